From an optimization exercise on the open Yosys and OpenROAD flow, aimed at small area, a short achievable clock period and few clock cycles per item; shortcuts taken in it are not production practice.
At most, simulation tests tie the RTL to the original design; equivalence was not proved.
Order is by start time. A run may have started before the one above it ended, and the first run may already hold edits.
Not every run is shown, and edits may drop behaviour that the tests do not exercise.
Function not checked in run 3: the RTL went through the layout flow alone.

==> flow/design.v <==
package cc20_pkg;
	localparam int DOUBLE_ROUNDS_DEF = 10;
	localparam int CFG_IDX_W = 3;
	localparam int CFG_DATA_W = 64;
	localparam logic [CFG_IDX_W-1:0] REG_KEY0 = 3'd0;
	localparam logic [CFG_IDX_W-1:0] REG_KEY1 = 3'd1;
	localparam logic [CFG_IDX_W-1:0] REG_KEY2 = 3'd2;
	localparam logic [CFG_IDX_W-1:0] REG_KEY3 = 3'd3;
	localparam logic [CFG_IDX_W-1:0] REG_NONCE_LO = 3'd4;
	localparam logic [CFG_IDX_W-1:0] REG_NONCE_HI = 3'd5;
	localparam logic [CFG_IDX_W-1:0] REG_INIT_CTR = 3'd6;
	localparam logic [31:0] SIGMA0 = 32'h61707865;
	localparam logic [31:0] SIGMA1 = 32'h3320646e;
	localparam logic [31:0] SIGMA2 = 32'h79622d32;
	localparam logic [31:0] SIGMA3 = 32'h6b206574;
	localparam int QDEPTH = 2;
	typedef logic [15:0][31:0] cc_state_t;
	typedef struct packed {
		logic [63:0] data;
		logic [3:0] count;
		logic [2:0] pos;
		logic new_block;
		logic [31:0] ctr;
	} cc_cmd_t;
endpackage
import cc20_pkg::*;
module cc20_front
(
	input logic clk,
	input logic arst_n,
	input logic in_valid,
	output logic in_ready,
	input logic [68:0] in_payload,
	input logic [31:0] init_ctr,
	output logic cmd_valid,
	input logic cmd_ready,
	output cc20_pkg::cc_cmd_t cmd
);
	logic [2:0] pos_q;
	logic ready_q;
	logic [31:0] ctr_q;
	logic start;
	logic need_block;
	logic [2:0] pos_eff;
	logic [31:0] ctr_eff;
	assign start = in_payload[4];
	assign pos_eff = start ? 3'd0 : pos_q;
	assign need_block = start || !ready_q;
	assign ctr_eff = start ? init_ctr : ctr_q;
	assign cmd_valid = in_valid;
	assign in_ready = cmd_ready;
	assign cmd.data = in_payload[68:5];
	assign cmd.count = in_payload[3:0];
	assign cmd.pos = pos_eff;
	assign cmd.new_block = need_block;
	assign cmd.ctr = ctr_eff;
	always_ff @(posedge clk or negedge arst_n) begin
		if (!arst_n) begin
			pos_q <= '0;
			ready_q <= 1'b0;
			ctr_q <= '0;
		end else if (in_valid && cmd_ready) begin
			pos_q <= pos_eff + 3'd1;
			ready_q <= (pos_eff != 3'd7);
			if (need_block)
				ctr_q <= ctr_eff + 32'd1;
		end
	end
endmodule
import cc20_pkg::*;
module cc20_queue
(
	input logic clk,
	input logic arst_n,
	input logic in_valid,
	output logic in_ready,
	input cc20_pkg::cc_cmd_t in_cmd,
	output logic out_valid,
	input logic out_ready,
	output cc20_pkg::cc_cmd_t out_cmd
);
	logic [103:0] mem_q [QDEPTH];
	logic rd_q, wr_q;
	logic [1:0] cnt_q;
	logic push, pop;
	assign in_ready = cnt_q != 2'(QDEPTH);
	assign out_valid = cnt_q != 2'd0;
	assign out_cmd = mem_q[rd_q];
	assign push = in_valid && in_ready;
	assign pop = out_valid && out_ready;
	always_ff @(posedge clk) begin
		if (push)
			mem_q[wr_q] <= in_cmd;
	end
	always_ff @(posedge clk or negedge arst_n) begin
		if (!arst_n) begin
			rd_q <= 1'b0;
			wr_q <= 1'b0;
			cnt_q <= '0;
		end else begin
			if (push)
				wr_q <= ~wr_q;
			if (pop)
				rd_q <= ~rd_q;
			cnt_q <= cnt_q + 2'(push) - 2'(pop);
		end
	end
endmodule
import cc20_pkg::*;
module cc20_back
#(
	parameter int DOUBLE_ROUNDS = DOUBLE_ROUNDS_DEF
) (
	input logic clk,
	input logic arst_n,
	input logic cmd_valid,
	output logic cmd_ready,
	input cc20_pkg::cc_cmd_t cmd,
	input logic [255:0] key,
	input logic [95:0] nonce,
	output logic out_valid,
	input logic out_ready,
	output logic [67:0] out_payload
);
	function automatic logic [31:0] rotl(input logic [31:0] v, input int s);
		rotl = (v << s) | (v >> (32 - s));
	endfunction
	function automatic logic [127:0] quarter(input logic [127:0] x);
		logic [31:0] a, b, c, d;
		a = x[31:0]; b = x[63:32]; c = x[95:64]; d = x[127:96];
		a = a + b; d = rotl(d ^ a, 16);
		c = c + d; b = rotl(b ^ c, 12);
		a = a + b; d = rotl(d ^ a, 8);
		c = c + d; b = rotl(b ^ c, 7);
		quarter = {d, c, b, a};
	endfunction
	function automatic logic [63:0] byte_mask(input logic [3:0] cnt);
		logic [63:0] m;
		m = '0;
		for (int i = 0; i < 8; i++) begin
			if (cnt > 4'(i))
				m[i*8 +: 8] = 8'hff;
		end
		byte_mask = m;
	endfunction
	localparam int RW = $clog2(2 * DOUBLE_ROUNDS + 1);
	logic [511:0] init_q, work_q, block_q;
	logic busy_q;
	logic gen_done_q;
	logic [RW-1:0] round_q;
	logic out_valid_q;
	logic [67:0] out_q;
	logic [511:0] rnd;
	logic [511:0] init_c;
	logic [63:0] ks;
	logic can_out;
	logic gen_start;
	logic last_round;
	assign init_c = {nonce[95:64], nonce[63:32], nonce[31:0], cmd.ctr, key[255:224],
		key[223:192], key[191:160], key[159:128], key[127:96], key[95:64], key[63:32],
		key[31:0], SIGMA3, SIGMA2, SIGMA1, SIGMA0};
	always_comb begin
		logic [127:0] q0, q1, q2, q3;
		rnd = work_q;
		if (!round_q[0]) begin
			q0 = quarter({work_q[384 +: 32], work_q[256 +: 32], work_q[128 +: 32], work_q[0 +: 32]});
			q1 = quarter({work_q[416 +: 32], work_q[288 +: 32], work_q[160 +: 32], work_q[32 +: 32]});
			q2 = quarter({work_q[448 +: 32], work_q[320 +: 32], work_q[192 +: 32], work_q[64 +: 32]});
			q3 = quarter({work_q[480 +: 32], work_q[352 +: 32], work_q[224 +: 32], work_q[96 +: 32]});
			{rnd[384 +: 32], rnd[256 +: 32], rnd[128 +: 32], rnd[0 +: 32]} = q0;
			{rnd[416 +: 32], rnd[288 +: 32], rnd[160 +: 32], rnd[32 +: 32]} = q1;
			{rnd[448 +: 32], rnd[320 +: 32], rnd[192 +: 32], rnd[64 +: 32]} = q2;
			{rnd[480 +: 32], rnd[352 +: 32], rnd[224 +: 32], rnd[96 +: 32]} = q3;
		end else begin
			q0 = quarter({work_q[480 +: 32], work_q[320 +: 32], work_q[160 +: 32], work_q[0 +: 32]});
			q1 = quarter({work_q[384 +: 32], work_q[352 +: 32], work_q[192 +: 32], work_q[32 +: 32]});
			q2 = quarter({work_q[416 +: 32], work_q[256 +: 32], work_q[224 +: 32], work_q[64 +: 32]});
			q3 = quarter({work_q[448 +: 32], work_q[288 +: 32], work_q[128 +: 32], work_q[96 +: 32]});
			{rnd[480 +: 32], rnd[320 +: 32], rnd[160 +: 32], rnd[0 +: 32]} = q0;
			{rnd[384 +: 32], rnd[352 +: 32], rnd[192 +: 32], rnd[32 +: 32]} = q1;
			{rnd[416 +: 32], rnd[256 +: 32], rnd[224 +: 32], rnd[64 +: 32]} = q2;
			{rnd[448 +: 32], rnd[288 +: 32], rnd[128 +: 32], rnd[96 +: 32]} = q3;
		end
	end
	assign ks = block_q[{cmd.pos, 6'd0} +: 64];
	assign can_out = !out_valid_q || out_ready;
	assign gen_start = cmd_valid && !busy_q && cmd.new_block && !gen_done_q;
	assign last_round = busy_q && round_q == RW'(2 * DOUBLE_ROUNDS - 1);
	assign cmd_ready = cmd_valid && !busy_q && (!cmd.new_block || gen_done_q) && can_out;
	assign out_valid = out_valid_q;
	assign out_payload = out_q;
	always_ff @(posedge clk) begin
		if (gen_start) begin
			init_q <= init_c;
			work_q <= init_c;
		end else if (busy_q) begin
			work_q <= rnd;
		end
		if (last_round) begin
			for (int k = 0; k < 16; k++)
				block_q[32*k +: 32] <= rnd[32*k +: 32] + init_q[32*k +: 32];
		end
		if (cmd_ready)
			out_q <= {(cmd.data ^ ks) & byte_mask(cmd.count), cmd.count};
	end
	always_ff @(posedge clk or negedge arst_n) begin
		if (!arst_n) begin
			busy_q <= 1'b0;
			gen_done_q <= 1'b0;
			round_q <= '0;
			out_valid_q <= 1'b0;
		end else begin
			if (gen_start) begin
				busy_q <= 1'b1;
				round_q <= '0;
			end else if (busy_q) begin
				round_q <= round_q + RW'(1);
				if (last_round)
					busy_q <= 1'b0;
			end
			if (last_round)
				gen_done_q <= 1'b1;
			else if (cmd_ready)
				gen_done_q <= 1'b0;
			if (cmd_ready)
				out_valid_q <= 1'b1;
			else if (out_ready)
				out_valid_q <= 1'b0;
		end
	end
endmodule
import cc20_pkg::*;
module chacha20_stream_cipher
#(
	parameter int DOUBLE_ROUNDS = DOUBLE_ROUNDS_DEF
) (
	input logic clk,
	input logic arst_n,
	input logic cfg_we,
	input logic [CFG_IDX_W-1:0] cfg_idx,
	input logic [CFG_DATA_W-1:0] cfg_wdata,
	input logic in_valid,
	output logic in_ready,
	input logic [68:0] in_payload,
	output logic out_valid,
	input logic out_ready,
	output logic [67:0] out_payload
);
	logic [255:0] key_q;
	logic [95:0] nonce_q;
	logic [31:0] init_ctr_q;
	logic f_valid, f_ready, b_valid, b_ready;
	cc20_pkg::cc_cmd_t f_cmd, b_cmd;
	always_ff @(posedge clk or negedge arst_n) begin
		if (!arst_n) begin
			key_q <= '0;
			nonce_q <= '0;
			init_ctr_q <= '0;
		end else if (cfg_we) begin
			case (cfg_idx)
				REG_KEY0: key_q[63:0] <= cfg_wdata;
				REG_KEY1: key_q[127:64] <= cfg_wdata;
				REG_KEY2: key_q[191:128] <= cfg_wdata;
				REG_KEY3: key_q[255:192] <= cfg_wdata;
				REG_NONCE_LO: nonce_q[63:0] <= cfg_wdata;
				REG_NONCE_HI: nonce_q[95:64] <= cfg_wdata[31:0];
				REG_INIT_CTR: init_ctr_q <= cfg_wdata[31:0];
				default: ;
			endcase
		end
	end
	cc20_front u_front (
		.clk(clk), .arst_n(arst_n), .in_valid(in_valid), .in_ready(in_ready), .in_payload(in_payload), .init_ctr(init_ctr_q),
		.cmd_valid(f_valid), .cmd_ready(f_ready), .cmd(f_cmd)
	);
	cc20_queue u_queue (
		.clk(clk), .arst_n(arst_n), .in_valid(f_valid), .in_ready(f_ready),
		.in_cmd(f_cmd), .out_valid(b_valid), .out_ready(b_ready), .out_cmd(b_cmd)
	);
	cc20_back #(.DOUBLE_ROUNDS(DOUBLE_ROUNDS)) u_back (
		.clk(clk), .arst_n(arst_n), .cmd_valid(b_valid), .cmd_ready(b_ready),
		.cmd(b_cmd), .key(key_q), .nonce(nonce_q), .out_valid(out_valid), .out_ready(out_ready), .out_payload(out_payload)
	);
endmodule
==> flow/run.sh <==
#!/bin/bash
# synth_recipe.tcl (not shown) runs the flow's synth.tcl, then flattens the netlist and writes it again
# the make line also repeats each setting of config.mk as NAME=value (left out here)
make -C /OpenROAD-flow-scripts/flow DESIGN_CONFIG=/design/flow/config.mk WORK_HOME=/design/flow/orfs CLKGATE_MAP_FILE= SYNTH_SCRIPT=/design/flow/synth_recipe.tcl finish
==> flow/config.mk <==
export PLATFORM = sky130hd
export DESIGN_NAME = chacha20_stream_cipher
export DESIGN_NICKNAME = chacha20_stream_cipher
export VERILOG_FILES = /design/flow/design.v
export SDC_FILE = /design/flow/constraint.sdc
export NUM_CORES = 4
export LEC_CHECK = 0
export CAP_MARGIN = 20
export CELL_PAD_IN_SITES_DETAIL_PLACEMENT = 1
export CELL_PAD_IN_SITES_GLOBAL_PLACEMENT = 2
export CORE_MARGIN = 2
export CORE_UTILIZATION = 25
export PLACE_DENSITY = 0.3
export SETUP_SLACK_MARGIN = 1.0
export SLEW_MARGIN = 20
==> flow/constraint.sdc <==
create_clock -name core_clock -period 24.0 [get_ports {clk}]
set_input_delay 4.8000 -clock core_clock [delete_from_list [all_inputs] [get_ports {clk}]]
set_output_delay 4.8000 -clock core_clock [all_outputs]
set_load 0.01 [all_outputs]
==> flow_summary.html, run 1 <==
<table>
<tr><th>Metric</th><th>Value</th></tr>
<tr><th colspan="2">Yosys</th></tr>
<tr><td>Sequential fraction of the synthesis area</td><td>0.3721</td></tr>
<tr><td>Synth area leader</td><td>edfxtp_1</td></tr>
<tr><td>Post-synthesis register bit count</td><td>2116</td></tr>
<tr><td>Top cells by area, synth</td><td>edfxtp_1 (29%), ha_1 (11%), xnor2_1 (6.8%)</td></tr>
<tr><td>Share of the synthesized area in the top cell type</td><td>0.2893</td></tr>
<tr><td>Synthesized instance count</td><td>15700</td></tr>
<tr><td>Commonest cells in the synthesized netlist</td><td>edfxtp_1 (1556), ha_1 (1383), xnor2_1 (1247)</td></tr>
<tr><td>Syn_nets</td><td>17260</td></tr>
<tr><td>Cell with the most instances after synthesis</td><td>edfxtp_1</td></tr>
<tr><td>Flip-flop cell with the highest count after synthesis</td><td>edfxtp_1</td></tr>
<tr><td>Number of library cell types mapped by synthesis</td><td>106</td></tr>
<tr><td>Yosys warnings</td><td>4</td></tr>
<tr><td>Post-synthesis average cell area</td><td>10.29 µm²</td></tr>
<tr><td>Number of flops mapped to enable cells by yosys</td><td>1556</td></tr>
<tr><td>Proportion of register bits with asynchronous set or reset after synthesis</td><td>0.2042</td></tr>
<tr><td>Cell area after technology mapping</td><td>161500 µm²</td></tr>
<tr><th colspan="2">Run status</th></tr>
<tr><td>Outcome</td><td>finished clean</td></tr>
<tr><th colspan="2">Routing</th></tr>
<tr><td>Average detailed-routed wire length per instance</td><td>52.61 µm</td></tr>
<tr><td>Drc violations</td><td>0</td></tr>
<tr><td>DRT Wirelength</td><td>1347000 µm</td></tr>
<tr><td>Average via count per standard cell</td><td>5.898</td></tr>
<tr><td>Count of TritonRoute iterations in the first routing pass</td><td>6</td></tr>
<tr><td>Antenna Violating Nets Remaining</td><td>0</td></tr>
<tr><td>Vias</td><td>151000</td></tr>
<tr><td>First DRT Iteration DRCs</td><td>22160</td></tr>
<tr><th colspan="2">Global routing</th></tr>
<tr><td>GRT met2 Usage</td><td>0.5506</td></tr>
<tr><td>Largest net degree at the start of global routing</td><td>112</td></tr>
<tr><td>Met3 GRT Util</td><td>0.08923</td></tr>
<tr><td>Antenna violations before repair</td><td>346</td></tr>
<tr><td>Global route hottest layer</td><td>met2</td></tr>
<tr><td>Grt total ovfl</td><td>0</td></tr>
<tr><td>First-pass GRT wire length</td><td>1662000 µm</td></tr>
<tr><td>Total global routing track utilization</td><td>0.3974</td></tr>
<tr><td>Global routing usage on met1</td><td>0.5315</td></tr>
<tr><td>Via count of the first global-routing pass</td><td>142000</td></tr>
<tr><th colspan="2">Clock network</th></tr>
<tr><td>Max H-tree Level</td><td>5</td></tr>
<tr><td>CTS tree</td><td>done</td></tr>
<tr><td>CTS clock-pin slew for the worst setup and hold paths</td><td>0.06 ns</td></tr>
<tr><td>Number of buffers on the longest clock path</td><td>4</td></tr>
<tr><td>CTS Buf Count</td><td>290</td></tr>
<tr><td>Root Buffer Master</td><td>clkbuf_16</td></tr>
<tr><td>Setup Buffers After CTS</td><td>0</td></tr>
<tr><td>Number of sinks on the clock net</td><td>2116</td></tr>
<tr><td>Clock latency at the later pin of the worst-skew pair</td><td>1.04 ns</td></tr>
<tr><th colspan="2">Run</th></tr>
<tr><td>Number of violations of the max-capacitance limit</td><td>0</td></tr>
<tr><th colspan="2">STA</th></tr>
<tr><td>Endpoints failing setup</td><td>0</td></tr>
<tr><td>F_max</td><td>0.04349 GHz</td></tr>
<tr><td>Slew margin rel.</td><td>0.04233</td></tr>
<tr><td>Fin Setup TNS</td><td>0 ns</td></tr>
<tr><td>Hold Fails Final Rpt</td><td>0</td></tr>
<tr><td>Transition at the pin with the smallest max-transition slack</td><td>1.432 ns</td></tr>
<tr><td>RSZ-0062 raised after global routing</td><td>true</td></tr>
<tr><td>Final worst clock skew</td><td>0.1052 ns</td></tr>
<tr><td>Final slew viol count</td><td>0</td></tr>
<tr><td>Min Tclk post-route</td><td>22.99 ns</td></tr>
<tr><td>Final Cycle Share</td><td>0.9581</td></tr>
<tr><th colspan="2">Critical path</th></tr>
<tr><td>Most used cell, CP</td><td>a21oi_1</td></tr>
<tr><td>CP peak stage delay</td><td>1.00 ns</td></tr>
<tr><td>Startpoint class of the critical path</td><td>flip-flop</td></tr>
<tr><td>Class of the most critical setup path</td><td>reg -&gt; reg</td></tr>
<tr><td>CP arrival</td><td>23.76 ns</td></tr>
<tr><td>Crit-path max FO</td><td>6</td></tr>
<tr><td>Required time of the critical path</td><td>24.76 ns</td></tr>
<tr><td>Cell with the largest stage delay on the worst path</td><td>xnor2_1</td></tr>
<tr><td>Setup crit end kind</td><td>flip-flop</td></tr>
<tr><th colspan="2">Die</th></tr>
<tr><td>Horizontal die dimension</td><td>807.8 µm</td></tr>
<tr><td>Initial core utilization</td><td>0.2506</td></tr>
<tr><td>Number of placement rows</td><td>295</td></tr>
<tr><td>Die boundary height</td><td>807.8 µm</td></tr>
<tr><td>Core ar.</td><td>644500 µm²</td></tr>
<tr><td>Die area</td><td>652600 µm²</td></tr>
<tr><td>Number of I/O pins</td><td>211</td></tr>
<tr><th colspan="2">Layout</th></tr>
<tr><td>Share of layout cells above drive strength 1</td><td>0.1408</td></tr>
<tr><td>Final layout net count</td><td>17990</td></tr>
<tr><td>Post-synthesis to final-layout area growth</td><td>18.47%</td></tr>
<tr><th colspan="2">Place</th></tr>
<tr><td>Count of input and output buffers</td><td>210</td></tr>
<tr><td>Total half-perimeter wirelength after legalization and detailed placement</td><td>1157000 µm</td></tr>
<tr><td>Placer's final routability congestion estimate</td><td>1.077</td></tr>
<tr><th colspan="2">Worst hold path</th></tr>
<tr><td>Path type of the worst min-delay path</td><td>reg -&gt; reg</td></tr>
</table>
-- per-stage QoR --
step	cell area, µm²	instances	worst slack [ns]	hold slack, ns	utilization
finish	191400	25600	1.005	0.4584	0.2969
global placement	179200	24700	1.335	0.4508	0.2781
CTS	190200	25260	1.252	0.4454	0.2952
floorplan	161500	15700	6.088	0.4330	-
global route	190900	25420	0.9692	0.4619	0.2962
detailed placement	180300	24730	1.399	0.4533	0.2797
-- final cells by class --
type | instances | area (µm²)
fill | 72010 | 453100
inverter | 486 | 1849
tap | 8613 | 10780
clock inverter | 160 | 1931
timing repair buffer | 853 | 7138
sequential | 2116 | 60110
antenna | 327 | 818.3
clock buffer | 375 | 8024
multi-input combinational | 12670 | 100700
-- state kept, by name (all words and copies together), names as in the netlist, 2 cells and up --
name	cells
u_front.ctr_q	32
u_back.init_q	384
u_back.block_q	512
u_back.work_q	512
u_back.out_q	68
init_ctr_q	32
key_q	256
u_queue.mem_q	208
nonce_q	96
u_queue.cnt_q	2
u_back.round_q	5
u_front.pos_q	3
-- layout by cell type (no fill, tap or decap), types with 180 or more instances in the layout --
cell type        netlist  layout
diode_2                0     327
nand2_1             1089    1086
a22o_1               356     356
mux2i_1              265     238
nor3_1               248     236
ha_1                1383    1383
o21a_1               199     199
xnor2_1             1247    1104
inv_1                482     480
edfxtp_1            1556    1556
xor2_1              1100     989
a21o_1               547     547
clkbuf_16              0     296
nor2_1               986     980
nand3_1              273     273
buf_4                  0     601
a21oi_1             1171    1155
o21ai_0              762     749
mux2_2               568     568
dfrtp_1              432     429
clkdlybuf4s50_1        0     180
-- layer usage --
metal | vias to the layer above | wire length [µm]
met1 | 80050 | 568800
met5 | - | 349
li1 | 60140 | -
met2 | 8901 | 538800
met3 | 1822 | 116900
met4 | 56 | 121900
-- kinds of logic after synthesis --
kind of cell               Yosys count  share of synthesized area
xor gates and xnor gates          2429                     0.1389
adders and majority gates         1427                     0.1126
muxes                              961                    0.07387
DFF                               2116                     0.3721
AOI/OAI and AO/OA                 4309                     0.1786
and+or+nand+nor                   3544                     0.1027
buffers and inverters              909                    0.02133
-- what timing repair did --
item | CTS | global route
hold buffers | 0 | 0
resized for setup | 0 | 7
endpoints found under the setup margin | 0 | 8
-- critical path: cells and delay by family, from the launching register on --
family	cells	cell delay, ns
AO/OA/AOI/OAI	34	11.50
XOR/XNOR	9	4.38
AND/OR/NAND/NOR	11	2.67
adder cells (fa/ha/maj)	6	2.36
buffers and inverters	4	0.76
flip-flops	1	0.60
multiplexers	1	0.38
-- final timing paths --
path	from	to	slack [ns]	cells past startpoint
setup reg to reg	u_back.work_q[128]	u_back.block_q[158]	1.01	65
hold reg to reg	key_q[43]	u_back.init_q[171]	0.46	0
max in group asynchronous	arst_n	key_q[151]	17.19	5
hold / removal	key_q[43]	u_back.init_q[171]	0.46	0
min in group asynchronous	arst_n	u_queue.cnt_q[0]	3.67	1
setup / recovery	u_back.work_q[128]	u_back.block_q[158]	1.01	65
Testbench counts, summed over its fixed seeds: cycles 9,461, words 2,260.
Power of run 1 is left out: the tool's default activity adds up to more than one toggle a clock period on the data nets, which glitch-free logic cannot reach.
==> run 2: changes to the inputs <==
==> flow/design.v (replaced) <==
package cc20_pkg;
	localparam int CFG_IDX_W = 3;
	localparam int CFG_DATA_W = 64;
	localparam logic [31:0] SIGMA0 = 32'h61707865;
	localparam logic [31:0] SIGMA1 = 32'h3320646e;
	localparam logic [31:0] SIGMA2 = 32'h79622d32;
	localparam logic [31:0] SIGMA3 = 32'h6b206574;
endpackage
module cc20_front
(
	input logic clk,
	input logic cfg_we,
	input logic [2:0] cfg_idx,
	input logic [63:0] cfg_wdata,
	output logic [255:0] key,
	output logic [95:0] nonce,
	output logic [31:0] init_ctr
);
	always_ff @(posedge clk) begin
		if (cfg_we) begin
			case (cfg_idx)
				3'd0: key[63:0] <= cfg_wdata;
				3'd1: key[127:64] <= cfg_wdata;
				3'd2: key[191:128] <= cfg_wdata;
				3'd3: key[255:192] <= cfg_wdata;
				3'd4: nonce[63:0] <= cfg_wdata;
				3'd5: nonce[95:64] <= cfg_wdata[31:0];
				3'd6: init_ctr <= cfg_wdata[31:0];
				default: ;
			endcase
		end
	end
endmodule
module cc20_add32
(
	input logic [31:0] a,
	input logic [31:0] b,
	output logic [31:0] s
);
	always_comb begin
		logic [31:0] g, p, g2, p2;
		g = a & b;
		p = a ^ b;
		for (int l = 0; l < 5; l++) begin
			g2 = g;
			p2 = p;
			for (int i = 0; i < 32; i++) begin
				if (i[l]) begin
					g2[i] = g[i] | (p[i] & g[((i >> l) << l) - 1]);
					p2[i] = p[i] & p[((i >> l) << l) - 1];
				end
			end
			g = g2;
			p = p2;
		end
		s = a ^ b ^ {g[30:0], 1'b0};
	end
endmodule
import cc20_pkg::*;
module cc20_quarter
(
	input logic [31:0] a,
	input logic [31:0] b,
	input logic [31:0] c,
	input logic [31:0] d,
	output logic [31:0] ao,
	output logic [31:0] bo,
	output logic [31:0] co,
	output logic [31:0] do_
);
	logic [31:0] a1, c1, s1, s2, s3, s4, d1, b1;
	cc20_add32 u_a1 (.a(a), .b(b), .s(a1));
	assign s1 = d ^ a1;
	assign d1 = {s1[15:0], s1[31:16]};
	cc20_add32 u_c1 (.a(c), .b(d1), .s(c1));
	assign s2 = b ^ c1;
	assign b1 = {s2[19:0], s2[31:20]};
	cc20_add32 u_a2 (.a(a1), .b(b1), .s(ao));
	assign s3 = d1 ^ ao;
	assign do_ = {s3[23:0], s3[31:24]};
	cc20_add32 u_c2 (.a(c1), .b(do_), .s(co));
	assign s4 = b1 ^ co;
	assign bo = {s4[24:0], s4[31:25]};
endmodule
module cc20_back
(
	input logic clk,
	input logic arst_n,
	input logic load,             
	input logic [31:0] load_ctr,
	input logic [255:0] key,
	input logic [95:0] nonce,
	input logic [31:0] ctr,       
	input logic [2:0] slot,
	output logic done,            
	output logic [63:0] ks
);
	logic [511:0] st_q;
	logic [511:0] init_c;
	logic [511:0] rnd;
	logic [127:0] q [4];
	logic [4:0] round_q;
	logic busy_q;
	logic [63:0] st_slot, in_slot;
	assign init_c = {nonce, load_ctr, key, SIGMA3, SIGMA2, SIGMA1, SIGMA0};
	for (genvar j = 0; j < 4; j++) begin : g_lane
		cc20_quarter u_q (
			.a(st_q[32*j +: 32]), .b(st_q[32*(4+j) +: 32]), .c(st_q[32*(8+j) +: 32]), .d(st_q[32*(12+j) +: 32]),
			.ao(q[j][31:0]), .bo(q[j][63:32]), .co(q[j][95:64]), .do_(q[j][127:96])
		);
	end
	always_comb begin
		for (int r = 0; r < 4; r++)
			for (int j = 0; j < 4; j++)
				rnd[32*(4*r+j) +: 32] = q[(r - j) & 3][32*r +: 32];
	end
	assign done = busy_q && round_q == 5'd19;
	always_ff @(posedge clk) begin
		if (load)
			st_q <= init_c;
		else if (busy_q)
			st_q <= rnd;
	end
	always_ff @(posedge clk or negedge arst_n) begin
		if (!arst_n) begin
			busy_q <= 1'b0;
			round_q <= '0;
		end else if (load) begin
			busy_q <= 1'b1;
			round_q <= '0;
		end else if (busy_q) begin
			round_q <= round_q + 5'd1;
			if (round_q == 5'd19)
				busy_q <= 1'b0;
		end
	end
	always_comb begin
		st_slot = st_q[{slot, 6'd0} +: 64];
		case (slot)
			3'd0: in_slot = {SIGMA1, SIGMA0};
			3'd1: in_slot = {SIGMA3, SIGMA2};
			3'd2: in_slot = key[63:0];
			3'd3: in_slot = key[127:64];
			3'd4: in_slot = key[191:128];
			3'd5: in_slot = key[255:192];
			3'd6: in_slot = {nonce[31:0], ctr};
			default: in_slot = nonce[95:32];
		endcase
	end
	cc20_add32 u_ff0 (.a(st_slot[31:0]), .b(in_slot[31:0]), .s(ks[31:0]));
	cc20_add32 u_ff1 (.a(st_slot[63:32]), .b(in_slot[63:32]), .s(ks[63:32]));
endmodule
import cc20_pkg::*;
module chacha20_stream_cipher
(
	input logic clk,
	input logic arst_n,
	input logic cfg_we,
	input logic [CFG_IDX_W-1:0] cfg_idx,
	input logic [CFG_DATA_W-1:0] cfg_wdata,
	input logic in_valid,
	output logic in_ready,
	input logic [68:0] in_payload,
	output logic out_valid,
	input logic out_ready,
	output logic [67:0] out_payload
);
	function automatic logic [63:0] byte_mask(input logic [3:0] cnt);
		logic [63:0] m;
		m = '0;
		for (int i = 0; i < 8; i++) begin
			if (cnt > 4'(i))
				m[i*8 +: 8] = 8'hff;
		end
		byte_mask = m;
	endfunction
	logic [255:0] key_q;
	logic [95:0] nonce_q;
	logic [31:0] init_ctr_q;
	logic [31:0] ctr_q;       
	logic [2:0] pos_q;        
	logic kv_q;               
	logic fresh_q;            
	logic gen_q;              
	logic out_valid_q;
	logic [67:0] out_q;
	logic done;
	logic [63:0] ks;
	logic load;
	logic [31:0] load_ctr;
	logic start_in;
	logic acc;
	logic out_free;
	logic want_start;
	cc20_front u_front (
		.clk(clk), .cfg_we(cfg_we), .cfg_idx(cfg_idx), .cfg_wdata(cfg_wdata),
		.key(key_q), .nonce(nonce_q), .init_ctr(init_ctr_q)
	);
	assign start_in = in_payload[4];
	assign out_free = !out_valid_q || out_ready;
	assign in_ready = kv_q && out_free && (!start_in || fresh_q);
	assign acc = in_valid && in_ready;
	assign want_start = in_valid && start_in && !fresh_q;
	assign load = !cfg_we && (want_start || (acc && pos_q == 3'd7));
	assign load_ctr = want_start ? init_ctr_q : ctr_q + 32'd1;
	cc20_back u_back (
		.clk(clk), .arst_n(arst_n), .load(load), .load_ctr(load_ctr), .key(key_q), .nonce(nonce_q),
		.ctr(ctr_q), .slot(pos_q), .done(done), .ks(ks)
	);
	always_ff @(posedge clk) begin
		if (load)
			ctr_q <= load_ctr;
		if (acc)
			out_q <= {(in_payload[68:5] ^ ks) & byte_mask(in_payload[3:0]), in_payload[3:0]};
	end
	always_ff @(posedge clk or negedge arst_n) begin
		if (!arst_n) begin
			pos_q <= '0;
			kv_q <= 1'b0;
			fresh_q <= 1'b0;
			gen_q <= 1'b0;
			out_valid_q <= 1'b0;
		end else begin
			if (cfg_we) begin
				kv_q <= 1'b0;
				fresh_q <= 1'b0;
				gen_q <= 1'b0;
			end else if (load) begin
				kv_q <= 1'b0;
				gen_q <= 1'b1;
				pos_q <= '0;
				fresh_q <= want_start;
			end else if (done) begin
				kv_q <= 1'b1;
				gen_q <= 1'b0;
			end else if (acc) begin
				pos_q <= pos_q + 3'd1;
				fresh_q <= 1'b0;
			end
			if (out_free)
				out_valid_q <= acc;
		end
	end
	assign out_valid = out_valid_q;
	assign out_payload = out_q;
endmodule
==> flow/flow/run.sh (new file) <==
#!/bin/bash
# Standard ORFS layout; repair_timing aims for extra setup slack so that the
# achieved clock period is shorter than the target period.
set -euo pipefail
bash standard.sh SETUP_SLACK_MARGIN=13 finish > standard_flow.log 2>&1
==> flow/standard.sh (new file) <==
#!/bin/bash
# synth_recipe.tcl (not shown) runs the flow's synth.tcl, then flattens the netlist and writes it again
# the make line also repeats each setting of config.mk as NAME=value (left out here)
make -C /OpenROAD-flow-scripts/flow DESIGN_CONFIG=/design/flow/config.mk WORK_HOME=/design/flow/orfs CLKGATE_MAP_FILE= SYNTH_SCRIPT=/design/flow/synth_recipe.tcl "${@:-finish}"
==> flow/config.mk (replaced) <==
export PLATFORM = sky130hd
export DESIGN_NAME = chacha20_stream_cipher
export DESIGN_NICKNAME = chacha20_stream_cipher
export VERILOG_FILES = /design/flow/design.v
export SDC_FILE = /design/flow/constraint.sdc
export NUM_CORES = 4
export LEC_CHECK = 0
export CAP_MARGIN = 40
export CELL_PAD_IN_SITES_DETAIL_PLACEMENT = 0
export CELL_PAD_IN_SITES_GLOBAL_PLACEMENT = 1
export CORE_MARGIN = 2
export CORE_UTILIZATION = 35
export PLACE_DENSITY = 0.45
export SETUP_SLACK_MARGIN = 5
export SLEW_MARGIN = 40
removed: flow/run.sh
==> run 2 against run 1 <==
Net effect: still clean; worst setup slack improved by 11 ns; die area is 69% lower; final area fell by 52%; utilization up 17 points; critical path depth fell by 13; clock skew down 0.067 ns; sequential cell count decreased by 1108.
==> flow_summary.html, run 2 <==
<table>
<tr><th>Metric</th><th>Value</th></tr>
<tr><th colspan="2">Routing</th></tr>
<tr><td>First DRT Iteration DRCs</td><td>10710</td></tr>
<tr><td>Average via count per standard cell</td><td>6.428</td></tr>
<tr><td>Antenna Violating Nets Remaining</td><td>0</td></tr>
<tr><td>DRT Wirelength</td><td>477400 µm</td></tr>
<tr><td>Drc violations</td><td>0</td></tr>
<tr><td>Average detailed-routed wire length per instance</td><td>48.70 µm</td></tr>
<tr><td>Vias</td><td>63010</td></tr>
<tr><td>Count of TritonRoute iterations in the first routing pass</td><td>9</td></tr>
<tr><th colspan="2">Layout</th></tr>
<tr><td>Share of layout cells above drive strength 1</td><td>0.2641</td></tr>
<tr><td>Most flops, register</td><td>u_back.st_q</td></tr>
<tr><td>Final layout net count</td><td>7797</td></tr>
<tr><td>Cell area after layout</td><td>91940 µm²</td></tr>
<tr><td>Largest registers</td><td>u_back.st_q x512, u_front.key x256, u_front.nonce x96</td></tr>
<tr><td>Leading cell type in the layout, fill and taps excluded</td><td>edfxtp_1</td></tr>
<tr><td>Post-synthesis to final-layout area growth</td><td>32.89%</td></tr>
<tr><td>Flip-flop count of the largest register after layout</td><td>512</td></tr>
<tr><td>Commonest cells after routing, fill and taps aside</td><td>edfxtp_1 (868), nand2_1 (662), ha_1 (480), buf_4 (453), nor2_1 (372)</td></tr>
<tr><th colspan="2">Place</th></tr>
<tr><td>Count of input and output buffers</td><td>210</td></tr>
<tr><td>Standard cell area after detailed placement</td><td>77040 µm²</td></tr>
<tr><td>Placer's final routability congestion estimate</td><td>1.141</td></tr>
<tr><td>Total half-perimeter wirelength after legalization and detailed placement</td><td>391000 µm</td></tr>
<tr><th colspan="2">Critical path</th></tr>
<tr><td>Most used cell, CP</td><td>buf_4</td></tr>
<tr><td>Class of the most critical setup path</td><td>reg -&gt; reg</td></tr>
<tr><td>FF-to-FF Start</td><td>u_back.st_q[205]</td></tr>
<tr><td>CP arrival</td><td>12.41 ns</td></tr>
<tr><td>Reg2Reg Setup Slack</td><td>12.12 ns</td></tr>
<tr><td>Required time of the critical path</td><td>24.53 ns</td></tr>
<tr><td>Crit-path max FO</td><td>5</td></tr>
<tr><td>Cell with the largest stage delay on the worst path</td><td>edfxtp_1</td></tr>
<tr><td>CP peak stage delay</td><td>0.56 ns</td></tr>
<tr><td>Critical R2R Capture</td><td>u_back.st_q[227]</td></tr>
<tr><td>Startpoint class of the critical path</td><td>flip-flop</td></tr>
<tr><td>Setup crit end kind</td><td>flip-flop</td></tr>
<tr><td>Worst setup path start</td><td>u_back.st_q[205]</td></tr>
<tr><td>Worst-case reg-to-reg path depth</td><td>52</td></tr>
<tr><th colspan="2">Global routing</th></tr>
<tr><td>Grt total ovfl</td><td>0</td></tr>
<tr><td>Largest net degree at the start of global routing</td><td>148</td></tr>
<tr><td>Total global routing track utilization</td><td>0.4614</td></tr>
<tr><td>Antenna violations before repair</td><td>88</td></tr>
<tr><td>Via count of the first global-routing pass</td><td>58040</td></tr>
<tr><td>First-pass GRT wire length</td><td>602900 µm</td></tr>
<tr><th colspan="2">Die</th></tr>
<tr><td>Number of placement rows</td><td>163</td></tr>
<tr><td>Core ar.</td><td>196800 µm²</td></tr>
<tr><td>Die boundary height</td><td>448.6 µm</td></tr>
<tr><td>Horizontal die dimension</td><td>448.6 µm</td></tr>
<tr><td>Die area</td><td>201200 µm²</td></tr>
<tr><td>Number of I/O pins</td><td>211</td></tr>
<tr><td>Initial core utilization</td><td>0.3515</td></tr>
<tr><th colspan="2">Clock network</th></tr>
<tr><td>Total of hold buffers inserted after clock tree synthesis</td><td>0</td></tr>
<tr><td>Clock latency at the later pin of the worst-skew pair</td><td>0.83 ns</td></tr>
<tr><td>Number of buffers on the longest clock path</td><td>3</td></tr>
<tr><td>CTS clock-pin slew for the worst setup and hold paths</td><td>0.07 ns</td></tr>
<tr><td>CTS Buf Count</td><td>133</td></tr>
<tr><td>Number of sinks on the clock net</td><td>1008</td></tr>
<tr><td>CTS tree</td><td>done</td></tr>
<tr><td>Max H-tree Level</td><td>4</td></tr>
<tr><td>Root Buffer Master</td><td>clkbuf_16</td></tr>
<tr><th colspan="2">Yosys</th></tr>
<tr><td>Yosys warnings</td><td>5</td></tr>
<tr><td>Synth area leader</td><td>edfxtp_1</td></tr>
<tr><td>Commonest cells in the synthesized netlist</td><td>edfxtp_1 (868), nand2_1 (672), ha_1 (548)</td></tr>
<tr><td>Flip-flop cell with the highest count after synthesis</td><td>edfxtp_1</td></tr>
<tr><td>Sequential fraction of the synthesis area</td><td>0.4181</td></tr>
<tr><td>Post-synthesis register bit count</td><td>1008</td></tr>
<tr><td>Top cells by area, synth</td><td>edfxtp_1 (38%), ha_1 (9.9%), xnor2_1 (6.6%)</td></tr>
<tr><td>Share of the synthesized area in the top cell type</td><td>0.3767</td></tr>
<tr><td>Cell with the most instances after synthesis</td><td>edfxtp_1</td></tr>
<tr><td>Post-synthesis average cell area</td><td>10.92 µm²</td></tr>
<tr><td>Number of flops mapped to enable cells by yosys</td><td>868</td></tr>
<tr><td>Syn_nets</td><td>7117</td></tr>
<tr><td>Cell area after technology mapping</td><td>69190 µm²</td></tr>
<tr><td>Proportion of register bits with asynchronous set or reset after synthesis</td><td>0.01190</td></tr>
<tr><td>Number of library cell types mapped by synthesis</td><td>84</td></tr>
<tr><td>Synthesized instance count</td><td>6338</td></tr>
<tr><th colspan="2">STA</th></tr>
<tr><td>Endpoints failing setup</td><td>0</td></tr>
<tr><td>Final worst clock skew</td><td>0.03833 ns</td></tr>
<tr><td>RSZ-0062 raised after global routing</td><td>true</td></tr>
<tr><td>Fin Setup TNS</td><td>0 ns</td></tr>
<tr><td>Slew margin rel.</td><td>0.2204</td></tr>
<tr><td>F_max</td><td>0.08417 GHz</td></tr>
<tr><td>Min Tclk post-route</td><td>11.88 ns</td></tr>
<tr><td>Final Hold Slack</td><td>0.4814 ns</td></tr>
<tr><td>Hold Fails Final Rpt</td><td>0</td></tr>
<tr><td>Final Cycle Share</td><td>0.4950</td></tr>
<tr><td>Final slew viol count</td><td>0</td></tr>
<tr><td>Transition at the pin with the smallest max-transition slack</td><td>1.169 ns</td></tr>
<tr><th colspan="2">Worst hold path</th></tr>
<tr><td>Hold Startpoint</td><td>u_back.st_q[1]</td></tr>
<tr><td>Number of cells on the worst hold path</td><td>2</td></tr>
<tr><td>Path type of the worst min-delay path</td><td>reg -&gt; reg</td></tr>
<tr><td>Capture endpoint of the worst hold path</td><td>u_back.st_q[1]</td></tr>
<tr><th colspan="2">Run</th></tr>
<tr><td>Number of violations of the max-capacitance limit</td><td>0</td></tr>
<tr><th colspan="2">Run status</th></tr>
<tr><td>Outcome</td><td>finished clean</td></tr>
</table>
## run 2: cell type report
| class | count | area [µm²] |
|---|---|---|
| fill | 18290 | 104900 |
| multi-input combinational | 4891 | 47300 |
| sequential | 1008 | 28940 |
| timing repair buffer | 778 | 7207 |
| clock buffer | 165 | 3617 |
| tap | 2640 | 3303 |
| inverter | 206 | 802.0 |
| clock inverter | 79 | 679.4 |
| antenna | 35 | 87.58 |
## run 2: logic make-up after synthesis
| family | count (synthesis) | share of synthesized area |
|---|---|---|
| compound gates | 1522 | 0.1506 |
| simple gates | 1483 | 0.09268 |
| xor+xnor | 1049 | 0.1376 |
| flops | 1008 | 0.4181 |
| fa+ha+maj | 638 | 0.1251 |
| buf+inv | 439 | 0.02382 |
| mux | 199 | 0.05208 |
## run 2: repair_timing
item                       CTS  global route
gates resized for setup    732           403
cloned                       0             0
setup endpoints to repair  358           178
hold endpoints to repair     0             0
setup buffers              244           155
pin swaps                  267           272
## run 2: critical path: cells and delay by family (launching register included)
| family | cells | cell delay [ns] |
|---|---|---|
| buf+inv | 9 | 1.55 |
| compound gates | 26 | 5.71 |
| flops | 1 | 0.56 |
| fa+ha+maj | 4 | 1.18 |
| simple gates | 4 | 0.47 |
| xor+xnor | 9 | 2.07 |
## run 2: per-layer routing
| metal | track usage | up-vias | part of all wire |
|---|---|---|---|
| li1 | - | 24680 | - |
| met1 | 0.5980 | 32300 | 0.39 |
| met2 | 0.6056 | 4879 | 0.38 |
| met3 | 0.2167 | 1092 | 0.15 |
| met4 | 0.2992 | 52 | 0.080 |
| met5 | 0.01539 | - | 0.0016 |
## run 2: worst max-delay path by stage
stage / cells after the start / to
floorplan: 45 / u_back.st_q[227]
global placement: 45 / u_back.st_q[158]
detailed placement: 44 / u_back.st_q[157]
CTS: 50 / u_back.st_q[230]
global route: 52 / u_back.st_q[227]
finish: 52 / u_back.st_q[227]
## run 2: through the flow
step	setup WS, ns	cells	util
after floorplan	13.74	6338	-
after global routing	12.10	9775	0.4668
after global placement	6.462	9108	0.3827
after detailed placement	7.668	9121	0.3915
after CTS	12.52	9609	0.4476
final	12.12	9802	0.4672
Testbench counts for the RTL of run 2, summed over its fixed seeds: cycles 9,144, words 2,260.
Power of run 2 is left out for the same reason.
==> run 3: changes to the inputs <==
--- a/flow/design.v
+++ b/flow/design.v
@@ -183,5 +183,7 @@
 	logic fresh_q;            
-	logic gen_q;              
 	logic out_valid_q;
 	logic [67:0] out_q;
+	logic sk_valid_q;         
+	logic sk_raw_q;           
+	logic [67:0] sk_q;
 	logic done;
@@ -191,5 +193,8 @@
 	logic start_in;
-	logic acc;
+	logic acc, acc_raw, cook;
 	logic out_free;
 	logic want_start;
+	logic [63:0] x_data;
+	logic [3:0] x_cnt;
+	logic [67:0] cooked;
 	cc20_front u_front (
@@ -200,6 +205,8 @@
 	assign out_free = !out_valid_q || out_ready;
-	assign in_ready = kv_q && out_free && (!start_in || fresh_q);
+	assign in_ready = kv_q && !sk_valid_q;
 	assign acc = in_valid && in_ready;
-	assign want_start = in_valid && start_in && !fresh_q;
-	assign load = !cfg_we && (want_start || (acc && pos_q == 3'd7));
+	assign acc_raw = acc && start_in && !fresh_q;
+	assign cook = sk_valid_q && sk_raw_q && kv_q;
+	assign want_start = (in_valid && start_in && !fresh_q && !sk_valid_q) || (sk_raw_q && !fresh_q);
+	assign load = !cfg_we && (want_start || ((acc && !acc_raw) || cook) && pos_q == 3'd7);
 	assign load_ctr = want_start ? init_ctr_q : ctr_q + 32'd1;
@@ -209,2 +216,5 @@
 	);
+	assign x_data = sk_raw_q ? sk_q[67:4] : in_payload[68:5];
+	assign x_cnt = sk_raw_q ? sk_q[3:0] : in_payload[3:0];
+	assign cooked = {(x_data ^ ks) & byte_mask(x_cnt), x_cnt};
 	always_ff @(posedge clk) begin
@@ -212,4 +222,6 @@
 			ctr_q <= load_ctr;
-		if (acc)
-			out_q <= {(in_payload[68:5] ^ ks) & byte_mask(in_payload[3:0]), in_payload[3:0]};
+		if (out_free)
+			out_q <= (sk_valid_q && !sk_raw_q) ? sk_q : cooked;
+		if (!sk_valid_q || cook)
+			sk_q <= acc_raw ? {in_payload[68:5], in_payload[3:0]} : cooked;
 	end
@@ -220,4 +232,5 @@
 			fresh_q <= 1'b0;
-			gen_q <= 1'b0;
 			out_valid_q <= 1'b0;
+			sk_valid_q <= 1'b0;
+			sk_raw_q <= 1'b0;
 		end else begin
@@ -226,6 +239,4 @@
 				fresh_q <= 1'b0;
-				gen_q <= 1'b0;
 			end else if (load) begin
 				kv_q <= 1'b0;
-				gen_q <= 1'b1;
 				pos_q <= '0;
@@ -234,4 +245,3 @@
 				kv_q <= 1'b1;
-				gen_q <= 1'b0;
-			end else if (acc) begin
+			end else if ((acc && !acc_raw) || cook) begin
 				pos_q <= pos_q + 3'd1;
@@ -240,3 +250,12 @@
 			if (out_free)
-				out_valid_q <= acc;
+				out_valid_q <= (sk_valid_q && !sk_raw_q) || cook || (acc && !acc_raw);
+			if (acc && (acc_raw || !out_free)) begin
+				sk_valid_q <= 1'b1;
+				sk_raw_q <= acc_raw;
+			end else if (cook) begin
+				sk_valid_q <= !out_free;
+				sk_raw_q <= 1'b0;
+			end else if (out_free && !sk_raw_q) begin
+				sk_valid_q <= 1'b0;
+			end
 		end
--- a/flow/flow/run.sh
+++ b/flow/flow/run.sh
@@ -4,2 +4,2 @@
 set -euo pipefail
-bash standard.sh SETUP_SLACK_MARGIN=13 finish > standard_flow.log 2>&1
+bash standard.sh SETUP_SLACK_MARGIN=15 finish > standard_flow.log 2>&1
==> run 3 against run 2 <==
Net effect: via count up 11%; highest routed layer unchanged; first-iteration DRC count up 1.6%; largest cell class unchanged; clock skew up 0.037 ns; sequential cell count up 70; global-route usage up 1.4 points.
==> flow_summary.html, run 3 <==
<table>
<tr><th>Metric</th><th>Value</th></tr>
<tr><th colspan="2">Routing</th></tr>
<tr><td>Count of TritonRoute iterations in the first routing pass</td><td>9</td></tr>
<tr><td>Average detailed-routed wire length per instance</td><td>49.15 µm</td></tr>
<tr><td>Antenna Violating Nets Remaining</td><td>0</td></tr>
<tr><td>DRT Wirelength</td><td>527900 µm</td></tr>
<tr><td>Vias</td><td>69710</td></tr>
<tr><td>First DRT Iteration DRCs</td><td>10880</td></tr>
<tr><td>Average via count per standard cell</td><td>6.489</td></tr>
<tr><td>Drc violations</td><td>0</td></tr>
<tr><th colspan="2">STA</th></tr>
<tr><td>F_max</td><td>0.07984 GHz</td></tr>
<tr><td>Final worst clock skew</td><td>0.07555 ns</td></tr>
<tr><td>Endpoints failing setup</td><td>0</td></tr>
<tr><td>Slew margin rel.</td><td>0.2527</td></tr>
<tr><td>Transition at the pin with the smallest max-transition slack</td><td>1.121 ns</td></tr>
<tr><td>Final Hold Slack</td><td>0.4839 ns</td></tr>
<tr><td>Fin Setup TNS</td><td>0 ns</td></tr>
<tr><td>Min Tclk post-route</td><td>12.53 ns</td></tr>
<tr><td>RSZ-0062 raised after global routing</td><td>true</td></tr>
<tr><td>Final Cycle Share</td><td>0.5219</td></tr>
<tr><td>Final slew viol count</td><td>0</td></tr>
<tr><td>Hold Fails Final Rpt</td><td>0</td></tr>
<tr><th colspan="2">Global routing</th></tr>
<tr><td>Via count of the first global-routing pass</td><td>63900</td></tr>
<tr><td>Grt total ovfl</td><td>0</td></tr>
<tr><td>Largest net degree at the start of global routing</td><td>128</td></tr>
<tr><td>First-pass GRT wire length</td><td>665100 µm</td></tr>
<tr><td>Total global routing track utilization</td><td>0.4751</td></tr>
<tr><td>Antenna violations before repair</td><td>84</td></tr>
<tr><th colspan="2">Place</th></tr>
<tr><td>Placer's final routability congestion estimate</td><td>1.128</td></tr>
<tr><td>Count of input and output buffers</td><td>210</td></tr>
<tr><td>Placed insts</td><td>9854</td></tr>
<tr><td>Total half-perimeter wirelength after legalization and detailed placement</td><td>421300 µm</td></tr>
<tr><th colspan="2">Critical path</th></tr>
<tr><td>Setup crit end kind</td><td>flip-flop</td></tr>
<tr><td>Most used cell, CP</td><td>a21oi_4</td></tr>
<tr><td>Required time of the critical path</td><td>24.57 ns</td></tr>
<tr><td>CP peak stage delay</td><td>0.70 ns</td></tr>
<tr><td>Reg2Reg Setup Slack</td><td>11.47 ns</td></tr>
<tr><td>CP arrival</td><td>13.09 ns</td></tr>
<tr><td>Class of the most critical setup path</td><td>reg -&gt; reg</td></tr>
<tr><td>Crit-path max FO</td><td>6</td></tr>
<tr><td>Cell with the largest stage delay on the worst path</td><td>fa_2</td></tr>
<tr><td>Startpoint class of the critical path</td><td>flip-flop</td></tr>
<tr><th colspan="2">Die</th></tr>
<tr><td>Die boundary height</td><td>465.5 µm</td></tr>
<tr><td>Number of placement rows</td><td>169</td></tr>
<tr><td>Core ar.</td><td>211900 µm²</td></tr>
<tr><td>Die area</td><td>216700 µm²</td></tr>
<tr><td>Initial core utilization</td><td>0.3518</td></tr>
<tr><td>Number of I/O pins</td><td>211</td></tr>
<tr><td>Horizontal die dimension</td><td>465.5 µm</td></tr>
<tr><th colspan="2">Yosys</th></tr>
<tr><td>Top cells by area, synth</td><td>edfxtp_1 (38%), ha_1 (9.2%), xor2_1 (5.9%)</td></tr>
<tr><td>Number of flops mapped to enable cells by yosys</td><td>936</td></tr>
<tr><td>Post-synthesis register bit count</td><td>1078</td></tr>
<tr><td>Share of synthesized cell area in and, or, nand and nor gates</td><td>0.1007</td></tr>
<tr><td>Flip-flop cell with the highest count after synthesis</td><td>edfxtp_1</td></tr>
<tr><td>XOR/XNOR share of the synthesized area</td><td>0.1293</td></tr>
<tr><td>Proportion of register bits with asynchronous set or reset after synthesis</td><td>0.01299</td></tr>
<tr><td>Adder-cell area share of the yosys netlist</td><td>0.1162</td></tr>
<tr><td>Synth area leader</td><td>edfxtp_1</td></tr>
<tr><td>Post-synthesis average cell area</td><td>10.76 µm²</td></tr>
<tr><td>Commonest cells in the synthesized netlist</td><td>nand2_1 (941), edfxtp_1 (936), ha_1 (548)</td></tr>
<tr><td>Cell area after technology mapping</td><td>74540 µm²</td></tr>
<tr><td>Syn_nets</td><td>7709</td></tr>
<tr><td>Share of the synthesized area in the top cell type</td><td>0.3771</td></tr>
<tr><td>Mux cell area share after synthesis</td><td>0.06612</td></tr>
<tr><td>Cell with the most instances after synthesis</td><td>nand2_1</td></tr>
<tr><td>Yosys warnings</td><td>5</td></tr>
<tr><td>Dominant combinational cell family by area after synthesis</td><td>compound AO/OA/AOI/OAI gates</td></tr>
<tr><td>Sequential fraction of the synthesis area</td><td>0.4161</td></tr>
<tr><td>Number of library cell types mapped by synthesis</td><td>94</td></tr>
<tr><td>Synthesized instance count</td><td>6930</td></tr>
<tr><td>Compound-cell area share of the yosys netlist</td><td>0.1474</td></tr>
<tr><th colspan="2">Layout</th></tr>
<tr><td>Leading cell type in the layout, fill and taps excluded</td><td>edfxtp_1</td></tr>
<tr><td>Flip-flop count of the largest register after layout</td><td>512</td></tr>
<tr><td>Commonest cells after routing, fill and taps aside</td><td>edfxtp_1 (936), nand2_1 (920), buf_4 (502), ha_1 (496), nor2_1 (340)</td></tr>
<tr><td>Final layout net count</td><td>8524</td></tr>
<tr><td>Post-synthesis to final-layout area growth</td><td>35.48%</td></tr>
<tr><td>Non-filler instance count after layout</td><td>10740</td></tr>
<tr><td>Share of layout cells above drive strength 1</td><td>0.2924</td></tr>
<tr><td>Most flops, register</td><td>u_back.st_q</td></tr>
<tr><td>Fillers</td><td>19410</td></tr>
<tr><td>Largest registers</td><td>u_back.st_q x512, u_front.key x256, u_front.nonce x96</td></tr>
<tr><th colspan="2">Clock network</th></tr>
<tr><td>Max H-tree Level</td><td>4</td></tr>
<tr><td>Total of hold buffers inserted after clock tree synthesis</td><td>0</td></tr>
<tr><td>Number of buffers on the longest clock path</td><td>3</td></tr>
<tr><td>Number of sinks on the clock net</td><td>1078</td></tr>
<tr><td>CTS Buf Count</td><td>141</td></tr>
<tr><td>CTS tree</td><td>done</td></tr>
<tr><td>CTS clock-pin slew for the worst setup and hold paths</td><td>0.06 ns</td></tr>
<tr><td>Root Buffer Master</td><td>clkbuf_16</td></tr>
<tr><td>Clock latency at the later pin of the worst-skew pair</td><td>0.86 ns</td></tr>
<tr><th colspan="2">Run</th></tr>
<tr><td>Number of violations of the max-capacitance limit</td><td>0</td></tr>
<tr><th colspan="2">Worst hold path</th></tr>
<tr><td>Path type of the worst min-delay path</td><td>reg -&gt; reg</td></tr>
<tr><th colspan="2">Run status</th></tr>
<tr><td>Outcome</td><td>finished clean</td></tr>
</table>
[run 3: cell types whose count changed after synthesis, sizes merged, moves of 32 or more]
| cell | change |
|---|---|
| nand2 | +270 |
| mux2i | +57 |
| clkbuf | +33 |
| edfxtp | +68 |
| mux2 | +67 |
| a22o | -32 |
| o21ai | +116 |
[run 3: final timing paths]
check | from | end | cells after the start
worst max register to register | u_back.st_q[195] | u_back.st_q[230] | 49
max in group asynchronous | arst_n | pos_q[2] | 1
min in group asynchronous | arst_n | u_back.round_q[2] | 1
worst max-delay path | u_back.st_q[195] | u_back.st_q[230] | 49
worst min-delay path | u_back.st_q[97] | u_back.st_q[97] | 2
worst min register to register | u_back.st_q[97] | u_back.st_q[97] | 2
[run 3: cell type report]
cell class	count	area (µm²)	share of cell area
clock inverters	79	827.0	0.008189
diodes	63	157.7	0.001561
flip-flops and latches	1078	31040	0.3074
clock buffers	177	3870	0.03832
repair buffers	943	8820	0.08733
multi-input cells	5371	51920	0.5141
well taps	2821	3530	0.03495
inverters	210	829.5	0.008214
[run 3: cell families (layout without fill, tap and decap cells)]
group,count (synthesis),in the layout
and+or+nand+nor,1750,1750
AOI/OAI and AO/OA,1623,1623
DFF,1078,1078
xor gates and xnor gates,1037,1037
adders and majority gates,638,638
buffers and inverters,481,1409
muxes,323,323
other,0,63
[run 3: routing by layer]
layer,share of wire,wire length [µm],track usage,vias to the layer above
li1,-,-,-,27060
met1,0.35,185200,0.5597,35370
met2,0.40,212800,0.6684,5627
met3,0.12,63210,0.1589,1637
met4,0.13,66640,0.4655,16
met5,0.00019,102,0,-
[run 3: worst max-delay path: cells and delay by family (launching register included)]
family          cells  cell delay, ns
fa+ha+maj           7            2.79
xor+xnor            4            1.03
compound gates     25            5.40
simple gates        6            1.22
flops               1            0.56
buf+inv             7            1.16
[run 3: timing repair]
item                                    in CTS  in global routing
setup buffers                              403                159
endpoints found under the setup margin     449                362
hold endpoints to repair                     0                  0
resized for setup                         1111                399
pin swaps                                  414                352
[run 3: metrics by stage]
step           worst slack [ns]  utilization  instance area [µm²]
2_1_floorplan             14.18            -                75220
3_3_place_gp              8.098       0.3841                81390
3_5_place_dp              8.804       0.3894                82500
4_1_cts                   11.52       0.4582                97080
5_1_grt                   11.37       0.4761               100900
6_report                  11.47       0.4767               101000
Power of run 3 is left out for the same reason.
==> run 4: changes to the inputs <==
==> flow/design.v: back to that of run 2 <==
--- a/flow/flow/run.sh
+++ b/flow/flow/run.sh
@@ -4,2 +4,2 @@
 set -euo pipefail
-bash standard.sh SETUP_SLACK_MARGIN=15 finish > standard_flow.log 2>&1
+bash standard.sh SETUP_SLACK_MARGIN=14 finish > standard_flow.log 2>&1
--- a/flow/config.mk
+++ b/flow/config.mk
@@ -7,3 +7,3 @@
 export LEC_CHECK = 0
-export CAP_MARGIN = 40
+export CAP_MARGIN = 30
 export CELL_PAD_IN_SITES_DETAIL_PLACEMENT = 0
@@ -11,5 +11,5 @@
 export CORE_MARGIN = 2
-export CORE_UTILIZATION = 35
-export PLACE_DENSITY = 0.45
+export CORE_UTILIZATION = 45
+export PLACE_DENSITY = 0.55
 export SETUP_SLACK_MARGIN = 5
-export SLEW_MARGIN = 40
+export SLEW_MARGIN = 30
==> run 4 against run 3 <==
Net effect: global-route usage rose by 6.1 points; register-to-register slack improved by 0.83 ns; worst setup slack better by 0.83 ns; critical path type unchanged.
==> flow_summary.html, run 4 <==
<table>
<tr><th>Metric</th><th>Value</th></tr>
<tr><th colspan="2">Run status</th></tr>
<tr><td>Outcome</td><td>finished clean</td></tr>
<tr><th colspan="2">Yosys</th></tr>
<tr><td>Proportion of register bits with asynchronous set or reset after synthesis</td><td>0.01190</td></tr>
<tr><td>Post-synthesis average cell area</td><td>10.92 µm²</td></tr>
<tr><td>Compound-cell area share of the yosys netlist</td><td>0.1506</td></tr>
<tr><td>Syn_nets</td><td>7117</td></tr>
<tr><td>Adder-cell area share of the yosys netlist</td><td>0.1251</td></tr>
<tr><td>Mux cell area share after synthesis</td><td>0.05208</td></tr>
<tr><td>Number of flops mapped to enable cells by yosys</td><td>868</td></tr>
<tr><td>Synthesized instance count</td><td>6338</td></tr>
<tr><td>Post-synthesis register bit count</td><td>1008</td></tr>
<tr><td>Cell with the most instances after synthesis</td><td>edfxtp_1</td></tr>
<tr><td>Commonest cells in the synthesized netlist</td><td>edfxtp_1 (868), nand2_1 (672), ha_1 (548)</td></tr>
<tr><td>Sequential fraction of the synthesis area</td><td>0.4181</td></tr>
<tr><td>Flip-flop cell with the highest count after synthesis</td><td>edfxtp_1</td></tr>
<tr><td>Dominant combinational cell family by area after synthesis</td><td>compound AO/OA/AOI/OAI gates</td></tr>
<tr><td>Number of library cell types mapped by synthesis</td><td>84</td></tr>
<tr><td>Synth area leader</td><td>edfxtp_1</td></tr>
<tr><td>Share of the synthesized area in the top cell type</td><td>0.3767</td></tr>
<tr><td>XOR/XNOR share of the synthesized area</td><td>0.1376</td></tr>
<tr><td>Top cells by area, synth</td><td>edfxtp_1 (38%), ha_1 (9.9%), xnor2_1 (6.6%)</td></tr>
<tr><td>Yosys warnings</td><td>5</td></tr>
<tr><td>Cell area after technology mapping</td><td>69190 µm²</td></tr>
<tr><td>Share of synthesized cell area in and, or, nand and nor gates</td><td>0.09268</td></tr>
<tr><th colspan="2">Place</th></tr>
<tr><td>Count of input and output buffers</td><td>210</td></tr>
<tr><td>Placed insts</td><td>8483</td></tr>
<tr><td>Placer's final routability congestion estimate</td><td>1.159</td></tr>
<tr><td>Standard cell area after detailed placement</td><td>74850 µm²</td></tr>
<tr><td>Worst setup slack before clock tree synthesis</td><td>8.425 ns</td></tr>
<tr><td>Total half-perimeter wirelength after legalization and detailed placement</td><td>345100 µm</td></tr>
<tr><th colspan="2">Layout</th></tr>
<tr><td>Commonest cells after routing, fill and taps aside</td><td>edfxtp_1 (868), nand2_1 (648), buf_4 (503), ha_1 (463), nor2_1 (358)</td></tr>
<tr><td>Fillers</td><td>12190</td></tr>
<tr><td>Flip-flop count of the largest register after layout</td><td>512</td></tr>
<tr><td>Most flops, register</td><td>u_back.st_q</td></tr>
<tr><td>Final layout net count</td><td>7924</td></tr>
<tr><td>Non-filler instance count after layout</td><td>9311</td></tr>
<tr><td>Post-synthesis to final-layout area growth</td><td>35.35%</td></tr>
<tr><td>Cell area after layout</td><td>93640 µm²</td></tr>
<tr><td>Leading cell type in the layout, fill and taps excluded</td><td>edfxtp_1</td></tr>
<tr><td>Share of layout cells above drive strength 1</td><td>0.3043</td></tr>
<tr><td>Largest registers</td><td>u_back.st_q x512, u_front.key x256, u_front.nonce x96</td></tr>
<tr><th colspan="2">Global routing</th></tr>
<tr><td>Total global routing track utilization</td><td>0.5364</td></tr>
<tr><td>Grt total ovfl</td><td>0</td></tr>
<tr><td>Via count of the first global-routing pass</td><td>59020</td></tr>
<tr><td>Antenna violations before repair</td><td>59</td></tr>
<tr><td>First-pass GRT wire length</td><td>551900 µm</td></tr>
<tr><td>Largest net degree at the start of global routing</td><td>208</td></tr>
<tr><th colspan="2">Run</th></tr>
<tr><td>Number of violations of the max-capacitance limit</td><td>0</td></tr>
<tr><th colspan="2">Routing</th></tr>
<tr><td>Vias</td><td>65570</td></tr>
<tr><td>First DRT Iteration DRCs</td><td>12610</td></tr>
<tr><td>Average detailed-routed wire length per instance</td><td>46.49 µm</td></tr>
<tr><td>Antenna Violating Nets Remaining</td><td>0</td></tr>
<tr><td>Average via count per standard cell</td><td>7.042</td></tr>
<tr><td>DRT Wirelength</td><td>432800 µm</td></tr>
<tr><td>Count of TritonRoute iterations in the first routing pass</td><td>13</td></tr>
<tr><td>Drc violations</td><td>0</td></tr>
<tr><th colspan="2">STA</th></tr>
<tr><td>Final Cycle Share</td><td>0.4873</td></tr>
<tr><td>Endpoints failing setup</td><td>0</td></tr>
<tr><td>RSZ-0062 raised after global routing</td><td>true</td></tr>
<tr><td>Transition at the pin with the smallest max-transition slack</td><td>1.264 ns</td></tr>
<tr><td>Hold Fails Final Rpt</td><td>0</td></tr>
<tr><td>F_max</td><td>0.08550 GHz</td></tr>
<tr><td>Fin Setup TNS</td><td>0 ns</td></tr>
<tr><td>Min Tclk post-route</td><td>11.70 ns</td></tr>
<tr><td>Slew margin rel.</td><td>0.1574</td></tr>
<tr><td>Final slew viol count</td><td>0</td></tr>
<tr><td>Final worst clock skew</td><td>0.06965 ns</td></tr>
<tr><td>Final setup slack of the worst path</td><td>12.30 ns</td></tr>
<tr><th colspan="2">Critical path</th></tr>
<tr><td>Cell with the largest stage delay on the worst path</td><td>xor2_1</td></tr>
<tr><td>CP arrival</td><td>12.24 ns</td></tr>
<tr><td>Setup crit end kind</td><td>flip-flop</td></tr>
<tr><td>Class of the most critical setup path</td><td>reg -&gt; reg</td></tr>
<tr><td>Required time of the critical path</td><td>24.54 ns</td></tr>
<tr><td>Most used cell, CP</td><td>xor2_1</td></tr>
<tr><td>Startpoint class of the critical path</td><td>flip-flop</td></tr>
<tr><td>CP peak stage delay</td><td>0.86 ns</td></tr>
<tr><td>Crit-path max FO</td><td>4</td></tr>
<tr><th colspan="2">Die</th></tr>
<tr><td>Core ar.</td><td>152300 µm²</td></tr>
<tr><td>Number of I/O pins</td><td>211</td></tr>
<tr><td>Die boundary height</td><td>396.1 µm</td></tr>
<tr><td>Initial core utilization</td><td>0.4544</td></tr>
<tr><td>Horizontal die dimension</td><td>396.1 µm</td></tr>
<tr><td>Number of placement rows</td><td>143</td></tr>
<tr><td>Die area</td><td>156900 µm²</td></tr>
<tr><th colspan="2">Clock network</th></tr>
<tr><td>Number of sinks on the clock net</td><td>1008</td></tr>
<tr><td>Max H-tree Level</td><td>3</td></tr>
<tr><td>CTS clock-pin slew for the worst setup and hold paths</td><td>0.06 ns</td></tr>
<tr><td>CTS Buf Count</td><td>115</td></tr>
<tr><td>Total of hold buffers inserted after clock tree synthesis</td><td>0</td></tr>
<tr><td>Number of buffers on the longest clock path</td><td>3</td></tr>
<tr><td>Clock latency at the later pin of the worst-skew pair</td><td>0.83 ns</td></tr>
<tr><td>Root Buffer Master</td><td>clkbuf_16</td></tr>
<tr><td>CTS tree</td><td>done</td></tr>
<tr><th colspan="2">Worst hold path</th></tr>
<tr><td>Path type of the worst min-delay path</td><td>reg -&gt; reg</td></tr>
</table>
## run 4: cell types whose count changed after synthesis, sizes merged, moves of 24 or more
cell    change
o21ai     -116
nor2       +24
nand2     -270
edfxtp     -68
xnor2      +31
a22o       +32
mux2i      -57
mux2       -67
clkbuf     -33
## run 4: critical path, delay by kind of cell (launching register included)
kind,cells,cell delay (ns)
adders and majority gates,7,2.12
DFF,1,0.36
AOI/OAI and AO/OA,19,4.64
and+or+nand+nor,4,0.46
buffers and inverters,7,1.09
xor gates and xnor gates,8,2.69
## run 4: final timing paths
check	startpoint	endpoint	slack, ns	depth (start not counted)
worst max-delay path	u_back.st_q[192]	u_back.st_q[229]	12.30	45
worst min-delay path	u_back.st_q[65]	u_back.st_q[65]	0.49	2
max in group asynchronous	arst_n	pos_q[1]	19.26	1
worst min register to register	u_back.st_q[65]	u_back.st_q[65]	0.49	2
worst max register to register	u_back.st_q[192]	u_back.st_q[229]	12.30	45
min in group asynchronous	arst_n	out_valid_q	4.33	1
## run 4: area by class of cell
type | instances | area [µm²] | share of cell area
multi-input combinational | 4891 | 48850 | 0.5217
sequential | 1008 | 28950 | 0.3091
timing repair buffer | 923 | 8596 | 0.09179
clock buffer | 130 | 2934 | 0.03133
tap | 2030 | 2540 | 0.02712
clock inverter | 82 | 853.3 | 0.009113
inverter | 206 | 817.0 | 0.008725
antenna | 41 | 102.6 | 0.001096
## run 4: kinds of logic (layout without fill, tap and decap cells)
family	Yosys count	count (layout)
flip-flops	1008	1008
AND/OR/NAND/NOR	1483	1483
adder cells (fa/ha/maj)	638	638
other	0	41
XOR/XNOR	1049	1049
multiplexers	199	199
buffers and inverters	439	1341
AO/OA/AOI/OAI	1522	1522
## run 4: per-stage QoR
step	util	hold slack [ns]
CTS	0.5861	0.4832
global placement	0.4885	0.4607
detailed placement	0.4916	0.4725
finish	0.6150	0.4902
global route	0.6144	0.5083
floorplan	-	0.4442
## run 4: per-layer routing
layer,up-vias,track usage,part of all wire
met2,6829,0.6858,0.37
met1,32300,0.6674,0.34
met4,40,0.3732,0.096
met3,1481,0.3104,0.19
met5,-,0,0.00072
li1,24930,-,-
## run 4: timing repair
action | in CTS | in global routing
resized for setup | 1291 | 472
pin swaps | 474 | 385
setup buffers | 384 | 190
endpoints found under the hold margin | 0 | 0
endpoints found under the setup margin | 421 | 237
Testbench counts for the RTL of run 4, summed over its fixed seeds: cycles 9,144, words 2,260.
Power of run 4 is left out for the same reason.
==> run 5: changes to the inputs <==
--- a/flow/flow/run.sh
+++ b/flow/flow/run.sh
@@ -4,2 +4,2 @@
 set -euo pipefail
-bash standard.sh SETUP_SLACK_MARGIN=14 finish > standard_flow.log 2>&1
+bash standard.sh SETUP_SLACK_MARGIN=13 finish > standard_flow.log 2>&1
--- a/flow/config.mk
+++ b/flow/config.mk
@@ -11,4 +11,4 @@
 export CORE_MARGIN = 2
-export CORE_UTILIZATION = 45
-export PLACE_DENSITY = 0.55
+export CORE_UTILIZATION = 55
+export PLACE_DENSITY = 0.65
 export SETUP_SLACK_MARGIN = 5
==> run 5 against run 4 <==
Net effect: critical path depth down 4; first-iteration DRC count grew 22%; worst setup slack got worse by 0.0035 ns; sequential cell count stayed put; final area decreased by 7.7%; critical endpoint is now u_back.st_q[230]; maximum frequency is essentially flat; highest routed layer unchanged; global-route usage rose by 7.3 points; clock skew is 0.022 ns lower; register-to-register slack about the same; non-clock buffer count fell by 284; sequential share of layout area rose by 2.6 points; die area decreased by 18%.
==> flow_summary.html, run 5 <==
<table>
<tr><th>Metric</th><th>Value</th></tr>
<tr><th colspan="2">Critical path</th></tr>
<tr><td>Kind of cell adding the most delay to the critical path</td><td>compound AO/OA/AOI/OAI gates</td></tr>
<tr><td>Cell with the largest stage delay on the worst path</td><td>xnor2_2</td></tr>
<tr><td>Required time of the critical path</td><td>24.57 ns</td></tr>
<tr><td>Worst-case reg-to-reg path depth</td><td>41</td></tr>
<tr><td>Reg2Reg Setup Slack</td><td>12.30 ns</td></tr>
<tr><td>FF-to-FF Start</td><td>u_back.st_q[205]</td></tr>
<tr><td>CP peak stage delay</td><td>0.64 ns</td></tr>
<tr><td>Bufs and invs on worst path</td><td>2</td></tr>
<tr><td>Critical R2R Capture</td><td>u_back.st_q[230]</td></tr>
<tr><td>Setup crit end kind</td><td>flip-flop</td></tr>
<tr><td>Class of the most critical setup path</td><td>reg -&gt; reg</td></tr>
<tr><td>CP arrival</td><td>12.27 ns</td></tr>
<tr><td>Crit-path max FO</td><td>5</td></tr>
<tr><td>Startpoint class of the critical path</td><td>flip-flop</td></tr>
<tr><th colspan="2">Clock network</th></tr>
<tr><td>CTS tree</td><td>done</td></tr>
<tr><td>Number of sinks on the clock net</td><td>1008</td></tr>
<tr><td>Root Buffer Master</td><td>clkbuf_16</td></tr>
<tr><td>Clock latency at the later pin of the worst-skew pair</td><td>0.81 ns</td></tr>
<tr><td>CTS Buf Count</td><td>108</td></tr>
<tr><td>Max H-tree Level</td><td>3</td></tr>
<tr><td>CTS clock-pin slew for the worst setup and hold paths</td><td>0.07 ns</td></tr>
<tr><td>Number of buffers on the longest clock path</td><td>3</td></tr>
<tr><th colspan="2">Place</th></tr>
<tr><td>Total half-perimeter wirelength after legalization and detailed placement</td><td>318700 µm</td></tr>
<tr><td>Placer's final routability congestion estimate</td><td>1.297</td></tr>
<tr><td>Count of input and output buffers</td><td>210</td></tr>
<tr><th colspan="2">Yosys</th></tr>
<tr><td>Number of library cell types mapped by synthesis</td><td>84</td></tr>
<tr><td>Flip-flop cell with the highest count after synthesis</td><td>edfxtp_1</td></tr>
<tr><td>Top cells by area, synth</td><td>edfxtp_1 (38%), ha_1 (9.9%), xnor2_1 (6.6%)</td></tr>
<tr><td>Yosys warnings</td><td>5</td></tr>
<tr><td>Syn_nets</td><td>7117</td></tr>
<tr><td>Cell area after technology mapping</td><td>69190 µm²</td></tr>
<tr><td>Synthesized instance count</td><td>6338</td></tr>
<tr><td>Proportion of register bits with asynchronous set or reset after synthesis</td><td>0.01190</td></tr>
<tr><td>Sequential fraction of the synthesis area</td><td>0.4181</td></tr>
<tr><td>Commonest cells in the synthesized netlist</td><td>edfxtp_1 (868), nand2_1 (672), ha_1 (548)</td></tr>
<tr><td>Synth area leader</td><td>edfxtp_1</td></tr>
<tr><td>Number of flops mapped to enable cells by yosys</td><td>868</td></tr>
<tr><td>Post-synthesis average cell area</td><td>10.92 µm²</td></tr>
<tr><td>Cell with the most instances after synthesis</td><td>edfxtp_1</td></tr>
<tr><td>Share of the synthesized area in the top cell type</td><td>0.3767</td></tr>
<tr><td>Post-synthesis register bit count</td><td>1008</td></tr>
<tr><th colspan="2">Layout</th></tr>
<tr><td>Fillers</td><td>9387</td></tr>
<tr><td>Post-synthesis to final-layout area growth</td><td>24.97%</td></tr>
<tr><td>Leading cell type in the layout, fill and taps excluded</td><td>edfxtp_1</td></tr>
<tr><td>Flip-flop count of the largest register after layout</td><td>512</td></tr>
<tr><td>Final layout net count</td><td>7633</td></tr>
<tr><td>Commonest cells after routing, fill and taps aside</td><td>edfxtp_1 (868), nand2_1 (664), ha_1 (490), buf_4 (384), nor2_1 (382)</td></tr>
<tr><td>Most flops, register</td><td>u_back.st_q</td></tr>
<tr><td>Largest registers</td><td>u_back.st_q x512, u_front.key x256, u_front.nonce x96</td></tr>
<tr><td>Share of layout cells above drive strength 1</td><td>0.2214</td></tr>
<tr><th colspan="2">STA</th></tr>
<tr><td>Endpoints failing setup</td><td>0</td></tr>
<tr><td>Fin Setup TNS</td><td>0 ns</td></tr>
<tr><td>Final Cycle Share</td><td>0.4875</td></tr>
<tr><td>Hold Fails Final Rpt</td><td>0</td></tr>
<tr><td>Final slew viol count</td><td>0</td></tr>
<tr><td>Min Tclk post-route</td><td>11.70 ns</td></tr>
<tr><td>Transition at the pin with the smallest max-transition slack</td><td>1.376 ns</td></tr>
<tr><td>Final worst clock skew</td><td>0.04766 ns</td></tr>
<tr><td>RSZ-0062 raised after global routing</td><td>true</td></tr>
<tr><td>F_max</td><td>0.08548 GHz</td></tr>
<tr><td>Slew margin rel.</td><td>0.07950</td></tr>
<tr><th colspan="2">Global routing</th></tr>
<tr><td>Antenna violations before repair</td><td>82</td></tr>
<tr><td>Largest net degree at the start of global routing</td><td>177</td></tr>
<tr><td>First-pass GRT wire length</td><td>513600 µm</td></tr>
<tr><td>Via count of the first global-routing pass</td><td>57090</td></tr>
<tr><td>Grt total ovfl</td><td>0</td></tr>
<tr><td>Total global routing track utilization</td><td>0.6098</td></tr>
<tr><th colspan="2">Routing</th></tr>
<tr><td>Antenna Violating Nets Remaining</td><td>0</td></tr>
<tr><td>Drc violations</td><td>0</td></tr>
<tr><td>Vias</td><td>67400</td></tr>
<tr><td>Average detailed-routed wire length per instance</td><td>46.75 µm</td></tr>
<tr><td>Average via count per standard cell</td><td>7.767</td></tr>
<tr><td>Count of TritonRoute iterations in the first routing pass</td><td>20</td></tr>
<tr><td>DRT Wirelength</td><td>405700 µm</td></tr>
<tr><td>First DRT Iteration DRCs</td><td>15350</td></tr>
<tr><th colspan="2">Die</th></tr>
<tr><td>Core ar.</td><td>125200 µm²</td></tr>
<tr><td>Die boundary height</td><td>358.7 µm</td></tr>
<tr><td>Initial core utilization</td><td>0.5524</td></tr>
<tr><td>Number of placement rows</td><td>130</td></tr>
<tr><td>Horizontal die dimension</td><td>358.7 µm</td></tr>
<tr><td>Number of I/O pins</td><td>211</td></tr>
<tr><td>Die area</td><td>128600 µm²</td></tr>
<tr><th colspan="2">Worst hold path</th></tr>
<tr><td>Capture endpoint of the worst hold path</td><td>u_back.st_q[65]</td></tr>
<tr><td>Number of cells on the worst hold path</td><td>2</td></tr>
<tr><td>Path type of the worst min-delay path</td><td>reg -&gt; reg</td></tr>
<tr><td>Hold Startpoint</td><td>u_back.st_q[65]</td></tr>
<tr><th colspan="2">Run</th></tr>
<tr><td>Number of violations of the max-capacitance limit</td><td>0</td></tr>
<tr><th colspan="2">Run status</th></tr>
<tr><td>Outcome</td><td>finished clean</td></tr>
</table>
==> run 5: cell count changes in the layout (fill, tap and decap cells not counted), moves of 27 or more <==
cell,delta
a21oi_1,+32
buf_4,-119
buf_6,-154
diode_2,+39
ha_1,+27
o21ai_0,+77
o21ai_1,-28
o21ai_2,-27
xnor2_1,+90
xnor2_2,-35
xnor2_4,-55
xor2_1,+53
xor2_4,-37
==> run 5: how the worst max path moves through the flow <==
stage | end | slack, ns | depth (start not counted) | start
2_1_floorplan | u_back.st_q[227] | 13.74 | 45 | u_back.st_q[192]
3_3_place_gp | u_back.st_q[158] | 7.71 | 42 | u_back.st_q[160]
3_5_place_dp | u_back.st_q[230] | 8.68 | 46 | u_back.st_q[192]
4_1_cts | u_back.st_q[230] | 12.91 | 47 | u_back.st_q[192]
5_1_grt | u_back.st_q[230] | 12.43 | 45 | u_back.st_q[192]
6_report | u_back.st_q[230] | 12.30 | 41 | u_back.st_q[205]
==> run 5: layout make-up <==
class / count / area (µm²) / share of cell area
antenna: 80 / 200.2 / 0.002315
timing repair buffer: 639 / 5751 / 0.06651
clock buffer: 133 / 2877 / 0.03327
clock inverter: 71 / 814.5 / 0.009421
multi-input combinational: 4891 / 45010 / 0.5206
tap: 1650 / 2064 / 0.02388
inverter: 206 / 800.8 / 0.009262
sequential: 1008 / 28940 / 0.3348
==> run 5: through the flow <==
step	instance area (µm²)	util	hold slack, ns	setup WS (ns)	cells
final	86460	0.6903	0.4859	12.30	8678
after global routing	86320	0.6892	0.5109	12.43	8621
after CTS	82240	0.6566	0.4822	12.91	8452
after detailed placement	73770	0.5890	0.4636	8.675	8068
after global placement	73520	0.5870	0.4608	7.708	8066
after floorplan	69190	-	0.4442	13.74	6338
==> run 5: kinds of logic after synthesis <==
kind of cell / count (synthesis) / share of synthesized area
multiplexers: 199 / 0.05208
AND/OR/NAND/NOR: 1483 / 0.09268
buffers and inverters: 439 / 0.02382
AO/OA/AOI/OAI: 1522 / 0.1506
flip-flops: 1008 / 0.4181
XOR/XNOR: 1049 / 0.1376
adder cells (fa/ha/maj): 638 / 0.1251
==> run 5: repair_timing <==
action | 4_1_cts | 5_1_grt
setup buffers | 180 | 144
hold buffers | 0 | 0
resized for setup | 525 | 434
endpoints found under the setup margin | 315 | 184
pin swaps | 169 | 258
cloned | 0 | 0
==> run 5: layer usage <==
metal,vias up,global-route usage,share of wire
li1,24410,-,-
met1,32300,0.7003,0.32
met2,8176,0.7420,0.35
met3,2420,0.4513,0.21
met4,96,0.4700,0.11
met5,-,0.1204,0.0078
==> run 5: tightest hold or removal path: cells and delay by family, from the launching register on <==
| family | cells | cell delay [ns] |
|---|---|---|
| flops | 1 | 0.32 |
| compound gates | 1 | 0.07 |
| simple gates | 1 | 0.06 |
Power of run 5 is left out for the same reason.
==> run 6: changes to the inputs <==
--- a/flow/flow/run.sh
+++ b/flow/flow/run.sh
@@ -4,2 +4,2 @@
 set -euo pipefail
-bash standard.sh SETUP_SLACK_MARGIN=13 finish > standard_flow.log 2>&1
+bash standard.sh SETUP_SLACK_MARGIN=11.5 finish > standard_flow.log 2>&1
==> run 6 against run 5 <==
Net effect: die area unchanged; non-clock buffer count fell by 251; worst setup slack worse by 1.2 ns; first-iteration DRC count fell by 1.9%; sequential share of layout area increased by 2.4 points; wire length is 2.1% lower; final cell count decreased by 2.8%; still clean on timing, DRC and antenna.
==> flow_summary.html, run 6 <==
<table>
<tr><th>Metric</th><th>Value</th></tr>
<tr><th colspan="2">Routing</th></tr>
<tr><td>First DRT Iteration DRCs</td><td>15060</td></tr>
<tr><td>Average via count per standard cell</td><td>7.677</td></tr>
<tr><td>Average detailed-routed wire length per instance</td><td>47.08 µm</td></tr>
<tr><td>Vias</td><td>64790</td></tr>
<tr><td>Routed met2 length</td><td>137900 µm</td></tr>
<tr><td>DRT Wirelength</td><td>397300 µm</td></tr>
<tr><td>Drc violations</td><td>0</td></tr>
<tr><td>Antenna Violating Nets Remaining</td><td>0</td></tr>
<tr><td>Count of TritonRoute iterations in the first routing pass</td><td>20</td></tr>
<tr><td>Met1 routed wirelength after detailed routing</td><td>128000 µm</td></tr>
<tr><td>DR top layer</td><td>met5</td></tr>
<tr><td>Routed length on met3</td><td>83670 µm</td></tr>
<tr><th colspan="2">STA</th></tr>
<tr><td>Final slew viol count</td><td>0</td></tr>
<tr><td>Hold Fails Final Rpt</td><td>0</td></tr>
<tr><td>F_max</td><td>0.07779 GHz</td></tr>
<tr><td>RSZ-0062 raised after global routing</td><td>true</td></tr>
<tr><td>Endpoints failing setup</td><td>0</td></tr>
<tr><td>Transition at the pin with the smallest max-transition slack</td><td>1.324 ns</td></tr>
<tr><td>Final Hold Slack</td><td>0.4804 ns</td></tr>
<tr><td>Min Tclk post-route</td><td>12.86 ns</td></tr>
<tr><td>Final setup slack of the worst path</td><td>11.14 ns</td></tr>
<tr><td>Fin Setup TNS</td><td>0 ns</td></tr>
<tr><td>Final worst clock skew</td><td>0.05047 ns</td></tr>
<tr><td>Final Cycle Share</td><td>0.5356</td></tr>
<tr><td>Slew margin rel.</td><td>0.1174</td></tr>
<tr><th colspan="2">Global routing</th></tr>
<tr><td>Antenna violations before repair</td><td>87</td></tr>
<tr><td>Total global routing track utilization</td><td>0.6015</td></tr>
<tr><td>Grt total ovfl</td><td>0</td></tr>
<tr><td>First-pass GRT wire length</td><td>505800 µm</td></tr>
<tr><td>Largest net degree at the start of global routing</td><td>174</td></tr>
<tr><td>Via count of the first global-routing pass</td><td>55700</td></tr>
<tr><th colspan="2">Critical path</th></tr>
<tr><td>Kind of cell adding the most delay to the critical path</td><td>compound AO/OA/AOI/OAI gates</td></tr>
<tr><td>Cell with the largest stage delay on the worst path</td><td>xnor2_1</td></tr>
<tr><td>CP arrival</td><td>13.43 ns</td></tr>
<tr><td>Required time of the critical path</td><td>24.57 ns</td></tr>
<tr><td>Startpoint class of the critical path</td><td>flip-flop</td></tr>
<tr><td>Class of the most critical setup path</td><td>reg -&gt; reg</td></tr>
<tr><td>Bufs and invs on worst path</td><td>3</td></tr>
<tr><td>Reg2Reg Setup Slack</td><td>11.14 ns</td></tr>
<tr><td>Crit-path max FO</td><td>4</td></tr>
<tr><td>CP peak stage delay</td><td>0.84 ns</td></tr>
<tr><td>Setup crit end kind</td><td>flip-flop</td></tr>
<tr><th colspan="2">Layout</th></tr>
<tr><td>Most flops, register</td><td>u_back.st_q</td></tr>
<tr><td>Leading cell type in the layout, fill and taps excluded</td><td>edfxtp_1</td></tr>
<tr><td>Share of layout cells above drive strength 1</td><td>0.1274</td></tr>
<tr><td>Final layout net count</td><td>7384</td></tr>
<tr><td>Cell area after layout</td><td>80690 µm²</td></tr>
<tr><td>Post-synthesis to final-layout area growth</td><td>16.63%</td></tr>
<tr><td>Flip-flop count of the largest register after layout</td><td>512</td></tr>
<tr><td>Largest registers</td><td>u_back.st_q x512, u_front.key x256, u_front.nonce x96</td></tr>
<tr><td>Commonest cells after routing, fill and taps aside</td><td>edfxtp_1 (868), nand2_1 (669), ha_1 (541), xnor2_1 (448), xor2_1 (412)</td></tr>
<tr><th colspan="2">Clock network</th></tr>
<tr><td>CTS tree</td><td>done</td></tr>
<tr><td>Number of buffers on the longest clock path</td><td>3</td></tr>
<tr><td>Total of hold buffers inserted after clock tree synthesis</td><td>0</td></tr>
<tr><td>CTS Buf Count</td><td>110</td></tr>
<tr><td>CTS clock-pin slew for the worst setup and hold paths</td><td>0.07 ns</td></tr>
<tr><td>Clock latency at the later pin of the worst-skew pair</td><td>0.81 ns</td></tr>
<tr><td>Max H-tree Level</td><td>3</td></tr>
<tr><td>Root Buffer Master</td><td>clkbuf_16</td></tr>
<tr><td>Number of sinks on the clock net</td><td>1008</td></tr>
<tr><th colspan="2">Die</th></tr>
<tr><td>Initial core utilization</td><td>0.5524</td></tr>
<tr><td>Number of placement rows</td><td>130</td></tr>
<tr><td>Die boundary height</td><td>358.7 µm</td></tr>
<tr><td>Core ar.</td><td>125200 µm²</td></tr>
<tr><td>Die area</td><td>128600 µm²</td></tr>
<tr><td>Number of I/O pins</td><td>211</td></tr>
<tr><td>Horizontal die dimension</td><td>358.7 µm</td></tr>
<tr><th colspan="2">Place</th></tr>
<tr><td>Worst setup slack before clock tree synthesis</td><td>8.436 ns</td></tr>
<tr><td>Placer's final routability congestion estimate</td><td>1.317</td></tr>
<tr><td>Count of input and output buffers</td><td>210</td></tr>
<tr><td>Total half-perimeter wirelength after legalization and detailed placement</td><td>318200 µm</td></tr>
<tr><td>Standard cell area after detailed placement</td><td>73900 µm²</td></tr>
<tr><th colspan="2">Run status</th></tr>
<tr><td>Outcome</td><td>finished clean</td></tr>
<tr><th colspan="2">Run</th></tr>
<tr><td>Number of violations of the max-capacitance limit</td><td>0</td></tr>
<tr><th colspan="2">Yosys</th></tr>
<tr><td>Number of flops mapped to enable cells by yosys</td><td>868</td></tr>
<tr><td>Syn_nets</td><td>7117</td></tr>
<tr><td>Synthesized instance count</td><td>6338</td></tr>
<tr><td>Post-synthesis average cell area</td><td>10.92 µm²</td></tr>
<tr><td>Yosys warnings</td><td>5</td></tr>
<tr><td>Commonest cells in the synthesized netlist</td><td>edfxtp_1 (868), nand2_1 (672), ha_1 (548)</td></tr>
<tr><td>Sequential fraction of the synthesis area</td><td>0.4181</td></tr>
<tr><td>Number of library cell types mapped by synthesis</td><td>84</td></tr>
<tr><td>Synth area leader</td><td>edfxtp_1</td></tr>
<tr><td>Cell with the most instances after synthesis</td><td>edfxtp_1</td></tr>
<tr><td>Post-synthesis register bit count</td><td>1008</td></tr>
<tr><td>Top cells by area, synth</td><td>edfxtp_1 (38%), ha_1 (9.9%), xnor2_1 (6.6%)</td></tr>
<tr><td>Cell area after technology mapping</td><td>69190 µm²</td></tr>
<tr><td>Share of the synthesized area in the top cell type</td><td>0.3767</td></tr>
<tr><td>Proportion of register bits with asynchronous set or reset after synthesis</td><td>0.01190</td></tr>
<tr><td>Flip-flop cell with the highest count after synthesis</td><td>edfxtp_1</td></tr>
<tr><th colspan="2">Worst hold path</th></tr>
<tr><td>Path type of the worst min-delay path</td><td>reg -&gt; reg</td></tr>
</table>
==> run 6: cell types whose count changed in the layout (fill, tap and decap cells not counted), sizes merged, moves of 5 or more <==
cell and change:
clkbuf -13, buf -251, clkinv +5, bufinv +9, diode +7
==> run 6: final cells by class <==
type / count / area (µm²)
Antenna cell: 87 / 217.7
Clock buffer: 120 / 2821
Clock inverter: 89 / 1092
Fill cell: 9887 / 44550
Inverter: 206 / 792.0
Multi-Input combinational cell: 4891 / 41020
Sequential cell: 1008 / 28940
Tap cell: 1650 / 2064
Timing Repair Buffer: 388 / 3742
==> run 6: path summary, 6_finish.rpt <==
kind	from	end	cells after the start
max reg2reg	u_back.st_q[137]	u_back.st_q[163]	44
min reg2reg	u_back.st_q[33]	u_back.st_q[33]	2
max	u_back.st_q[137]	u_back.st_q[163]	44
min in group asynchronous	arst_n	out_valid_q	1
min	u_back.st_q[33]	u_back.st_q[33]	2
max in group asynchronous	arst_n	u_back.busy_q	1
==> run 6: logic make-up (layout without fill, tap and decap cells) <==
kind of cell | Yosys count | after routing | synth area share
fa+ha+maj | 638 | 638 | 0.1251
flops | 1008 | 1008 | 0.4181
compound gates | 1522 | 1522 | 0.1506
other cells | 0 | 87 | 0
buf+inv | 439 | 803 | 0.02382
mux | 199 | 199 | 0.05208
xor+xnor | 1049 | 1049 | 0.1376
simple gates | 1483 | 1483 | 0.09268
==> run 6: routing by layer <==
metal  vias to the layer above  global-route usage
met3                      2139              0.4425
li1                      24030                   -
met5                         -              0.1481
met1                     30900              0.6847
met2                      7631              0.7306
met4                        83              0.4783
==> run 6: what timing repair did <==
action                     CTS  global route
resized for setup          163           132
pin swaps                   20            40
setup endpoints to repair  180           121
setup buffers               36            35
==> run 6: worst register-to-register path: cells and delay by family (launching register included) <==
family	cells	cell delay [ns]
and+or+nand+nor	5	1.14
AOI/OAI and AO/OA	24	5.93
adders and majority gates	5	1.87
xor gates and xnor gates	7	2.95
DFF	1	0.47
buffers and inverters	3	0.29
==> run 6: through the flow <==
step,utilization,instances
final,0.6443,8439
after global routing,0.6432,8384
after CTS,0.6319,8316
after detailed placement,0.5900,8071
after global placement,0.5870,8066
after floorplan,-,6338
Power of run 6 is left out for the same reason.
==> run 7: changes to the inputs <==
--- a/flow/design.v
+++ b/flow/design.v
@@ -194,2 +194,3 @@
 	logic want_start;
+	logic cfg_ctr;
 	cc20_front u_front (
@@ -203,4 +204,5 @@
 	assign want_start = in_valid && start_in && !fresh_q;
-	assign load = !cfg_we && (want_start || (acc && pos_q == 3'd7));
-	assign load_ctr = want_start ? init_ctr_q : ctr_q + 32'd1;
+	assign cfg_ctr = cfg_we && cfg_idx == 3'd6;
+	assign load = cfg_ctr || (!cfg_we && (want_start || (acc && pos_q == 3'd7)));
+	assign load_ctr = cfg_ctr ? cfg_wdata[31:0] : want_start ? init_ctr_q : ctr_q + 32'd1;
 	cc20_back u_back (
@@ -223,3 +225,3 @@
 		end else begin
-			if (cfg_we) begin
+			if (cfg_we && !cfg_ctr) begin
 				kv_q <= 1'b0;
@@ -231,3 +233,3 @@
 				pos_q <= '0;
-				fresh_q <= want_start;
+				fresh_q <= cfg_ctr || want_start;
 			end else if (done) begin
--- a/flow/flow/run.sh
+++ b/flow/flow/run.sh
@@ -4,2 +4,2 @@
 set -euo pipefail
-bash standard.sh SETUP_SLACK_MARGIN=11.5 finish > standard_flow.log 2>&1
+bash standard.sh SETUP_SLACK_MARGIN=13 finish > standard_flow.log 2>&1
==> run 7 against run 6 <==
Net effect: now fails the layout checks on max-capacitance violations, max-slew violations; sequential cell count is the same; critical endpoint is now u_back.st_q[218]; die area is 1.2% higher; first-iteration DRC count is 7.6% higher; maximum frequency is 5.6% higher; sequential share of layout area is 2.5 points lower; clock skew grew 0.032 ns; register-to-register slack gained 0.69 ns; global-route usage is 1.8 points higher; largest cell class unchanged; highest routed layer unchanged; synthesized cell count is 2.0% higher; count of clock-buffer cells in the layout rose by 16; wire length up 5.7%.
==> flow_summary.html, run 7 <==
<table>
<tr><th>Metric</th><th>Value</th></tr>
<tr><th colspan="2">Routing</th></tr>
<tr><td>Average detailed-routed wire length per instance</td><td>47.50 µm</td></tr>
<tr><td>Drc violations</td><td>0</td></tr>
<tr><td>First DRT Iteration DRCs</td><td>16210</td></tr>
<tr><td>Average via count per standard cell</td><td>7.851</td></tr>
<tr><td>DRT Wirelength</td><td>420000 µm</td></tr>
<tr><td>Count of TritonRoute iterations in the first routing pass</td><td>23</td></tr>
<tr><td>Antenna Violating Nets Remaining</td><td>0</td></tr>
<tr><td>Vias</td><td>69410</td></tr>
<tr><th colspan="2">Yosys</th></tr>
<tr><td>Sequential fraction of the synthesis area</td><td>0.4130</td></tr>
<tr><td>Number of library cell types mapped by synthesis</td><td>102</td></tr>
<tr><td>Synth area leader</td><td>edfxtp_1</td></tr>
<tr><td>Top cells by area, synth</td><td>edfxtp_1 (37%), ha_1 (9.8%), xnor2_1 (6.3%)</td></tr>
<tr><td>Cell with the most instances after synthesis</td><td>edfxtp_1</td></tr>
<tr><td>Synthesized instance count</td><td>6465</td></tr>
<tr><td>Cell area after technology mapping</td><td>70040 µm²</td></tr>
<tr><td>Flip-flop cell with the highest count after synthesis</td><td>edfxtp_1</td></tr>
<tr><td>Yosys warnings</td><td>5</td></tr>
<tr><td>Share of the synthesized area in the top cell type</td><td>0.3721</td></tr>
<tr><td>Syn_nets</td><td>7244</td></tr>
<tr><td>Commonest cells in the synthesized netlist</td><td>edfxtp_1 (868), nand2_1 (702), ha_1 (548)</td></tr>
<tr><td>Post-synthesis average cell area</td><td>10.83 µm²</td></tr>
<tr><td>Number of flops mapped to enable cells by yosys</td><td>868</td></tr>
<tr><td>Proportion of register bits with asynchronous set or reset after synthesis</td><td>0.01190</td></tr>
<tr><td>Post-synthesis register bit count</td><td>1008</td></tr>
<tr><th colspan="2">Global routing</th></tr>
<tr><td>Antenna violations before repair</td><td>95</td></tr>
<tr><td>Total global routing track utilization</td><td>0.6193</td></tr>
<tr><td>Largest net degree at the start of global routing</td><td>167</td></tr>
<tr><td>Grt total ovfl</td><td>0</td></tr>
<tr><td>Via count of the first global-routing pass</td><td>59710</td></tr>
<tr><td>First-pass GRT wire length</td><td>533300 µm</td></tr>
<tr><th colspan="2">Clock network</th></tr>
<tr><td>CTS tree</td><td>done</td></tr>
<tr><td>Root Buffer Master</td><td>clkbuf_16</td></tr>
<tr><td>Total of hold buffers inserted after clock tree synthesis</td><td>0</td></tr>
<tr><td>Clock latency at the later pin of the worst-skew pair</td><td>0.84 ns</td></tr>
<tr><td>CTS Buf Count</td><td>111</td></tr>
<tr><td>CTS clock-pin slew for the worst setup and hold paths</td><td>0.07 ns</td></tr>
<tr><td>Max H-tree Level</td><td>3</td></tr>
<tr><td>Number of sinks on the clock net</td><td>1008</td></tr>
<tr><td>Number of buffers on the longest clock path</td><td>3</td></tr>
<tr><th colspan="2">STA</th></tr>
<tr><td>Fin Setup TNS</td><td>0 ns</td></tr>
<tr><td>Transition at the pin with the smallest max-transition slack</td><td>1.495 ns</td></tr>
<tr><td>Min Tclk post-route</td><td>12.17 ns</td></tr>
<tr><td>Hold Fails Final Rpt</td><td>0</td></tr>
<tr><td>Final Cycle Share</td><td>0.5070</td></tr>
<tr><td>Final slew viol count</td><td>1</td></tr>
<tr><td>RSZ-0062 raised after global routing</td><td>true</td></tr>
<tr><td>Endpoints failing setup</td><td>0</td></tr>
<tr><td>Slew margin rel.</td><td>-0.001606</td></tr>
<tr><td>F_max</td><td>0.08218 GHz</td></tr>
<tr><td>Final worst clock skew</td><td>0.08204 ns</td></tr>
<tr><th colspan="2">Layout</th></tr>
<tr><td>Post-synthesis to final-layout area growth</td><td>23.92%</td></tr>
<tr><td>Commonest cells after routing, fill and taps aside</td><td>edfxtp_1 (868), nand2_1 (693), ha_1 (506), nor2_1 (393), buf_4 (376)</td></tr>
<tr><td>Final layout net count</td><td>7770</td></tr>
<tr><td>Largest registers</td><td>u_back.st_q x512, u_front.key x256, u_front.nonce x96</td></tr>
<tr><td>Most flops, register</td><td>u_back.st_q</td></tr>
<tr><td>Flip-flop count of the largest register after layout</td><td>512</td></tr>
<tr><td>Share of layout cells above drive strength 1</td><td>0.2142</td></tr>
<tr><td>Leading cell type in the layout, fill and taps excluded</td><td>edfxtp_1</td></tr>
<tr><th colspan="2">Run status</th></tr>
<tr><td>Outcome</td><td>complete, but fails checks</td></tr>
<tr><td>Fail Reasons</td><td>max-capacitance violations, max-slew violations</td></tr>
<tr><th colspan="2">Place</th></tr>
<tr><td>Total half-perimeter wirelength after legalization and detailed placement</td><td>329800 µm</td></tr>
<tr><td>Count of input and output buffers</td><td>210</td></tr>
<tr><td>Placer's final routability congestion estimate</td><td>1.240</td></tr>
<tr><th colspan="2">Die</th></tr>
<tr><td>Core ar.</td><td>126100 µm²</td></tr>
<tr><td>Horizontal die dimension</td><td>360.9 µm</td></tr>
<tr><td>Die area</td><td>130200 µm²</td></tr>
<tr><td>Die boundary height</td><td>360.9 µm</td></tr>
<tr><td>Initial core utilization</td><td>0.5556</td></tr>
<tr><td>Number of placement rows</td><td>130</td></tr>
<tr><td>Number of I/O pins</td><td>211</td></tr>
<tr><th colspan="2">Worst hold path</th></tr>
<tr><td>Path type of the worst min-delay path</td><td>reg -&gt; reg</td></tr>
<tr><th colspan="2">Critical path</th></tr>
<tr><td>Class of the most critical setup path</td><td>reg -&gt; reg</td></tr>
<tr><td>Crit-path max FO</td><td>3</td></tr>
<tr><td>Most used cell, CP</td><td>buf_6</td></tr>
<tr><td>Required time of the critical path</td><td>24.51 ns</td></tr>
<tr><td>Cell with the largest stage delay on the worst path</td><td>xor2_1</td></tr>
<tr><td>Setup crit end kind</td><td>flip-flop</td></tr>
<tr><td>Startpoint class of the critical path</td><td>flip-flop</td></tr>
<tr><td>CP arrival</td><td>12.68 ns</td></tr>
<tr><td>CP peak stage delay</td><td>0.85 ns</td></tr>
<tr><th colspan="2">Run</th></tr>
<tr><td>Number of violations of the max-capacitance limit</td><td>1</td></tr>
</table>
-- run 7: what timing repair did --
action                                  CTS  global route
setup buffers                           166           163
pin swaps                               175           266
resized for setup                       488           462
endpoints found under the setup margin  270           214
cloned                                    0             0
-- run 7: through the flow --
stage	utilization	cell area, µm²	hold slack, ns	instances	worst slack, ns
3_3_place_gp	0.5897	74340	0.4616	8192	8.588
3_5_place_dp	0.5928	74730	0.4674	8197	8.857
4_1_cts	0.6540	82450	0.4796	8572	12.29
5_1_grt	0.6873	86640	0.4948	8777	11.93
6_report	0.6886	86800	0.4817	8841	11.83
2_1_floorplan	-	70040	0.4442	6465	13.58
-- run 7: cell families after synthesis --
kind of cell / after synthesis / share of synthesized area
compound gates: 1580 / 0.1548
simple gates: 1561 / 0.09745
xor+xnor: 1028 / 0.1357
flops: 1008 / 0.4130
fa+ha+maj: 638 / 0.1236
buf+inv: 453 / 0.02428
mux: 197 / 0.05113
-- run 7: final cells by class --
class	count	area, µm²
Antenna cell	104	260.3
Clock buffer	136	2922
Clock inverter	73	822.0
Fill cell	9514	39260
Inverter	214	824.5
Multi-Input combinational cell	5004	45140
Sequential cell	1008	28950
Tap cell	1650	2064
Timing Repair Buffer	652	5824
-- run 7: metal layers --
layer,global-route usage,vias up,part of all wire
met1,0.6900,33360,0.31
met3,0.4636,2526,0.21
li1,-,24940,-
met2,0.7537,8474,0.35
met4,0.4833,108,0.12
met5,0.2804,-,0.011
-- run 7: worst paths after layout --
| check | to | from | slack, ns | depth (start not counted) |
|---|---|---|---|---|
| max | u_back.st_q[218] | u_back.st_q[224] | 11.83 | 45 |
| min | u_back.st_q[97] | u_back.st_q[97] | 0.48 | 2 |
| max reg2reg | u_back.st_q[218] | u_back.st_q[224] | 11.83 | 45 |
| min reg2reg | u_back.st_q[97] | u_back.st_q[97] | 0.48 | 2 |
| max in group asynchronous | u_back.busy_q | arst_n | 19.20 | 1 |
| min in group asynchronous | pos_q[1] | arst_n | 4.36 | 1 |
-- run 7: worst max-delay path, delay by kind of cell (launching register included) --
family,cells,cell delay [ns]
AND/OR/NAND/NOR,6,1.75
buffers and inverters,9,0.98
XOR/XNOR,6,2.36
AO/OA/AOI/OAI,16,3.48
adder cells (fa/ha/maj),8,2.74
flip-flops,1,0.49
Testbench counts for the RTL of run 7, summed over its fixed seeds: cycles 9,060, words 2,260.
Power of run 7 is left out for the same reason.
==> run 8: changes to the inputs <==
--- a/flow/config.mk
+++ b/flow/config.mk
@@ -7,3 +7,3 @@
 export LEC_CHECK = 0
-export CAP_MARGIN = 30
+export CAP_MARGIN = 40
 export CELL_PAD_IN_SITES_DETAIL_PLACEMENT = 0
@@ -11,5 +11,5 @@
 export CORE_MARGIN = 2
-export CORE_UTILIZATION = 55
-export PLACE_DENSITY = 0.65
+export CORE_UTILIZATION = 45
+export PLACE_DENSITY = 0.55
 export SETUP_SLACK_MARGIN = 5
-export SLEW_MARGIN = 30
+export SLEW_MARGIN = 40
==> run 8 against run 7 <==
Net effect: critical path type unchanged; die area grew 22%; final area increased by 1.0%; the run now finishes clean; critical endpoint is now u_back.st_q[198]; register-to-register slack better by 0.14 ns.
==> flow_summary.html, run 8 <==
<table>
<tr><th>Metric</th><th>Value</th></tr>
<tr><th colspan="2">Critical path</th></tr>
<tr><td>Class of the most critical setup path</td><td>reg -&gt; reg</td></tr>
<tr><td>CP peak stage delay</td><td>0.79 ns</td></tr>
<tr><td>Crit-path max FO</td><td>4</td></tr>
<tr><td>Cell with the largest stage delay on the worst path</td><td>fa_1</td></tr>
<tr><td>Setup crit end kind</td><td>flip-flop</td></tr>
<tr><td>Startpoint class of the critical path</td><td>flip-flop</td></tr>
<tr><td>Bufs and invs on worst path</td><td>6</td></tr>
<tr><td>Required time of the critical path</td><td>24.50 ns</td></tr>
<tr><td>CP arrival</td><td>12.53 ns</td></tr>
<tr><td>Kind of cell adding the most delay to the critical path</td><td>compound AO/OA/AOI/OAI gates</td></tr>
<tr><td>Most used cell, CP</td><td>buf_4</td></tr>
<tr><th colspan="2">STA</th></tr>
<tr><td>Final Cycle Share</td><td>0.5010</td></tr>
<tr><td>Slew margin rel.</td><td>0.2904</td></tr>
<tr><td>F_max</td><td>0.08317 GHz</td></tr>
<tr><td>Final worst clock skew</td><td>0.09444 ns</td></tr>
<tr><td>Fin Setup TNS</td><td>0 ns</td></tr>
<tr><td>Final setup slack of the worst path</td><td>11.98 ns</td></tr>
<tr><td>RSZ-0062 raised after global routing</td><td>true</td></tr>
<tr><td>Endpoints failing setup</td><td>0</td></tr>
<tr><td>Transition at the pin with the smallest max-transition slack</td><td>1.057 ns</td></tr>
<tr><td>Hold Fails Final Rpt</td><td>0</td></tr>
<tr><td>Final slew viol count</td><td>0</td></tr>
<tr><td>Min Tclk post-route</td><td>12.02 ns</td></tr>
<tr><th colspan="2">Yosys</th></tr>
<tr><td>Cell area after technology mapping</td><td>70040 µm²</td></tr>
<tr><td>Number of flops mapped to enable cells by yosys</td><td>868</td></tr>
<tr><td>Sequential fraction of the synthesis area</td><td>0.4130</td></tr>
<tr><td>Post-synthesis register bit count</td><td>1008</td></tr>
<tr><td>Share of the synthesized area in the top cell type</td><td>0.3721</td></tr>
<tr><td>Yosys warnings</td><td>5</td></tr>
<tr><td>Cell with the most instances after synthesis</td><td>edfxtp_1</td></tr>
<tr><td>Synth area leader</td><td>edfxtp_1</td></tr>
<tr><td>Commonest cells in the synthesized netlist</td><td>edfxtp_1 (868), nand2_1 (702), ha_1 (548)</td></tr>
<tr><td>Top cells by area, synth</td><td>edfxtp_1 (37%), ha_1 (9.8%), xnor2_1 (6.3%)</td></tr>
<tr><td>Syn_nets</td><td>7244</td></tr>
<tr><td>Post-synthesis average cell area</td><td>10.83 µm²</td></tr>
<tr><td>Synthesized instance count</td><td>6465</td></tr>
<tr><td>Proportion of register bits with asynchronous set or reset after synthesis</td><td>0.01190</td></tr>
<tr><td>Flip-flop cell with the highest count after synthesis</td><td>edfxtp_1</td></tr>
<tr><td>Number of library cell types mapped by synthesis</td><td>102</td></tr>
<tr><th colspan="2">Run</th></tr>
<tr><td>Number of violations of the max-capacitance limit</td><td>0</td></tr>
<tr><th colspan="2">Routing</th></tr>
<tr><td>Drc violations</td><td>0</td></tr>
<tr><td>Average via count per standard cell</td><td>7.188</td></tr>
<tr><td>Average detailed-routed wire length per instance</td><td>48.17 µm</td></tr>
<tr><td>DRT Wirelength</td><td>445600 µm</td></tr>
<tr><td>Antenna Violating Nets Remaining</td><td>0</td></tr>
<tr><td>Vias</td><td>66490</td></tr>
<tr><td>First DRT Iteration DRCs</td><td>12450</td></tr>
<tr><td>Count of TritonRoute iterations in the first routing pass</td><td>12</td></tr>
<tr><th colspan="2">Global routing</th></tr>
<tr><td>Grt total ovfl</td><td>0</td></tr>
<tr><td>Antenna violations before repair</td><td>107</td></tr>
<tr><td>First-pass GRT wire length</td><td>563100 µm</td></tr>
<tr><td>Total global routing track utilization</td><td>0.5463</td></tr>
<tr><td>Via count of the first global-routing pass</td><td>58130</td></tr>
<tr><td>Largest net degree at the start of global routing</td><td>165</td></tr>
<tr><th colspan="2">Layout</th></tr>
<tr><td>Post-synthesis to final-layout area growth</td><td>25.22%</td></tr>
<tr><td>Final layout net count</td><td>7798</td></tr>
<tr><td>Share of layout cells above drive strength 1</td><td>0.2211</td></tr>
<tr><td>Multi-input gate area</td><td>45200 µm²</td></tr>
<tr><td>Leading cell type in the layout, fill and taps excluded</td><td>edfxtp_1</td></tr>
<tr><td>Register Area</td><td>28950 µm²</td></tr>
<tr><td>Cell area after layout</td><td>87710 µm²</td></tr>
<tr><td>Flip-flop count of the largest register after layout</td><td>512</td></tr>
<tr><td>Most flops, register</td><td>u_back.st_q</td></tr>
<tr><td>Fillers</td><td>13220</td></tr>
<tr><td>Commonest cells after routing, fill and taps aside</td><td>edfxtp_1 (868), nand2_1 (693), ha_1 (502), buf_4 (400), nor2_1 (393)</td></tr>
<tr><td>Largest registers</td><td>u_back.st_q x512, u_front.key x256, u_front.nonce x96</td></tr>
<tr><td>Final Util</td><td>0.5680</td></tr>
<tr><th colspan="2">Clock network</th></tr>
<tr><td>Number of buffers on the longest clock path</td><td>3</td></tr>
<tr><td>Max H-tree Level</td><td>3</td></tr>
<tr><td>Root Buffer Master</td><td>clkbuf_16</td></tr>
<tr><td>CTS tree</td><td>done</td></tr>
<tr><td>CTS clock-pin slew for the worst setup and hold paths</td><td>0.08 ns</td></tr>
<tr><td>Total of hold buffers inserted after clock tree synthesis</td><td>0</td></tr>
<tr><td>CTS Buf Count</td><td>117</td></tr>
<tr><td>Number of sinks on the clock net</td><td>1008</td></tr>
<tr><td>Clock latency at the later pin of the worst-skew pair</td><td>0.86 ns</td></tr>
<tr><th colspan="2">Run status</th></tr>
<tr><td>Outcome</td><td>finished clean</td></tr>
<tr><th colspan="2">Die</th></tr>
<tr><td>Number of placement rows</td><td>144</td></tr>
<tr><td>Die area</td><td>158800 µm²</td></tr>
<tr><td>Number of I/O pins</td><td>211</td></tr>
<tr><td>Die boundary height</td><td>398.5 µm</td></tr>
<tr><td>Core ar.</td><td>154400 µm²</td></tr>
<tr><td>Initial core utilization</td><td>0.4536</td></tr>
<tr><td>Horizontal die dimension</td><td>398.5 µm</td></tr>
<tr><th colspan="2">Place</th></tr>
<tr><td>Placer's final routability congestion estimate</td><td>1.185</td></tr>
<tr><td>Worst setup slack before clock tree synthesis</td><td>8.815 ns</td></tr>
<tr><td>Total half-perimeter wirelength after legalization and detailed placement</td><td>357300 µm</td></tr>
<tr><td>Count of input and output buffers</td><td>210</td></tr>
<tr><td>Standard cell area after detailed placement</td><td>75870 µm²</td></tr>
<tr><th colspan="2">Worst hold path</th></tr>
<tr><td>Path type of the worst min-delay path</td><td>reg -&gt; reg</td></tr>
</table>
[run 8: kinds of logic after synthesis]
| group | share of synthesized area |
|---|---|
| flops | 0.4130 |
| xor+xnor | 0.1357 |
| simple gates | 0.09745 |
| fa+ha+maj | 0.1236 |
| compound gates | 0.1548 |
| buf+inv | 0.02428 |
| mux | 0.05113 |
[run 8: per-stage QoR]
step / hold WS, ns / cells
floorplan: 0.4442 / 6465
finish: 0.4890 / 9250
global route: 0.5105 / 9183
CTS: 0.4837 / 9022
detailed placement: 0.4759 / 8607
global placement: 0.4656 / 8602
[run 8: repair_timing]
action                                  in CTS  in global routing
endpoints found under the setup margin     273                193
setup buffers                              192                142
gates resized for setup                    521                345
cloned                                       0                  0
pin swaps                                  201                204
[run 8: area by class of cell]
class                      count  share of cell area
inverter                     214            0.009444
sequential                  1008              0.3300
timing repair buffer         674             0.06729
multi-input combinational   5004              0.5154
tap                         2044             0.02916
clock buffer                 133             0.03407
clock inverter                90             0.01223
antenna                       83            0.002368
[run 8: path summary, 6_finish.rpt]
check	start	cells past startpoint	endpoint	slack, ns
min	u_back.st_q[1]	2	u_back.st_q[1]	0.49
max in group asynchronous	arst_n	1	u_back.busy_q	19.19
min in group asynchronous	arst_n	1	u_back.round_q[1]	4.35
max reg2reg	u_back.st_q[224]	41	u_back.st_q[198]	11.98
max	u_back.st_q[224]	41	u_back.st_q[198]	11.98
min reg2reg	u_back.st_q[1]	2	u_back.st_q[1]	0.49
[run 8: layer usage]
layer / track usage / wire length, µm / vias up
met2: 0.6729 / 161400 / 6875
met3: 0.3698 / 87070 / 1642
met1: 0.6555 / 153400 / 32920
met5: 0.07022 / 2326 / -
li1: - / - / 24980
met4: 0.3924 / 41370 / 75
[run 8: worst reg2reg max path, delay by kind of cell (launching register included)]
kind / cells / cell delay (ns)
AOI/OAI and AO/OA: 14 / 3.77
xor gates and xnor gates: 7 / 2.49
adders and majority gates: 7 / 3.00
buffers and inverters: 6 / 0.74
DFF: 1 / 0.40
and+or+nand+nor: 7 / 1.31
Power of run 8 is left out for the same reason.

-- what the ideal ports hide --
In the flow no input, the clock included, has a driving cell. The finished layouts below were timed again as built, in two steps.
Step 1, drivers: a clkbuf_16 drives clk and a buf_2 each remaining input, both assumed.
Step 2 times the ports against the registers' clock, not the clock port: input delays grow and output delays shrink by t, the midpoint of the rising clock arrivals with the driver on.
Slacks: ideal / step 1 / step 2; pairs: ideal / step 1.
| run | t, ns | setup slack, ns | worst hold slack (ns) |
|---|---|---|---|
| run 1 | 1.143 | 1.005 / 1.005 / 1.005 | 0.458 / 0.458 / 0.458 |
| run 2 | 0.901 | 12.120 / 12.120 / 12.120 | 0.481 / 0.481 / 0.481 |
| run 3 | 0.913 | 11.475 / 11.475 / 11.475 | 0.484 / 0.484 / 0.484 |
| run 4 | 0.886 | 12.305 / 12.305 / 12.305 | 0.490 / 0.490 / 0.490 |
| run 5 | 0.882 | 12.301 / 12.301 / 12.136 | 0.486 / 0.486 / 0.486 |
| run 6 | 0.871 | 11.145 / 11.145 / 11.145 | 0.480 / 0.480 / 0.480 |
| run 7 | 0.883 | 11.832 / 11.832 / 11.832 | 0.482 / 0.482 / 0.482 |
| run 8 | 0.903 | 11.976 / 11.976 / 11.976 | 0.489 / 0.489 / 0.489 |
For run 5, which loses most, drivers alone change the setup slack by 0.000 ns; drivers and shift together by -0.165 ns.
